This design comes from an exercise in tuning for small area on the open sky130 flow, not from production work.
The RTL was checked by simulation tests, not by an equivalence proof against the original design.
Order is by start time. A run may have started before the one above it ended, and the first run may already hold edits.
Some runs may be left out. An edit can pass the tests and still lose a function that they never use.
In runs 6 to 9, 11 and 12 the design's own scripts or RTL, not TritonCTS, make the clock network.
No driver is modelled on the clock port, so clock power and skew are understated where the tree is cut down; a real chip needs a root buffer or a tree.
Power is estimated from default activity; no workload was simulated.

==> design/flow/run.sh <==
#!/bin/bash
# synth_recipe.tcl (not shown) runs the flow's synth.tcl, then flattens the netlist and writes it again
# the make line also repeats each setting of config.mk as NAME=value (left out here)
make -C /OpenROAD-flow-scripts/flow DESIGN_CONFIG=/design/flow/config.mk WORK_HOME=/design/flow/orfs CLKGATE_MAP_FILE= SYNTH_SCRIPT=/design/flow/synth_recipe.tcl finish
==> design/flow/config.mk <==
export PLATFORM = sky130hd
export DESIGN_NAME = lcm_reg_bank
export DESIGN_NICKNAME = lcm_reg_bank
export VERILOG_FILES = /design/flow/design.v
export SDC_FILE = /design/flow/constraint.sdc
export NUM_CORES = 4
export LEC_CHECK = 0
export CAP_MARGIN = 20
export CORE_MARGIN = 2
export CORE_UTILIZATION = 40
export SLEW_MARGIN = 20
==> design/flow/constraint.sdc <==
create_clock -name core_clock -period 5.0 [get_ports {clk}]
set_input_delay 1.0000 -clock core_clock [delete_from_list [all_inputs] [get_ports {clk}]]
set_output_delay 1.0000 -clock core_clock [all_outputs]
set_load 0.01 [all_outputs]
==> design/flow/design.v <==
module lcm_reg_bank #(
   parameter int                  NUM_REGS   = 16,
   parameter int                  DATA_W     = 64,
   parameter int                  ADDR_W     = 8,
   parameter logic [NUM_REGS-1:0] PULSE_MASK = 16'h00A4,
   parameter int                  PULSE_LEN  = 1,
   parameter logic [7:0]          LMID       = 8'd31
) (
   input  logic                         clk,
   input  logic                         rst_n,
   input  logic                         wr_valid,
   output logic                         wr_ready,
   input  logic [ADDR_W-1:0]            wr_addr,
   input  logic [DATA_W-1:0]            wr_data,
   input  logic [DATA_W/8-1:0]          wr_be,
   output logic                         wr_err,
   input  logic                         rd_valid,
   input  logic [ADDR_W-1:0]            rd_addr,
   output logic                         rd_data_valid,
   output logic [DATA_W-1:0]            rd_data,
   output logic                         rd_err,
   output logic [NUM_REGS*DATA_W-1:0]   reg_flat,
   output logic [NUM_REGS-1:0]          reg_upd
);
   localparam int BE_W = DATA_W / 8;
   localparam logic [DATA_W-1:0] ID_VAL = DATA_W'({8'(NUM_REGS), LMID});
   logic [DATA_W-1:0]   regs_q [NUM_REGS];
   logic [DATA_W-1:0]   regs_d [NUM_REGS];
   logic [7:0]          cnt_q  [NUM_REGS];
   logic [7:0]          cnt_d  [NUM_REGS];
   logic                wr_ready_q, wr_err_q, wr_err_d;
   logic [NUM_REGS-1:0] reg_upd_q, reg_upd_d;
   logic                rd_data_valid_q, rd_data_valid_d;
   logic [DATA_W-1:0]   rd_data_q, rd_data_d;
   logic                rd_err_q, rd_err_d;
   logic                wr_acc, wr_sel, wr_hit, rd_hit;
   logic [DATA_W-1:0]   wr_mask, rd_sel;
   always_comb begin
      wr_acc    = wr_valid && wr_ready_q;
      wr_mask   = '0;
      wr_sel    = 1'b0;
      wr_hit    = 1'b0;
      rd_hit    = 1'b0;
      rd_sel    = '0;
      reg_upd_d = '0;
      for (int b = 0; b < BE_W; b++)
         wr_mask[8*b +: 8] = {8{wr_be[b]}};
      for (int i = 0; i < NUM_REGS; i++) begin
         regs_d[i]    = regs_q[i];
         cnt_d[i]     = cnt_q[i];
         wr_sel       = wr_acc && (i != 0) && (wr_addr == ADDR_W'(i));
         reg_upd_d[i] = wr_sel;
         wr_hit       = wr_hit | wr_sel;
         if (wr_sel) begin
            regs_d[i] = (regs_q[i] & ~wr_mask) | (wr_data & wr_mask);
            cnt_d[i]  = PULSE_MASK[i] ? 8'(PULSE_LEN) : 8'd0;
         end else if (cnt_q[i] != 8'd0) begin
            cnt_d[i]  = cnt_q[i] - 8'd1;
            regs_d[i] = (cnt_q[i] == 8'd1) ? '0 : regs_q[i];
         end
         if (rd_addr == ADDR_W'(i)) begin
            rd_hit = 1'b1;
            rd_sel = (i == 0) ? ID_VAL : regs_q[i];
         end
      end
      wr_err_d        = wr_acc && !wr_hit;
      rd_data_valid_d = rd_valid;
      rd_err_d        = rd_valid && !rd_hit;
      rd_data_d       = rd_valid ? rd_sel : rd_data_q;
   end
   always_ff @(posedge clk or negedge rst_n) begin
      if (!rst_n) begin
         for (int i = 0; i < NUM_REGS; i++) begin
            regs_q[i] <= '0;
            cnt_q[i]  <= '0;
         end
         wr_ready_q      <= 1'b0;
         wr_err_q        <= 1'b0;
         reg_upd_q       <= '0;
         rd_data_valid_q <= 1'b0;
         rd_data_q       <= '0;
         rd_err_q        <= 1'b0;
      end else begin
         for (int i = 0; i < NUM_REGS; i++) begin
            regs_q[i] <= regs_d[i];
            cnt_q[i]  <= cnt_d[i];
         end
         wr_ready_q      <= 1'b1;
         wr_err_q        <= wr_err_d;
         reg_upd_q       <= reg_upd_d;
         rd_data_valid_q <= rd_data_valid_d;
         rd_data_q       <= rd_data_d;
         rd_err_q        <= rd_err_d;
      end
   end
   for (genvar g = 0; g < NUM_REGS; g++) begin : g_flat
      assign reg_flat[g*DATA_W +: DATA_W] = regs_q[g];
   end
   assign wr_ready      = wr_ready_q;
   assign wr_err        = wr_err_q;
   assign reg_upd       = reg_upd_q;
   assign rd_data_valid = rd_data_valid_q;
   assign rd_data       = rd_data_q;
   assign rd_err        = rd_err_q;
endmodule
==> results.cfg, run 1 <==
[status]
status = finished clean

[timing]
fin_tns_setup_ps = 0
rsz0062_at_grt = false
fmax_ghz = 0.264
worstMarginPinSlew_ps = 1250
final-hold-violation-count = 0
finalCritPeriodShare_pct = 75.7
setup_slack_ps = 1210
worst_clock_skew_ps = 37.6
slew_viol_final = 0
setup_viol_count_final = 0
slew_headroom_pct = 15.8
period_needed_ps = 3790

[cells_and_area]
syn_to_final_growth_pct = 34.7
multiInputGateArea_mm2 = 0.0216
final_common_cell = dfrtp_1
layout_common_cells = dfrtp_1 (1,163), nand2_1 (1,162), o21ai_0 (1,127), clkdlybuf4s50_1 (1,125), a21oi_1 (274)
final-seq-area_mm2 = 0.0291
utilization_pct = 54.5
drive_gt1_share_pct = 7.80
fin_nets = 6839
fillers = 11800

[setup_path]
worstSetupStartpoint = rd_addr[5]
cp.arrival_ps = 4460
rr_startpoint = cnt_q[10][4]$_DFFE_PN0P_
path_class = in -> reg
reg2reg_slack_ps = 1610
critPathCaptureType = flip-flop
critPathRequiredTime_ps = 5670
worstSetupStartpointType = primary input
crit_path_max_fanout = 14
rr_endpoint = regs_q[10][60]$_DFFE_PN0P_
worstRegToRegCells = 7

[detailed_routing]
drc_errors = 0
vias = 54700
wl_per_cell_um = 35.8
routed_wl_um = 307000
first_pass_iters = 8
drtIter0Drc = 7845
ant_nets = 0
avgViaCountPerCell = 6.38

[placement]
dp_slack_ps = 540
port-buffer-count = 1134
place_congestion = 0.963
place_hpwl_um = 214000

[die]
initial_utilization_pct = 40.4
die_x_um = 366
die_area_mm2 = 0.134
die_h_um = 366
core_mm2 = 0.130
num_rows = 132
io_pins = 1200

[logic_synthesis]
syn_area_mm2 = 0.0525
ys_seq_elements = 1163
syn_avg_cell_area_um2 = 9.35
ys.flop_type = dfrtp_1
seq_area_frac_synth_pct = 55.4
netlist-cell-type-count = 79
yosysWarnings = 5
synthArstFlopShare_pct = 100
synth-edff-count = 0
synthCells = 5615

[clock_network]
insertion_delay_ps = 760
cts_resized = 0
cts_buffers = 133
root_buffer = clkbuf_16
post_cts_buffers = 0
path_clk_slew_ps = 60
clk_path_buf_depth = 3
cts_tree = done
cts_hold_buffers = 0
cts.sinks = 1163
htree_levels = 4

[global_routing]
grt_pass1_vias = 51400
grt_pass1_wl_um = 422000
grt_util_met3_pct = 15.2
grt_max_degree = 100
grt_antenna_before_repair = 26
grt_overflow_total = 0
grt_use_met1_pct = 55.3
busiest_layer = met2
met2_usage_pct = 66.0
grt.total_usage_pct = 44.5

[pwr]
peakVddDrop_v = 0.000308
finalPower_uw = 23400
clockPowerShare_pct = 42.0
p_sw_share_pct = 28.1
p_leak_uw = 0.0297
power.density_mw_per_mm2 = 330
power_frac_comb_pct = 12.4
intPower_uw = 16800
switching_power_uw = 6550
pwr-share-seq_pct = 45.5

[flow_run]
maxCapViolCount = 0

[worst_hold_path]
hold_class = in -> async
[power by group through the flow]
stage	combinational (µW)	clock (µW)	sequential, µW
after CTS	2870	9800	10600
after global placement	2800	0	10700
final	2910	9810	10600
after global routing	3160	10200	10700
after detailed placement	2860	0	10800
after floorplan	1590	0	10700
[metrics by stage]
step	area, µm²	cells	hold WS, ps
after floorplan	52700	5679	502
after global placement	66400	8324	481
after detailed placement	66400	8324	491
after CTS	70700	8560	306
after global routing	70700	8564	313
final	70700	8577	262
[flip-flops by register name, indices dropped and copies added (netlist names)]
name / flops
wr_ready_q: 1
wr_err_q: 1
cnt_q: 120
rd_data_q: 64
rd_data_valid_q: 1
rd_err_q: 1
regs_q: 960
reg_upd_q: 15
[critical path, stage by stage]
cell	delay, ps
clkdlybuf4s50_1	460
or4_2	910
buf_4	350
a2111oi_0	940
a311o_1	220
o221ai_1	110
a211o_1	300
a21oi_1	140
[cells by family after synthesis]
logic type               after synthesis  share of synthesized area [%]
multiplexers                         233                           4.87
adder cells (fa/ha/maj)               30                          0.715
flip-flops                          1163                           55.4
AO/OA/AOI/OAI                       1934                           20.4
other                                  2                         0.0143
AND/OR/NAND/NOR                     1693                           13.5
XOR/XNOR                              40                          0.667
buffers and inverters                520                           4.43
[synth_stat cells, types with 6 or more instances]
master	number	share of area, %
buf_4	72	1.0
a2111oi_0	7	0.12
a22o_1	6	0.10
o32ai_1	9	0.15
o311a_1	32	0.61
nor2_1	261	1.9
nand2b_1	22	0.26
or3_1	20	0.24
a211oi_1	21	0.30
mux4_2	13	0.56
o21ai_0	1127	11
nor2b_1	23	0.27
o31ai_1	19	0.27
clkinv_1	16	0.11
nor3_1	37	0.35
nor4_1	37	0.44
nand2_1	1165	8.3
and3_1	6	0.071
nand3_1	49	0.47
o22ai_1	131	1.6
o211ai_1	31	0.44
buf_1	10	0.071
inv_1	56	0.40
a21oi_1	274	2.6
ha_1	30	0.71
clkbuf_1	298	2.1
o21ai_1	146	1.4
xnor2_1	37	0.62
mux2i_1	170	3.2
nand4_1	21	0.25
a22oi_1	14	0.20
nand3b_1	7	0.10
dfrtp_1	1163	55
nand4b_1	19	0.32
o221ai_1	29	0.48
a21o_1	21	0.30
o2bb2ai_1	9	0.15
a221oi_1	10	0.17
mux2_2	50	1.1
a31oi_1	10	0.12
buf_2	65	0.62
[how the worst max path moves through the flow]
| stage | end | slack [ps] | cells past startpoint |
|---|---|---|---|
| 3_5_place_dp | rd_data_q[46]$_DFFE_PN0P_ | 540 | 7 |
| 6_report | rd_data_q[35]$_DFFE_PN0P_ | 1210 | 8 |
| 2_1_floorplan | rd_data_q[4]$_DFFE_PN0P_ | 2190 | 9 |
| 5_1_grt | regs_q[5][38]$_DFFE_PN0P_ | 1200 | 9 |
| 3_3_place_gp | regs_q[5][35]$_DFFE_PN0P_ | 560 | 9 |
| 4_1_cts | regs_q[5][35]$_DFFE_PN0P_ | 1300 | 9 |
[layer usage]
| layer | routed length [µm] | vias to the layer above |
|---|---|---|
| li1 | - | 21800 |
| met1 | 112000 | 27400 |
| met2 | 132000 | 4386 |
| met3 | 38500 | 1093 |
| met4 | 24700 | 14 |
| met5 | 115 | - |
[area by class of cell]
type,instances,share of cell area (%)
diodes,17,0.0601
clock buffers,206,5.54
clock inverters,30,0.495
inverters,72,0.386
multi-input cells,3996,30.5
flip-flops and latches,1163,41.1
well taps,1742,3.08
repair buffers,1351,18.8
==> run 2, diff against run 1 <==
==> design/flow/design.v (replaced) <==
module lcm_reg_bank #(
   parameter int                  NUM_REGS   = 16,
   parameter int                  DATA_W     = 64,
   parameter int                  ADDR_W     = 8,
   parameter logic [NUM_REGS-1:0] PULSE_MASK = 16'h00A4,
   parameter int                  PULSE_LEN  = 1,
   parameter logic [7:0]          LMID       = 8'd31
) (
   input  logic                         clk,
   input  logic                         rst_n,
   input  logic                         wr_valid,
   output logic                         wr_ready,
   input  logic [ADDR_W-1:0]            wr_addr,
   input  logic [DATA_W-1:0]            wr_data,
   input  logic [DATA_W/8-1:0]          wr_be,
   output logic                         wr_err,
   input  logic                         rd_valid,
   input  logic [ADDR_W-1:0]            rd_addr,
   output logic                         rd_data_valid,
   output logic [DATA_W-1:0]            rd_data,
   output logic                         rd_err,
   output logic [NUM_REGS*DATA_W-1:0]   reg_flat,
   output logic [NUM_REGS-1:0]          reg_upd
);
   localparam int BE_W = DATA_W / 8;
   localparam logic [DATA_W-1:0] ID_VAL = DATA_W'({8'(NUM_REGS), LMID});
   logic [DATA_W-1:0]   regs_q [NUM_REGS];
   logic                wr_ready_q, wr_err_q;
   logic [NUM_REGS-1:0] reg_upd_q, wsel;
   logic                rd_data_valid_q, rd_err_q;
   logic [DATA_W-1:0]   rd_data_q, rd_data_d;
   logic                wr_acc, wr_lo, rd_lo;
   logic [NUM_REGS-1:0] rsel;
   logic [DATA_W-1:0]   wr_mask;
   always_comb begin
      wr_acc = wr_valid && wr_ready_q;
      wr_lo  = (wr_addr[ADDR_W-1:4] == '0);
      rd_lo  = (rd_addr[ADDR_W-1:4] == '0);
      for (int b = 0; b < BE_W; b++)
         wr_mask[8*b +: 8] = {8{wr_be[b]}};
      for (int i = 0; i < NUM_REGS; i++) begin
         wsel[i] = (i != 0) && wr_acc && wr_lo && (wr_addr[3:0] == 4'(i));
         rsel[i] = rd_valid && rd_lo && (rd_addr[3:0] == 4'(i));
      end
      rd_data_d = {DATA_W{!rd_valid}} & rd_data_q;
      rd_data_d = rd_data_d | ({DATA_W{rsel[0]}} & ID_VAL);
      for (int i = 1; i < NUM_REGS; i++)
         rd_data_d = rd_data_d | ({DATA_W{rsel[i]}} & regs_q[i]);
   end
   always_ff @(posedge clk or negedge rst_n) begin
      if (!rst_n) begin
         wr_ready_q      <= 1'b0;
         wr_err_q        <= 1'b0;
         reg_upd_q       <= '0;
         rd_data_valid_q <= 1'b0;
         rd_data_q       <= '0;
         rd_err_q        <= 1'b0;
      end else begin
         wr_ready_q      <= 1'b1;
         wr_err_q        <= wr_acc && !(|wsel);
         reg_upd_q       <= wsel;
         rd_data_valid_q <= rd_valid;
         rd_data_q       <= rd_data_d;
         rd_err_q        <= rd_valid && !rd_lo;
      end
   end
   assign regs_q[0] = '0;
   for (genvar g = 1; g < NUM_REGS; g++) begin : g_reg
      logic [DATA_W-1:0] q, d;
      if (PULSE_MASK[g]) begin : g_pulse
         assign d = {DATA_W{wsel[g]}} & ((wr_data & wr_mask) | (q & ~wr_mask));
      end else begin : g_plain
         assign d = ({DATA_W{wsel[g]}} & wr_mask & wr_data) | (~({DATA_W{wsel[g]}} & wr_mask) & q);
      end
      always_ff @(posedge clk or negedge rst_n) begin
         if (!rst_n) q <= '0;
         else        q <= d;
      end
      assign regs_q[g] = q;
   end
   for (genvar g = 0; g < NUM_REGS; g++) begin : g_flat
      assign reg_flat[g*DATA_W +: DATA_W] = regs_q[g];
   end
   assign wr_ready      = wr_ready_q;
   assign wr_err        = wr_err_q;
   assign reg_upd       = reg_upd_q;
   assign rd_data_valid = rd_data_valid_q;
   assign rd_data       = rd_data_q;
   assign rd_err        = rd_err_q;
endmodule
==> design/flow/flow/run.sh (new file) <==
#!/bin/bash
# Own layout flow: the standard synthesis, then its combinational logic is
# replaced by a hand-mapped netlist of the same function (flops untouched),
# then the standard layout with small port buffers.
set -euo pipefail
R=orfs/results/${FLOW_PLATFORM}/lcm_reg_bank/base
bash standard.sh synth > flow_synth.log 2>&1
cp $R/1_2_yosys.v $R/1_2_yosys_std.v
python3 flow/remap.py $R/1_2_yosys_std.v $R/1_2_yosys_remap.v > flow_remap.log 2>&1
cp $R/1_2_yosys_remap.v $R/1_2_yosys.v
rm -f $R/1_synth.odb $R/1_synth.sdc
bash standard.sh "BUFFER_PORTS_ARGS=-buffer_cell sky130_fd_sc_hd__buf_1" ${FLOW_EXTRA:-} finish > flow_finish.log 2>&1
==> design/flow/flow/remap.py (new file) <==
#!/usr/bin/env python3
"""Replace the combinational logic of the standard synthesis netlist with a
hand-mapped sky130hd netlist of the same function.

Every flip-flop instance of the standard netlist is kept as it is (name, cell,
clock, reset and Q net); only the net on its D pin changes. Each flop is
identified by the output port bit its Q pin drives.

usage: remap.py IN.v OUT.v
"""
import re
import sys

P = 'sky130_fd_sc_hd__'
PULSE = {2, 5, 7}
ID_VAL = (16 << 8) | 31
NREG = 16
DW = 64

src = open(sys.argv[1]).read()
m = re.search(r'module\s+lcm_reg_bank\s*\((.*?)\);', src, re.S)
header = m.group(0)
decls = re.findall(r'^\s*(input|output)\s+(\[\d+:\d+\]\s+)?(\w+)\s*;', src, re.M)

flops = []
for cell, name, body in re.findall(r'(' + P + r'df\w+)\s+(\S+)\s*\((.*?)\);', src, re.S):
    pins = dict(re.findall(r'\.(\w+)\(([^()]*)\)', body))
    flops.append((cell, name, {k: v.strip() for k, v in pins.items()}))

lines = []
wires = set()
cnt = [0]


def w(name):
    wires.add(name)
    return name


def cell(typ, **pins):
    cnt[0] += 1
    conn = ', '.join('.%s(%s)' % (k, v) for k, v in pins.items())
    lines.append('  %s%s rm_%d_ (%s);' % (P, typ, cnt[0], conn))


def g(typ, out, outpin='Y', **pins):
    pins[outpin] = w(out)
    cell(typ, **pins)
    return out


# ---------------------------------------------------------------- write side
g('nand2_1', 'w_rdy_n', A='wr_valid', B='wr_ready')        # !wacc
g('inv_1', 'w_acc', A='w_rdy_n')
# wr_addr[7:4] == 0
g('nor4_1', 'w_lo', A='wr_addr[4]', B='wr_addr[5]', C='wr_addr[6]', D='wr_addr[7]')
g('nand2_1', 'w_en_n', A='w_acc', B='w_lo')                # !(wacc & lo)
for k in range(4):
    g('inv_1', 'wa_n%d' % k, A='wr_addr[%d]' % k)
# predecode low pair, active-low: pl_n[v] = !(en & a[1:0]==v)
for v in range(4):
    a0 = 'wr_addr[0]' if v & 1 else 'wa_n0'
    a1 = 'wr_addr[1]' if v & 2 else 'wa_n1'
    g('nand3_1', 'wpl_n%d' % v, A=a0, B=a1, C='w_en')
g('inv_1', 'w_en', A='w_en_n')
for v in range(4):
    a2 = 'wr_addr[2]' if v & 1 else 'wa_n2'
    a3 = 'wr_addr[3]' if v & 2 else 'wa_n3'
    g('nand2_1', 'wph_n%d' % v, A=a2, B=a3)
for r in range(1, NREG):
    g('nor2_1', 'wsel%d' % r, A='wpl_n%d' % (r & 3), B='wph_n%d' % (r >> 2))
    g('inv_1', 'wsel_n%d' % r, A='wsel%d' % r)
# wr_err: accepted and (addr >= 16 or addr == 0)
g('nor2_1', 'w_hit0_n', A='wpl_n0', B='wph_n0')             # en & addr==0
g('a21oi_1', 'w_err_n', A1='w_acc', A2='w_hi', B1='w_hit0_n')
g('inv_1', 'w_hi', A='w_lo')
g('inv_1', 'd_wr_err', A='w_err_n')
for i in range(DW):
    g('nand2_1', 'wdbe_n%d' % i, A='wr_data[%d]' % i, B='wr_be[%d]' % (i // 8))
for r in range(1, NREG):
    for b in range(8):
        if r in PULSE:   # keep the old byte only while written without its enable
            g('nor2_1', 'hold%d_%d' % (r, b), A='wr_be[%d]' % b, B='wsel_n%d' % r)
        else:            # keep the old byte unless written with its enable
            g('nand2_1', 'hold%d_%d' % (r, b), A='wsel%d' % r, B='wr_be[%d]' % b)
    for i in range(DW):
        q = 'reg_flat[%d]' % (r * DW + i)
        t = g('nand2_1', 'kq%d_%d' % (r, i), A=q, B='hold%d_%d' % (r, i // 8))
        g('o21ai_0', 'd_reg%d_%d' % (r, i), A1='wsel_n%d' % r, A2='wdbe_n%d' % i, B1=t)

# ----------------------------------------------------------------- read side
g('nor4_1', 'r_lo', A='rd_addr[4]', B='rd_addr[5]', C='rd_addr[6]', D='rd_addr[7]')
g('nand2_1', 'r_en_n', A='rd_valid', B='r_lo')
g('inv_1', 'r_en', A='r_en_n')
g('inv_1', 'rv_n', A='rd_valid')
g('nor2_1', 'd_rd_err', A='rv_n', B='r_lo')                  # rd_valid & !lo
for k in range(4):
    g('inv_1', 'ra_n%d' % k, A='rd_addr[%d]' % k)
for v in range(4):
    a0 = 'rd_addr[0]' if v & 1 else 'ra_n0'
    a1 = 'rd_addr[1]' if v & 2 else 'ra_n1'
    g('nand3_1', 'rpl_n%d' % v, A=a0, B=a1, C='r_en')
for v in range(4):
    a2 = 'rd_addr[2]' if v & 1 else 'ra_n2'
    a3 = 'rd_addr[3]' if v & 2 else 'ra_n3'
    g('nand2_1', 'rph_n%d' % v, A=a2, B=a3)
for r in range(NREG):
    g('nor2_1', 'rsel%d' % r, A='rpl_n%d' % (r & 3), B='rph_n%d' % (r >> 2))
g('inv_1', 'rsel_n0', A='rsel0')
groups = [(1, 2, 3), (4, 5, 6), (7, 8, 9), (10, 11, 12), (13, 14, 15)]
for i in range(DW):
    ys = []
    for grp in groups:
        pins = {}
        for pin, r in zip('ABC', grp):
            pins[pin + '1'] = 'rsel%d' % r
            pins[pin + '2'] = 'reg_flat[%d]' % (r * DW + i)
        ys.append(g('a222oi_1', 'ry%d_%d' % (grp[0], i), **pins))
    if (ID_VAL >> i) & 1:
        u = g('nand3_1', 'ru%d' % i, A=ys[3], B=ys[4], C='rsel_n0')
    else:
        u = g('nand2_1', 'ru%d' % i, A=ys[3], B=ys[4])
    v = g('a21oi_1', 'rv%d' % i, A1='rv_n', A2='rd_data[%d]' % i, B1=u)
    g('nand4_1', 'd_rd%d' % i, A=ys[0], B=ys[1], C=ys[2], D=v)

# --------------------------------------------------------------- constants
g('conb_1', 'one', outpin='HI')
const_out = ['reg_flat[%d]' % i for i in range(DW)] + ['reg_upd[0]']
for k, o in enumerate(const_out):
    cnt[0] += 1
    lines.append('  %sconb_1 rm_tie%d_ (.LO(%s));' % (P, k, o))


# ------------------------------------------------------------------ flops
def dnet(q):
    mm = re.match(r'(\w+)(?:\[(\d+)\])?$', q)
    base, idx = mm.group(1), mm.group(2)
    idx = None if idx is None else int(idx)
    if base == 'reg_flat':
        r, i = divmod(idx, DW)
        assert r >= 1
        return 'd_reg%d_%d' % (r, i)
    if base == 'rd_data':
        return 'd_rd%d' % idx
    if base == 'reg_upd':
        assert idx >= 1
        return 'wsel%d' % idx
    return {'wr_ready': 'one', 'wr_err': 'd_wr_err', 'rd_data_valid': 'rd_valid',
            'rd_err': 'd_rd_err'}[base]


seen = set()
flop_lines = []
for c, name, pins in flops:
    q = pins['Q']
    assert q not in seen, q
    seen.add(q)
    pins = dict(pins)
    pins['D'] = dnet(q)
    conn = ', '.join('.%s(%s)' % (k, v) for k, v in pins.items())
    flop_lines.append('  %s %s (%s);' % (c, name, conn))
assert len(seen) == 15 * DW + DW + 15 + 4, len(seen)

out = ['/* hand-mapped combinational logic around the standard synthesis flops */', header]
for d, rng, n in decls:
    out.append('  %s %s%s;' % (d, rng or '', n))
    out.append('  wire %s%s;' % (rng or '', n))
for n in sorted(wires):
    if '[' not in n:
        out.append('  wire %s;' % n)
out += flop_lines + lines + ['endmodule', '']
open(sys.argv[2], 'w').write('\n'.join(out))
print('flops', len(flop_lines), 'cells', len(lines))
==> design/flow/standard.sh (new file) <==
#!/bin/bash
# synth_recipe.tcl (not shown) runs the flow's synth.tcl, then flattens the netlist and writes it again
# the make line also repeats each setting of config.mk as NAME=value (left out here)
make -C /OpenROAD-flow-scripts/flow DESIGN_CONFIG=/design/flow/config.mk WORK_HOME=/design/flow/orfs CLKGATE_MAP_FILE= SYNTH_SCRIPT=/design/flow/synth_recipe.tcl "${@:-finish}"
removed: design/flow/run.sh
==> results.cfg, run 2 <==
[status]
error_line = [ERROR PPL-0024] Number of IO pins (1200) exceeds maximum number of available positions (1154). Increase the die perimeter from 1280.18um to 1632.00um.
status = stopped before the end
lastStage = I/O pin placement (3_2_place_iop)

[logic_synthesis]
synthCells = 3810
syn_area_mm2 = 0.0400
syn_avg_cell_area_um2 = 10.5
yosysWarnings = 2

[die]
die_h_um = 320
die_x_um = 320
num_rows = 115
initial_utilization_pct = 40.5
==> run 3, diff against run 2 <==
--- a/design/flow/flow/run.sh
+++ b/design/flow/flow/run.sh
@@ -11,2 +11,2 @@
 rm -f $R/1_synth.odb $R/1_synth.sdc
-bash standard.sh "BUFFER_PORTS_ARGS=-buffer_cell sky130_fd_sc_hd__buf_1" ${FLOW_EXTRA:-} finish > flow_finish.log 2>&1
+bash standard.sh "BUFFER_PORTS_ARGS=-buffer_cell sky130_fd_sc_hd__buf_1" finish > flow_finish.log 2>&1
--- a/design/flow/config.mk
+++ b/design/flow/config.mk
@@ -8,4 +8,4 @@
 export CAP_MARGIN = 20
-export CORE_MARGIN = 2
-export CORE_UTILIZATION = 40
+export CORE_AREA = 5 5 425 425
+export DIE_AREA = 0 0 430 430
 export SLEW_MARGIN = 20
==> results.cfg, run 3 <==
[status]
status = finished clean

[pwr]
power_frac_comb_pct = 4.2
peakVddDrop_v = 0.000335
switching_power_uw = 4680
p_sw_share_pct = 24.9
clockPowerShare_pct = 49.8
intPower_uw = 14100
pwr-share-seq_pct = 46.1
power.density_mw_per_mm2 = 353
p_leak_uw = 0.0225

[clock_network]
root_buffer = clkbuf_16
cts_tree = done
cts_hold_buffers = 0
cts_resized = 0
cts.sinks = 1043
post_cts_buffers = 0
htree_levels = 3
path_clk_slew_ps = 60
clk_path_buf_depth = 3
cts_buffers = 119
insertion_delay_ps = 780

[global_routing]
grt_antenna_before_repair = 41
grt_pass1_wl_um = 367000
grt_overflow_total = 0
grt_pass1_vias = 40800
grt.total_usage_pct = 28.2
grt_max_degree = 120

[cells_and_area]
fillers = 18600
fin_nets = 5318
syn_to_final_growth_pct = 33.3
utilization_pct = 30.3
drive_gt1_share_pct = 7.64
final_common_cell = nand2_1
layout_common_cells = nand2_1 (1,189), buf_1 (1,132), dfrtp_1 (1,043), o21ai_0 (960), a222oi_1 (320)

[die]
num_rows = 154
die_x_um = 430
initial_utilization_pct = 22.7
die_h_um = 430
die_area_mm2 = 0.185
core_mm2 = 0.176
io_pins = 1200

[timing]
finalCritPeriodShare_pct = 74.8
worstMarginPinSlew_ps = 1270
slew_headroom_pct = 15.4
fin_tns_setup_ps = 0
hold_ws_ps = 417
worst_clock_skew_ps = 30.1
period_needed_ps = 3740
setup_viol_count_final = 0
rsz0062_at_grt = false
final-hold-violation-count = 0
fmax_ghz = 0.267
slew_viol_final = 0

[detailed_routing]
drc_errors = 0
ant_nets = 0
drtIter0Drc = 8362
avgViaCountPerCell = 5.61
wl_per_cell_um = 35.6
routed_wl_um = 273000
vias = 43100
first_pass_iters = 17

[setup_path]
reg2reg_slack_ps = 1870
critPathCaptureType = flip-flop
worstRegToRegCells = 11
cp.arrival_ps = 4390
rr_startpoint = wr_ready_q$_DFF_PN0_
path_class = in -> reg
crit_path_max_fanout = 45
rr_endpoint = g_reg[5].q[17]$_DFF_PN0_
worstSetupStartpointType = primary input
critPathRequiredTime_ps = 5650

[worst_hold_path]
hold_class = in -> async

[placement]
place_hpwl_um = 201000
place_congestion = 1.02
port-buffer-count = 1134

[logic_synthesis]
syn_avg_cell_area_um2 = 10.5
yosysWarnings = 2
synthCells = 3810
syn_area_mm2 = 0.0400

[flow_run]
maxCapViolCount = 0
[run 3: power by group through the flow]
| stage | clock (µW) | combinational (µW) | sequential, µW |
|---|---|---|---|
| floorplan | 0 | 159 | 8800 |
| global placement | 0 | 771 | 8790 |
| detailed placement | 0 | 778 | 8800 |
| CTS | 9450 | 780 | 8640 |
| global route | 9790 | 841 | 8650 |
| finish | 9350 | 781 | 8650 |
[run 3: layer usage]
layer | track usage (%) | up-vias | wire [µm] | part of all wire [%]
met1 | 33.5 | 21800 | 96800 | 35
met5 | 0 | - | 223 | 0.082
met3 | 10.8 | 803 | 34900 | 13
met2 | 43.8 | 3606 | 122000 | 45
li1 | - | 16900 | - | -
met4 | 15.7 | 30 | 19300 | 7.1
[run 3: stage by stage]
stage	std cells	total power [µW]	worst slack, ps	instance area [µm²]
2_1_floorplan	3810	8960	717	40000
3_3_place_gp	7445	9570	614	49100
3_5_place_dp	7445	9580	619	49100
4_1_cts	7664	18900	1440	53200
5_1_grt	7670	19300	1150	53200
6_report	7688	18800	1260	53200
[run 3: how the worst max path moves through the flow]
stage                     from                  endpoint  slack [ps]  depth (start not counted)
finish              wr_addr[4]  g_reg[5].q[17]$_DFF_PN0_        1260                         12
global route        wr_addr[4]  g_reg[5].q[16]$_DFF_PN0_        1150                         12
CTS                 wr_addr[4]   g_reg[5].q[5]$_DFF_PN0_        1440                         13
detailed placement  wr_addr[4]   g_reg[5].q[5]$_DFF_PN0_         620                         13
global placement    wr_addr[4]   g_reg[5].q[7]$_DFF_PN0_         610                         13
floorplan           rd_addr[4]    rd_data_q[0]$_DFF_PN0_         720                          9
[run 3: final cells by class]
cell class	instances	area [µm²]	share of cell area, %
antenna	24	60.1	0.113
clock buffer	162	3400	6.39
tap	2340	2930	5.50
clock inverter	57	722	1.36
sequential	1043	26100	49.0
multi-input combinational	2737	13900	26.2
inverter	30	136	0.256
timing repair buffer	1295	5960	11.2
[run 3: critical path: stages]
cell      delay (ps)
buf_1             70
nor4_1           700
buf_4            230
nand2_1           50
inv_1            110
nand3_1          290
nor2_1           280
clkinv_2         360
buf_12           320
nor2_1           670
nand2_1          100
o21ai_0          100
==> run 4, diff against run 3 <==
--- a/design/flow/flow/run.sh
+++ b/design/flow/flow/run.sh
@@ -11,2 +11,4 @@
 rm -f $R/1_synth.odb $R/1_synth.sdc
-bash standard.sh "BUFFER_PORTS_ARGS=-buffer_cell sky130_fd_sc_hd__buf_1" finish > flow_finish.log 2>&1
+bash standard.sh "BUFFER_PORTS_ARGS=-buffer_cell sky130_fd_sc_hd__buf_1" \
+  "CTS_ARGS=-sink_clustering_enable -repair_clock_nets -dont_use_dummy_load -buf_list {sky130_fd_sc_hd__clkbuf_4 sky130_fd_sc_hd__clkbuf_8}" \
+  finish > flow_finish.log 2>&1
--- a/design/flow/config.mk
+++ b/design/flow/config.mk
@@ -7,5 +7,6 @@
 export LEC_CHECK = 0
-export CAP_MARGIN = 20
+export CAP_MARGIN = 10
 export CORE_AREA = 5 5 425 425
 export DIE_AREA = 0 0 430 430
-export SLEW_MARGIN = 20
+export GPL_TIMING_DRIVEN = 0
+export SLEW_MARGIN = 10
==> results.cfg, run 4 <==
[placement]
place_hpwl_um = 203000
dp_slack_ps = 435
place_congestion = 0.975
port-buffer-count = 1134

[die]
num_rows = 154
io_pins = 1200
initial_utilization_pct = 22.7
core_mm2 = 0.176
die_area_mm2 = 0.185
die_x_um = 430
die_h_um = 430

[setup_path]
cp.arrival_ps = 4670
crit_path_max_fanout = 37
worstPathCellList = nand2_1 -> inv_1 -> nand2_1 -> inv_1 -> nand3_1 -> nor2_1 -> inv_4 -> buf_16 -> nor2_1 -> nand2_1 -> o21ai_0
worstSetupStartpointType = flip-flop
crit_family = simple AND/OR/NAND/NOR gates
path_class = reg -> reg
critPathMaxStageDelay_ps = 1040
slowest_stage = nor2_1
critPathCaptureType = flip-flop
critPathBufInv = 4
crit_path_frequent_cell = nand2_1
critPathRequiredTime_ps = 5790

[pwr]
power.density_mw_per_mm2 = 309
peakVddDrop_v = 0.000247
p_leak_uw = 0.0220
finalPower_uw = 16200

[detailed_routing]
drc_errors = 0
vias = 43400
drtIter0Drc = 8333
avgViaCountPerCell = 5.70
wl_per_cell_um = 35.5
ant_nets = 0
first_pass_iters = 13
routed_wl_um = 270000

[clock_network]
htree_levels = 4
root_buffer = clkbuf_8
cts_tree = done
cts_buffers = 190
cts_resized = 0
post_cts_buffers = 0
clk_path_buf_depth = 3
cts.sinks = 1043
path_clk_slew_ps = 60
insertion_delay_ps = 960

[flow_run]
maxCapViolCount = 0

[status]
status = finished clean

[timing]
fmax_ghz = 0.258
period_needed_ps = 3880
rsz0062_at_grt = false
worst_clock_skew_ps = 133
final-hold-violation-count = 0
slew_viol_final = 0
finalCritPeriodShare_pct = 77.6
worstMarginPinSlew_ps = 1300
setup_slack_ps = 1120
slew_headroom_pct = 13.0
setup_viol_count_final = 0
fin_tns_setup_ps = 0

[worst_hold_path]
hold_class = in -> reg

[global_routing]
grt_overflow_total = 0
grt_max_degree = 45
grt_pass1_wl_um = 362000
grt_pass1_vias = 40700
grt_antenna_before_repair = 39
grt.total_usage_pct = 27.8

[cells_and_area]
drive_gt1_share_pct = 6.69
fillers = 18600
layout_common_cells = nand2_1 (1,189), buf_1 (1,128), dfrtp_1 (1,043), o21ai_0 (960), a222oi_1 (320)
syn_to_final_growth_pct = 31.2
fin_nets = 5339
final_common_cell = nand2_1

[logic_synthesis]
syn_avg_cell_area_um2 = 10.5
yosysWarnings = 2
synthCells = 3810
syn_area_mm2 = 0.0400
## run 4: cell types whose count changed in the layout (fill, tap and decap cells not counted), sizes merged, moves of 8 or more
cell and change:
clkbuf +26, clkinv -40, buf -49, clkinvlp -8, bufinv -13
## run 4: per-layer routing
layer | track usage, % | vias to the layer above | wire, µm
met3 | 10.9 | 748 | 37000
met4 | 14.6 | 16 | 17900
met1 | 33.9 | 22000 | 95800
li1 | - | 16800 | -
met2 | 42.5 | 3846 | 119000
met5 | 0.703 | - | 279
## run 4: stage by stage
step	utilization, %	hold WS (ps)	instance area (µm²)	cells
2_1_floorplan	-	533	40000	3810
3_3_place_gp	26.8	483	47100	7284
3_5_place_dp	28.3	492	49700	7392
4_1_cts	29.8	133	52300	7583
5_1_grt	29.8	183	52400	7594
6_report	29.8	264	52400	7605
## run 4: area by class of cell
| class | instances | area [µm²] | share of cell area (%) |
|---|---|---|---|
| diodes | 20 | 50.0 | 0.0955 |
| clock buffers | 190 | 2620 | 4.99 |
| inverters | 30 | 160 | 0.305 |
| multi-input cells | 2737 | 13900 | 26.6 |
| flip-flops and latches | 1043 | 26100 | 49.8 |
| well taps | 2340 | 2930 | 5.58 |
| repair buffers | 1245 | 6620 | 12.6 |
## run 4: report_power, final
part	leakage, µW	internal, µW	switching [µW]	total [µW]
clock	0.00137	3310	3440	6750
combinational	0.00610	155	649	804
sequential	0.0145	8540	102	8650
## run 4: worst paths after layout
kind	slack, ps	cells after the start	start	end
min in group asynchronous	640	2	rst_n	asynchronous set/reset pin
min	260	1	rd_valid	rd_data_valid_q$_DFF_PN0_
max	1120	11	wr_ready_q$_DFF_PN0_	g_reg[2].q[41]$_DFF_PN0_
min reg2reg	490	2	g_reg[5].q[35]$_DFF_PN0_	rd_data_q[35]$_DFF_PN0_
max in group asynchronous	1250	13	rst_n	asynchronous set/reset pin
max reg2reg	1120	11	wr_ready_q$_DFF_PN0_	g_reg[2].q[41]$_DFF_PN0_
## run 4: what timing repair did
item	CTS	global route
endpoints found under the hold margin	10	0
hold buffers	1	0
setup endpoints to repair	0	0
==> run 5, diff against run 4 <==
==> design/flow/flow/run.sh (replaced) <==
#!/bin/bash
# Own layout flow:
#  1. the standard synthesis (standard.sh synth), unchanged;
#  2. remap.py replaces its combinational logic by a hand-mapped netlist of the
#     same function; every flip-flop instance is kept as synthesis made it;
#  3. the standard ORFS layout, with buf_1 port buffers, pins one track apart
#     (so that a smaller die holds them) and, in the CTS step, a hand-built
#     clock tree (clktree.tcl, via pre_cts.tcl) instead of TritonCTS.
set -euo pipefail
W=$PWD
R=orfs/results/${FLOW_PLATFORM}/lcm_reg_bank/base
bash standard.sh synth > flow_synth.log 2>&1
cp $R/1_2_yosys.v $R/1_2_yosys_std.v
python3 flow/remap.py $R/1_2_yosys_std.v $R/1_2_yosys_remap.v > flow_remap.log 2>&1
cp $R/1_2_yosys_remap.v $R/1_2_yosys.v
rm -f $R/1_synth.odb $R/1_synth.sdc
export CT_LEAF_MAX=18 CT_FAN_MAX=4
export CT_LEAF_CELL=sky130_fd_sc_hd__clkbuf_8 CT_MID_CELL=sky130_fd_sc_hd__clkbuf_8 CT_ROOT_CELL=sky130_fd_sc_hd__clkbuf_8
bash standard.sh "BUFFER_PORTS_ARGS=-buffer_cell sky130_fd_sc_hd__buf_1" \
  "PLACE_PINS_ARGS=-min_distance 1 -min_distance_in_tracks" \
  "PRE_CTS_TCL=$W/flow/pre_cts.tcl" \
  finish > flow_finish.log 2>&1
==> design/flow/flow/clktree.tcl (new file) <==
# Build the clock tree by hand: recursive bisection of the flip-flops into
# clusters, one clock buffer per cluster at its centre, then the same for the
# buffers of each level until one root buffer remains, driven by the clock
# port. Sourced in place of clock_tree_synthesis on a placed design.
proc ct_env {name default} {
  if {[info exists ::env($name)] && $::env($name) ne ""} { return $::env($name) }
  return $default
}
set ct_leaf_max [ct_env CT_LEAF_MAX 24]
set ct_fan_max  [ct_env CT_FAN_MAX 8]
set ct_leaf_cell [ct_env CT_LEAF_CELL sky130_fd_sc_hd__clkbuf_4]
set ct_mid_cell  [ct_env CT_MID_CELL sky130_fd_sc_hd__clkbuf_8]
set ct_root_cell [ct_env CT_ROOT_CELL sky130_fd_sc_hd__clkbuf_16]

proc ct_split {items nmax} {
  set n [llength $items]
  if {$n <= $nmax} { return [list $items] }
  set k [expr {($n + $nmax - 1) / $nmax}]
  set xs {}; set ys {}
  foreach it $items { lappend xs [lindex $it 0]; lappend ys [lindex $it 1] }
  set xs [lsort -integer $xs]; set ys [lsort -integer $ys]
  set dx [expr {[lindex $xs end] - [lindex $xs 0]}]
  set dy [expr {[lindex $ys end] - [lindex $ys 0]}]
  set ix [expr {$dx >= $dy ? 0 : 1}]
  set s [lsort -integer -index $ix $items]
  # k groups in all: k/2 of them on the low side
  set kl [expr {$k / 2}]
  set h [expr {($n * $kl + $k / 2) / $k}]
  return [concat [ct_split [lrange $s 0 [expr {$h - 1}]] $nmax] [ct_split [lrange $s $h end] $nmax]]
}

set block [ord::get_db_block]
set db [ord::get_db]
set clknet [$block findNet clk]
set core [$block getCoreArea]
set site_w 460
set row_h 2720

proc ct_place {inst x y} {
  global core
  set m [$inst getMaster]
  set w [$m getWidth]; set h [$m getHeight]
  set x [expr {max([$core xMin], min([$core xMax] - $w, $x - $w / 2))}]
  set y [expr {max([$core yMin], min([$core yMax] - $h, $y - $h / 2))}]
  $inst setLocation $x $y
  $inst setPlacementStatus PLACED
}

# sinks: every input pin on the clock net
set items {}
foreach it [$clknet getITerms] {
  if {[[$it getMTerm] getIoType] ne "INPUT"} continue
  set bb [[$it getInst] getBBox]
  lappend items [list [expr {([$bb xMin] + [$bb xMax]) / 2}] [expr {([$bb yMin] + [$bb yMax]) / 2}] $it]
}
puts "clktree: [llength $items] sinks"

set level 0
set nmax $ct_leaf_max
set cell $ct_leaf_cell
while {1} {
  set groups [ct_split $items $nmax]
  if {[llength $groups] == 1 && $level > 0 && [llength $items] <= 4} { break }
  set next {}
  set gi 0
  foreach grp $groups {
    set sx 0; set sy 0
    foreach it $grp { set sx [expr {$sx + [lindex $it 0]}]; set sy [expr {$sy + [lindex $it 1]}] }
    set cx [expr {$sx / [llength $grp]}]; set cy [expr {$sy / [llength $grp]}]
    set c $cell
    if {[llength $groups] == 1} { set c $ct_root_cell }
    set inst [odb::dbInst_create $block [$db findMaster $c] "clktree_${level}_$gi"]
    set net [odb::dbNet_create $block "clktree_net_${level}_$gi"]
    $net setSigType CLOCK
    foreach it $grp {
      set iterm [lindex $it 2]
      $iterm disconnect
      $iterm connect $net
    }
    [$inst findITerm X] connect $net
    ct_place $inst $cx $cy
    lappend next [list $cx $cy [$inst findITerm A]]
    incr gi
  }
  puts "clktree: level $level, [llength $groups] buffers of $c"
  set items $next
  incr level
  set nmax $ct_fan_max
  set cell $ct_mid_cell
  if {[llength $groups] == 1} { break }
}
foreach it $items { [lindex $it 2] connect $clknet }
==> design/flow/flow/pre_cts.tcl (new file) <==
# Replace clock_tree_synthesis by the hand-built clock tree of clktree.tcl.
set ct_script [file join [file dirname [file normalize [info script]]] clktree.tcl]
rename clock_tree_synthesis ct_unused_clock_tree_synthesis
proc clock_tree_synthesis {args} {
  uplevel #0 [list source $::ct_script]
  set_propagated_clock [all_clocks]
}
--- a/design/flow/flow/remap.py
+++ b/design/flow/flow/remap.py
@@ -71,3 +71,4 @@
     g('nor2_1', 'wsel%d' % r, A='wpl_n%d' % (r & 3), B='wph_n%d' % (r >> 2))
-    g('inv_1', 'wsel_n%d' % r, A='wsel%d' % r)
+    if r in PULSE:
+        g('inv_1', 'wsel_n%d' % r, A='wsel%d' % r)
 # wr_err: accepted and (addr >= 16 or addr == 0)
@@ -81,10 +82,12 @@
     for b in range(8):
+        # hn: byte b of register r is not written with its enable
+        g('nand2_1', 'hn%d_%d' % (r, b), A='wsel%d' % r, B='wr_be[%d]' % b)
         if r in PULSE:   # keep the old byte only while written without its enable
             g('nor2_1', 'hold%d_%d' % (r, b), A='wr_be[%d]' % b, B='wsel_n%d' % r)
-        else:            # keep the old byte unless written with its enable
-            g('nand2_1', 'hold%d_%d' % (r, b), A='wsel%d' % r, B='wr_be[%d]' % b)
     for i in range(DW):
         q = 'reg_flat[%d]' % (r * DW + i)
-        t = g('nand2_1', 'kq%d_%d' % (r, i), A=q, B='hold%d_%d' % (r, i // 8))
-        g('o21ai_0', 'd_reg%d_%d' % (r, i), A1='wsel_n%d' % r, A2='wdbe_n%d' % i, B1=t)
+        hn = 'hn%d_%d' % (r, i // 8)
+        hold = 'hold%d_%d' % (r, i // 8) if r in PULSE else hn
+        t = g('nand2_1', 'kq%d_%d' % (r, i), A=q, B=hold)
+        g('o21ai_0', 'd_reg%d_%d' % (r, i), A1=hn, A2='wdbe_n%d' % i, B1=t)
 
==> design/flow/config.mk (replaced) <==
export PLATFORM = sky130hd
export DESIGN_NAME = lcm_reg_bank
export DESIGN_NICKNAME = lcm_reg_bank
export VERILOG_FILES = /design/flow/design.v
export SDC_FILE = /design/flow/constraint.sdc
export NUM_CORES = 4
export LEC_CHECK = 0
export CAP_MARGIN = 20
export CORE_AREA = 5 5 265 265
export DIE_AREA = 0 0 270 270
export SLEW_MARGIN = 20
==> results.cfg, run 5 <==
[status]
status = stopped before the end
lastStage = clock tree synthesis (4_1_cts)
error_line = Error: cts.tcl, 36 can't read "::ct_script": no such variable

[logic_synthesis]
syn_avg_cell_area_um2 = 10.5
synthCells = 3822
syn_area_mm2 = 0.0400
yosysWarnings = 2

[die]
die_x_um = 270
num_rows = 95
die_h_um = 270
initial_utilization_pct = 59.6
io_pins = 1200

[placement]
port-buffer-count = 1134
place_hpwl_um = 123000
place_congestion = 1.01
dp.cells = 5908
==> run 5: per-stage QoR <==
| stage | total power [µW] | cell area, µm² | hold WS (ps) | setup slack (ps) |
|---|---|---|---|---|
| floorplan | 8840 | 40000 | 534 | 717 |
| global placement | 9260 | 46300 | 483 | 971 |
| detailed placement | 9270 | 46300 | 492 | 959 |
==> run 5: worst min path at each step <==
stage / slack (ps) / endpoint / cells past startpoint
after detailed placement: 490 / flip-flop / 2
after global placement: 480 / flip-flop / 2
after floorplan: 530 / flip-flop / 2
==> run 5: power by group through the flow <==
| stage | registers [µW] | clock network [µW] | logic, µW |
|---|---|---|---|
| after floorplan | 8710 | 0 | 133 |
| after detailed placement | 8700 | 0 | 570 |
| after global placement | 8690 | 0 | 565 |
==> run 6, diff against run 5 <==
==> design/flow/flow/pre_cts.tcl (replaced) <==
# Replace clock_tree_synthesis by the hand-built clock tree of clktree.tcl.
set ::ct_script [file join [file dirname [file normalize [info script]]] clktree.tcl]
rename clock_tree_synthesis ct_unused_clock_tree_synthesis
proc clock_tree_synthesis {args} {
  uplevel #0 [list source $::ct_script]
  set_propagated_clock [all_clocks]
}
==> results.cfg, run 6 <==
[clock_network]
cts_hold_buffers = 0
cts_resized = 0
path_clk_slew_ps = 110
post_cts_buffers = 0
insertion_delay_ps = 570

[pwr]
intPower_uw = 9980
clockPowerShare_pct = 30.8
power_frac_comb_pct = 4.5
pwr-share-seq_pct = 64.8
peakVddDrop_v = 0.000260
power.density_mw_per_mm2 = 278
p_leak_uw = 0.0206
switching_power_uw = 3200
p_sw_share_pct = 24.3

[timing]
rsz0062_at_grt = false
setup_slack_ps = 1280
slew_viol_final = 0
final-hold-violation-count = 0
slew_headroom_pct = 18.9
period_needed_ps = 3720
setup_viol_count_final = 0
worstMarginPinSlew_ps = 1220
worst_clock_skew_ps = 90.3
hold_ws_ps = 516
finalCritPeriodShare_pct = 74.3
fin_tns_setup_ps = 0
fmax_ghz = 0.269

[global_routing]
grt_pass1_wl_um = 256000
grt_overflow_total = 0
grt_antenna_before_repair = 16
grt_max_degree = 146
grt.total_usage_pct = 46.6
grt_pass1_vias = 36600

[worst_hold_path]
hold_class = reg -> reg
min_path_cells = 2

[setup_path]
worstRegToRegCells = 9
cp.arrival_ps = 4100
reg2reg_slack_ps = 1740
critPathRequiredTime_ps = 5380
worstSetupStartpointType = primary input
path_class = in -> reg
rr_startpoint = wr_ready_q$_DFF_PN0_
critPathCaptureType = flip-flop
crit_path_max_fanout = 16

[detailed_routing]
drtIter0Drc = 7032
routed_wl_um = 177000
vias = 39500
avgViaCountPerCell = 6.59
wl_per_cell_um = 29.5
first_pass_iters = 13
drc_errors = 0
ant_nets = 0

[placement]
dp_slack_ps = 959
port-buffer-count = 1134
place_hpwl_um = 123000
place_congestion = 1.01

[logic_synthesis]
synthCells = 3822
yosysWarnings = 2
syn_area_mm2 = 0.0400
syn_avg_cell_area_um2 = 10.5

[die]
num_rows = 95
io_pins = 1200
core_mm2 = 0.0672
initial_utilization_pct = 59.6
die_h_um = 270
die_area_mm2 = 0.0729
die_x_um = 270

[cells_and_area]
final_common_cell = nand2_1
drive_gt1_share_pct = 3.70
layout_common_cells = nand2_1 (1,213), buf_1 (1,132), dfrtp_1 (1,043), o21ai_0 (960), a222oi_1 (320)
syn_to_final_growth_pct = 18.6
fin_nets = 5206

[flow_run]
maxCapViolCount = 0

[status]
status = finished clean
[run 6: per-layer routing]
layer	track usage, %	wire, µm	vias up
met5	5.66	395	-
met3	22.9	29700	671
li1	-	-	16500
met1	59.8	60700	19000
met4	26.7	13900	20
met2	64.0	72300	3364
[run 6: power groups by stage]
stage	clock network (µW)	registers, µW	logic (µW)
2_1_floorplan	0	8710	133
3_3_place_gp	0	8690	565
3_5_place_dp	0	8700	570
4_1_cts	4040	8530	571
5_1_grt	4360	8540	638
6_report	4060	8540	587
[run 6: final cells by class]
type	instances	area, µm²
flip-flops and latches	1043	26100
fillers	5479	19700
multi-input cells	2761	14000
repair buffers	1213	5100
well taps	873	1090
plain buffers	77	1060
inverters	18	67.6
diodes	12	30.0
[run 6: worst max-delay path, cell delays in order]
cell	delay (ps)
buf_1	70
nor4_1	350
nand2_1	280
inv_1	180
nand3_1	210
nor2_2	990
nand2_1	670
nand2_1	230
o21ai_0	100
[run 6: worst max path at each step]
stage                    start                      to  slack [ps]  cells after the start
global placement    wr_addr[4]               flip-flop         970                      9
floorplan           rd_addr[4]  rd_data_q[0]$_DFF_PN0_         720                      9
detailed placement  wr_addr[4]               flip-flop         960                      8
global route        wr_addr[4]               flip-flop        1210                      9
CTS                 wr_addr[4]               flip-flop        1530                      9
finish              wr_addr[4]               flip-flop        1280                      9
[run 6: per-stage QoR]
stage	power [µW]	area, µm²	cells	utilization, %
6_report	13200	47400	5997	70.6
5_1_grt	13500	47400	5991	70.6
4_1_cts	13100	47400	5985	70.6
3_5_place_dp	9270	46300	5908	69.0
3_3_place_gp	9260	46300	5907	69.0
2_1_floorplan	8840	40000	3822	-
==> run 7, diff against run 6 <==
--- a/design/flow/flow/clktree.tcl
+++ b/design/flow/flow/clktree.tcl
@@ -92 +92,32 @@
 foreach it $items { [lindex $it 2] connect $clknet }
+
+# Optional leaf sizing: with the tree legalised and placement parasitics,
+# give each leaf buffer the smallest cell of CT_LEAF_CELLS that keeps its
+# flip-flop clock pins under CT_SLEW_MAX (the largest cell if none does).
+set ct_slew_max [ct_env CT_SLEW_MAX 0]
+if {$ct_slew_max > 0} {
+  detailed_placement
+  set_propagated_clock [all_clocks]
+  estimate_parasitics -placement
+  proc ct_pins_slew {pins} {
+    set w 0
+    foreach p $pins {
+      foreach k {slew_max_rise slew_max_fall} {
+        set s [get_property $p $k]
+        if {$s > $w} { set w $s }
+      }
+    }
+    return $w
+  }
+  set ct_cells [ct_env CT_LEAF_CELLS "sky130_fd_sc_hd__clkbuf_2 sky130_fd_sc_hd__clkbuf_4 sky130_fd_sc_hd__clkbuf_8 sky130_fd_sc_hd__clkbuf_16"]
+  array set ct_count {}
+  foreach inst [get_cells clktree_0_*] {
+    set pins [get_pins -of_objects [get_nets -of_objects [get_pins -of_objects $inst -filter "direction==output"]] -filter "direction==input"]
+    foreach c $ct_cells {
+      replace_cell $inst $c
+      if {[ct_pins_slew $pins] <= $ct_slew_max} break
+    }
+    incr ct_count($c)
+  }
+  puts "clktree: leaf cells [array get ct_count], worst clock pin slew [ct_pins_slew [get_pins */CLK]]"
+}
--- a/design/flow/config.mk
+++ b/design/flow/config.mk
@@ -8,4 +8,4 @@
 export CAP_MARGIN = 20
-export CORE_AREA = 5 5 265 265
-export DIE_AREA = 0 0 270 270
+export CORE_AREA = 5 5 250 250
+export DIE_AREA = 0 0 255 255
 export SLEW_MARGIN = 20
==> results.cfg, run 7 <==
[status]
status = finished clean

[cells_and_area]
final_common_cell = nand2_1
drive_gt1_share_pct = 3.07
fin_nets = 5171
fillers = 4142
syn_to_final_growth_pct = 17.6
final_area_mm2 = 0.0471
fin_cells = 5863
layout_common_cells = nand2_1 (1,213), buf_1 (1,130), dfrtp_1 (1,043), o21ai_0 (960), a222oi_1 (320)

[die]
io_pins = 1200
die_area_mm2 = 0.0650
die_x_um = 255
die_h_um = 255
initial_utilization_pct = 67.5
core_mm2 = 0.0592
num_rows = 89

[timing]
setup_viol_count_final = 0
fin_tns_setup_ps = 0
fmax_ghz = 0.245
final-hold-violation-count = 0
finalCritPeriodShare_pct = 81.5
slew_viol_final = 0
worstMarginPinSlew_ps = 1250
period_needed_ps = 4070
slew_headroom_pct = 16.5
worst_clock_skew_ps = 58.6
rsz0062_at_grt = false

[logic_synthesis]
syn_area_mm2 = 0.0400
syn_avg_cell_area_um2 = 10.5
yosysWarnings = 2
synthCells = 3822

[detailed_routing]
top_layer_used = met5
drtIter0Drc = 7939
wl_met2_um = 71400
ant_nets = 0
drc_errors = 0
vias = 40800
avgViaCountPerCell = 6.97
wl_per_cell_um = 30.5
met3WireLength_um = 35600
routed_wl_um = 179000
drt-met1-wl_um = 54200
first_pass_iters = 17

[pwr]
peakVddDrop_v = 0.000261
p_leak_uw = 0.0204
finalPower_uw = 13100
power.density_mw_per_mm2 = 279

[flow_run]
maxCapViolCount = 0

[clock_network]
cts_hold_buffers = 0
insertion_delay_ps = 540
post_cts_buffers = 0
cts_resized = 0
path_clk_slew_ps = 110

[global_routing]
grt.total_usage_pct = 52.8
grt_pass1_vias = 37100
grt_pass1_wl_um = 253000
grt_max_degree = 173
grt_antenna_before_repair = 16
grt_overflow_total = 0

[placement]
place_hpwl_um = 122000
port-buffer-count = 1134
placed_cell_area_mm2 = 0.0460
dp.cells = 5773
place_congestion = 1.06

[setup_path]
cp.arrival_ps = 4420
worstSetupStartpoint = wr_addr[4]
rr_startpoint = wr_ready_q$_DFF_PN0_
crit_path_max_fanout = 16
critPathRequiredTime_ps = 5350
critPathCaptureType = flip-flop
reg2reg_slack_ps = 1600
path_class = in -> reg
worstSetupStartpointType = primary input

[worst_hold_path]
hold_class = reg -> reg
run 7: changes by cell type in the layout (fill, tap and decap cells not counted), sizes merged:
cell,previous run,this run
buf,1211,1174
clkbuf,79,81
clkinv,0,1
diode,12,13
inv,18,17
run 7: layout make-up:
type                    instances  area [µm²]  share of cell area (%)
diodes                         13        32.5                  0.0691
plain buffers                  77        1060                    2.25
inverters                      18        68.8                   0.146
multi-input cells            2761       14000                    29.7
flip-flops and latches       1043       26100                    55.5
well taps                     773         967                    2.06
repair buffers               1178        4840                    10.3
run 7: final timing paths:
path / end / depth (start not counted)
max in group asynchronous: rd_data_q[4]$_DFF_PN0_ / 2
min in group asynchronous: asynchronous set/reset pin / 1
worst min register to register: flip-flop / 2
worst max register to register: flip-flop / 9
worst max-delay path: flip-flop / 9
worst min-delay path: flip-flop / 2
run 7: where the power goes:
| part | total, µW | switching, µW | leakage, µW | internal [µW] |
|---|---|---|---|---|
| Combinational | 571 | 493 | 0.00528 | 78.1 |
| Clock | 4010 | 2610 | 0.000554 | 1410 |
| Sequential | 8530 | 49.1 | 0.0146 | 8480 |
| Total | 13100 | 3150 | 0.0204 | 9970 |
run 7: metal layers:
layer / vias to the layer above / track usage, %
li1: 16400 / -
met1: 19400 / 63.7
met2: 3990 / 71.3
met3: 981 / 31.9
met4: 20 / 34.3
met5: - / 4.25
run 7: critical path, stage by stage:
cell,delay [ps]
buf_1,80
nor4_1,660
nand2_1,140
inv_1,170
nand3_1,230
nor2_2,1020
nand2_1,740
nand2_1,230
o21ai_0,120
run 7: per-stage QoR:
step | hold slack, ps | worst slack [ps] | utilization, %
floorplan | 534 | 717 | -
global placement | 484 | 990 | 77.6
detailed placement | 492 | 879 | 77.6
CTS | 516 | 1320 | 79.4
global route | 533 | 1060 | 79.4
finish | 513 | 926 | 79.4
==> run 8, diff against run 7 <==
--- a/design/flow/flow/run.sh
+++ b/design/flow/flow/run.sh
@@ -7,3 +7,4 @@
 #     (so that a smaller die holds them) and, in the CTS step, a hand-built
-#     clock tree (clktree.tcl, via pre_cts.tcl) instead of TritonCTS.
+#     clock tree (clktree.tcl, via pre_cts.tcl) instead of TritonCTS, and a
+#     rebuilt reset buffer tree (rsttree.tcl).
 set -euo pipefail
@@ -17,2 +18,3 @@
 export CT_LEAF_MAX=18 CT_FAN_MAX=4
+export RT_LEAF_MAX=60 RT_LEAF_CELL=sky130_fd_sc_hd__buf_4 RT_FAN_MAX=8 RT_MID_CELL=sky130_fd_sc_hd__buf_4
 export CT_LEAF_CELL=sky130_fd_sc_hd__clkbuf_8 CT_MID_CELL=sky130_fd_sc_hd__clkbuf_8 CT_ROOT_CELL=sky130_fd_sc_hd__clkbuf_8
==> design/flow/flow/pre_cts.tcl (replaced) <==
# Replace clock_tree_synthesis by hand-built trees: first the reset net's
# buffer tree is rebuilt (rsttree.tcl), then the clock tree is built
# (clktree.tcl) instead of TritonCTS's.
set ::ct_dir [file dirname [file normalize [info script]]]
rename clock_tree_synthesis ct_unused_clock_tree_synthesis
proc clock_tree_synthesis {args} {
  uplevel #0 [list source [file join $::ct_dir rsttree.tcl]]
  uplevel #0 [list source [file join $::ct_dir clktree.tcl]]
  set_propagated_clock [all_clocks]
}
==> design/flow/flow/rsttree.tcl (new file) <==
# Rebuild the buffer tree of the reset net by hand, as clktree.tcl does for the
# clock: the placed design's reset buffers (below the port's own input buffer)
# are removed, the reset pins are split into clusters by recursive bisection,
# and each cluster gets one small buffer at its centre; the same again for the
# buffers until few enough remain for the port buffer to drive.
proc rt_env {name default} {
  if {[info exists ::env($name)] && $::env($name) ne ""} { return $::env($name) }
  return $default
}
set rt_leaf_max  [rt_env RT_LEAF_MAX 40]
set rt_fan_max   [rt_env RT_FAN_MAX 8]
set rt_leaf_cell [rt_env RT_LEAF_CELL sky130_fd_sc_hd__buf_2]
set rt_mid_cell  [rt_env RT_MID_CELL sky130_fd_sc_hd__buf_4]
set rt_top_max   [rt_env RT_TOP_MAX 4]

set rt_block [ord::get_db_block]
set rt_db [ord::get_db]
set rt_core [$rt_block getCoreArea]

proc rt_is_buf {inst} {
  return [regexp {__(buf|clkbuf)_[0-9]+$} [[$inst getMaster] getName]]
}
proc rt_out {inst} {
  foreach o [$inst getITerms] { if {[$o isOutputSignal]} { return $o } }
  return NULL
}
# the port's input buffer and the net it drives
set rt_pnet [$rt_block findNet rst_n]
set rt_pbuf NULL
foreach it [$rt_pnet getITerms] {
  if {[$it isInputSignal] && [rt_is_buf [$it getInst]]} { set rt_pbuf [$it getInst] }
}
if {$rt_pbuf eq "NULL"} { error "rsttree: no input buffer on rst_n" }
set rt_root [[rt_out $rt_pbuf] getNet]
# walk the tree below it
set rt_sinks {}
set rt_dead {}
set rt_todo [list $rt_root]
while {[llength $rt_todo]} {
  set net [lindex $rt_todo 0]; set rt_todo [lrange $rt_todo 1 end]
  foreach it [$net getITerms] {
    if {![$it isInputSignal]} continue
    set inst [$it getInst]
    if {[rt_is_buf $inst]} {
      lappend rt_dead $inst
      lappend rt_todo [[rt_out $inst] getNet]
    } else {
      lappend rt_sinks $it
    }
  }
}

proc rt_split {items nmax} {
  set n [llength $items]
  if {$n <= $nmax} { return [list $items] }
  set k [expr {($n + $nmax - 1) / $nmax}]
  set xs {}; set ys {}
  foreach it $items { lappend xs [lindex $it 0]; lappend ys [lindex $it 1] }
  set xs [lsort -integer $xs]; set ys [lsort -integer $ys]
  set dx [expr {[lindex $xs end] - [lindex $xs 0]}]
  set dy [expr {[lindex $ys end] - [lindex $ys 0]}]
  set ix [expr {$dx >= $dy ? 0 : 1}]
  set s [lsort -integer -index $ix $items]
  set kl [expr {$k / 2}]
  set h [expr {($n * $kl + $k / 2) / $k}]
  return [concat [rt_split [lrange $s 0 [expr {$h - 1}]] $nmax] [rt_split [lrange $s $h end] $nmax]]
}
proc rt_place {inst x y} {
  global rt_core
  set m [$inst getMaster]
  set w [$m getWidth]; set h [$m getHeight]
  set x [expr {max([$rt_core xMin], min([$rt_core xMax] - $w, $x - $w / 2))}]
  set y [expr {max([$rt_core yMin], min([$rt_core yMax] - $h, $y - $h / 2))}]
  $inst setLocation $x $y
  $inst setPlacementStatus PLACED
}

proc rt_area {m} { return [expr {[$m getWidth] * [$m getHeight]}] }
set rt_old 0
foreach inst $rt_dead { set rt_old [expr {$rt_old + [rt_area [$inst getMaster]]}] }
# area of the new tree: the number of clusters on each level
set rt_n [llength $rt_sinks]
set rt_new 0
set nmax $rt_leaf_max
set cell $rt_leaf_cell
while {$rt_n > $rt_top_max} {
  set k [expr {($rt_n + $nmax - 1) / $nmax}]
  set rt_new [expr {$rt_new + $k * [rt_area [$rt_db findMaster $cell]]}]
  set rt_n $k
  set nmax $rt_fan_max
  set cell $rt_mid_cell
}
puts "rsttree: [llength $rt_dead] buffers of area [expr {$rt_old / 1e6}] on the reset net, a new tree would take [expr {$rt_new / 1e6}]"
if {$rt_new < $rt_old} {
set rt_deadnets {}
foreach inst $rt_dead { lappend rt_deadnets [[rt_out $inst] getNet] }
foreach inst $rt_dead { odb::dbInst_destroy $inst }
foreach net $rt_deadnets { odb::dbNet_destroy $net }
puts "rsttree: removed [llength $rt_dead] buffers, [llength $rt_sinks] sinks"
set items {}
foreach it $rt_sinks {
  $it disconnect
  set bb [[$it getInst] getBBox]
  lappend items [list [expr {([$bb xMin] + [$bb xMax]) / 2}] [expr {([$bb yMin] + [$bb yMax]) / 2}] $it]
}
set level 0
set nmax $rt_leaf_max
set cell $rt_leaf_cell
while {[llength $items] > $rt_top_max} {
  set groups [rt_split $items $nmax]
  set next {}
  set gi 0
  foreach grp $groups {
    set sx 0; set sy 0
    foreach it $grp { set sx [expr {$sx + [lindex $it 0]}]; set sy [expr {$sy + [lindex $it 1]}] }
    set cx [expr {$sx / [llength $grp]}]; set cy [expr {$sy / [llength $grp]}]
    set inst [odb::dbInst_create $rt_block [$rt_db findMaster $cell] "rsttree_${level}_$gi"]
    set net [odb::dbNet_create $rt_block "rsttree_net_${level}_$gi"]
    foreach it $grp { [lindex $it 2] connect $net }
    [$inst findITerm X] connect $net
    rt_place $inst $cx $cy
    lappend next [list $cx $cy [$inst findITerm A]]
    incr gi
  }
  puts "rsttree: level $level, [llength $groups] buffers of $cell"
  set items $next
  incr level
  set nmax $rt_fan_max
  set cell $rt_mid_cell
}
foreach it $items { [lindex $it 2] connect $rt_root }
}
==> results.cfg, run 8 <==
[clock_network]
cts_resized = 0
post_cts_buffers = 0
cts_hold_buffers = 0
insertion_delay_ps = 540
path_clk_slew_ps = 110

[pwr]
p_leak_uw = 0.0204
peakVddDrop_v = 0.000261
power.density_mw_per_mm2 = 279

[placement]
dp.cells = 5773
port-buffer-count = 1134
place_congestion = 1.06
dp_slack_ps = 879
place_hpwl_um = 122000

[cells_and_area]
drive_gt1_share_pct = 3.07
utilization_pct = 79.4
syn_to_final_growth_pct = 17.6
final_common_cell = nand2_1
fin_cells = 5863
layout_common_cells = nand2_1 (1,213), buf_1 (1,130), dfrtp_1 (1,043), o21ai_0 (960), a222oi_1 (320)
fin_nets = 5171

[timing]
fin_tns_setup_ps = 0
slew_headroom_pct = 16.5
worst_clock_skew_ps = 58.6
fmax_ghz = 0.245
finalCritPeriodShare_pct = 81.5
slew_viol_final = 0
worstMarginPinSlew_ps = 1250
setup_slack_ps = 926
rsz0062_at_grt = false
final-hold-violation-count = 0
setup_viol_count_final = 0
period_needed_ps = 4070

[die]
num_rows = 89
io_pins = 1200
die_h_um = 255
die_area_mm2 = 0.0650
core_mm2 = 0.0592
die_x_um = 255
initial_utilization_pct = 67.5

[detailed_routing]
wl_per_cell_um = 30.5
avgViaCountPerCell = 6.97
routed_wl_um = 179000
drc_errors = 0
drtIter0Drc = 7939
first_pass_iters = 17
vias = 40800
ant_nets = 0

[global_routing]
grt_pass1_wl_um = 253000
grt_pass1_vias = 37100
grt_max_degree = 173
grt.total_usage_pct = 52.8
grt_antenna_before_repair = 16
grt_overflow_total = 0

[setup_path]
worstSetupStartpointType = primary input
critPathCaptureType = flip-flop
cp.arrival_ps = 4420
critPathRequiredTime_ps = 5350
crit_path_max_fanout = 16
path_class = in -> reg

[logic_synthesis]
syn_avg_cell_area_um2 = 10.5
syn_area_mm2 = 0.0400
yosysWarnings = 2
synthCells = 3822

[status]
status = finished clean

[worst_hold_path]
hold_class = reg -> reg

[flow_run]
maxCapViolCount = 0
## run 8: layout make-up
| cell class | instances | area [µm²] |
|---|---|---|
| diodes | 13 | 32.5 |
| plain buffers | 77 | 1060 |
| fillers | 4142 | 12200 |
| inverters | 18 | 68.8 |
| multi-input cells | 2761 | 14000 |
| flip-flops and latches | 1043 | 26100 |
| well taps | 773 | 967 |
| repair buffers | 1178 | 4840 |
## run 8: path summary, 6_finish.rpt
path	from	to	slack, ps	cells past startpoint
min in group asynchronous	rst_n	asynchronous set/reset pin	520	1
worst max register to register	wr_ready_q$_DFF_PN0_	flip-flop	1600	9
worst min register to register	flip-flop	flip-flop	510	2
max in group asynchronous	rst_n	rd_data_q[4]$_DFF_PN0_	3090	2
worst min-delay path	flip-flop	flip-flop	510	2
worst max-delay path	wr_addr[4]	flip-flop	930	9
## run 8: worst max-delay path, stage by stage
cell     delay, ps
buf_1           80
nor4_1         660
nand2_1        140
inv_1          170
nand3_1        230
nor2_2        1020
nand2_1        740
nand2_1        230
o21ai_0        120
## run 8: per-layer routing
layer,wire length (µm),GRT usage [%],vias up
met2,71400,71.3,3990
li1,-,-,16400
met4,17300,34.3,20
met5,344,4.25,-
met3,35600,31.9,981
met1,54200,63.7,19400
## run 8: stage by stage
| stage | hold slack, ps | area [µm²] | power (µW) |
|---|---|---|---|
| floorplan | 534 | 40000 | 8840 |
| global placement | 484 | 46000 | 9230 |
| detailed placement | 492 | 46000 | 9240 |
| CTS | 516 | 47000 | 13000 |
| global route | 533 | 47000 | 13400 |
| finish | 513 | 47100 | 13100 |
## run 8: report_power, final
| group | switching [µW] | total (µW) | internal [µW] | leakage [µW] |
|---|---|---|---|---|
| clock network | 2610 | 4010 | 1410 | 0.000554 |
| registers | 49.1 | 8530 | 8480 | 0.0146 |
| logic | 493 | 571 | 78.1 | 0.00528 |
==> run 9, diff against run 8 <==
--- a/design/flow/flow/run.sh
+++ b/design/flow/flow/run.sh
@@ -8,3 +8,4 @@
 #     clock tree (clktree.tcl, via pre_cts.tcl) instead of TritonCTS, and a
-#     rebuilt reset buffer tree (rsttree.tcl).
+#     rebuilt reset buffer tree (rsttree.tcl); the resizer may not use the
+#     largest buffers (dontuse.tcl).
 set -euo pipefail
@@ -17,3 +18,3 @@
 rm -f $R/1_synth.odb $R/1_synth.sdc
-export CT_LEAF_MAX=18 CT_FAN_MAX=4
+export CT_LEAF_MAX=18 CT_FAN_MAX=6
 export RT_LEAF_MAX=60 RT_LEAF_CELL=sky130_fd_sc_hd__buf_4 RT_FAN_MAX=8 RT_MID_CELL=sky130_fd_sc_hd__buf_4
@@ -23,2 +24,3 @@
   "PRE_CTS_TCL=$W/flow/pre_cts.tcl" \
+  "PRE_GLOBAL_PLACE_TCL=$W/flow/dontuse.tcl" "PRE_GLOBAL_ROUTE_TCL=$W/flow/dontuse.tcl" \
   finish > flow_finish.log 2>&1
==> design/flow/flow/dontuse.tcl (new file) <==
# Keep the resizer to small buffers: the large ones are added to the
# platform's don't-use list for this step (sourced as a PRE_*_TCL hook).
append ::env(DONT_USE_CELLS) " sky130_fd_sc_hd__buf_8 sky130_fd_sc_hd__buf_12 sky130_fd_sc_hd__buf_16 sky130_fd_sc_hd__bufbuf_8 sky130_fd_sc_hd__bufbuf_16 sky130_fd_sc_hd__clkbuf_16"
--- a/design/flow/flow/pre_cts.tcl
+++ b/design/flow/flow/pre_cts.tcl
@@ -4,2 +4,3 @@
 set ::ct_dir [file dirname [file normalize [info script]]]
+source [file join $::ct_dir dontuse.tcl]
 rename clock_tree_synthesis ct_unused_clock_tree_synthesis
==> results.cfg, run 9 <==
[timing]
setup_viol_count_final = 0
final-hold-violation-count = 0
finalCritPeriodShare_pct = 78.7
worst_clock_skew_ps = 42.2
worstMarginPinSlew_ps = 1130
slew_viol_final = 0
fin_tns_setup_ps = 0
slew_headroom_pct = 24.5
period_needed_ps = 3930
rsz0062_at_grt = false
fmax_ghz = 0.254
setup_slack_ps = 1070

[detailed_routing]
vias = 40400
wl_per_cell_um = 30.0
ant_nets = 0
drtIter0Drc = 7615
first_pass_iters = 14
routed_wl_um = 177000
avgViaCountPerCell = 6.86
drc_errors = 0

[pwr]
power.density_mw_per_mm2 = 276
peakVddDrop_v = 0.000251
p_leak_uw = 0.0204

[cells_and_area]
final-seq-area_mm2 = 0.0261
final_common_cell = nand2_1
fillers = 4168
layout_common_cells = nand2_1 (1,213), buf_1 (1,131), dfrtp_1 (1,043), o21ai_0 (960), a222oi_1 (320)
multiInputGateArea_mm2 = 0.0140
fin_nets = 5196
drive_gt1_share_pct = 3.53
syn_to_final_growth_pct = 17.2
utilization_pct = 79.1

[die]
die_h_um = 255
die_area_mm2 = 0.0650
core_mm2 = 0.0592
initial_utilization_pct = 67.5
die_x_um = 255
io_pins = 1200
num_rows = 89

[global_routing]
grt_antenna_before_repair = 13
grt.total_usage_pct = 51.9
grt_max_degree = 59
met2_usage_pct = 69.9
grt_overflow_total = 0
busiest_layer = met2
grt_use_met1_pct = 62.4
grt_pass1_vias = 37100
grt_pass1_wl_um = 250000
grt_util_met3_pct = 30.9

[placement]
place_hpwl_um = 125000
dp_slack_ps = 924
port-buffer-count = 1134
place_congestion = 1.08

[setup_path]
crit_path_max_fanout = 16
worstSetupStartpointType = primary input
rr_startpoint = wr_ready_q$_DFF_PN0_
cp.arrival_ps = 4370
critPathRequiredTime_ps = 5440
path_class = in -> reg
critPathCaptureType = flip-flop
worstSetupStartpoint = wr_addr[4]

[clock_network]
cts_hold_buffers = 0
path_clk_slew_ps = 110
cts_resized = 0
insertion_delay_ps = 620
post_cts_buffers = 0

[logic_synthesis]
syn_avg_cell_area_um2 = 10.5
syn_area_mm2 = 0.0400
yosysWarnings = 2
synthCells = 3822

[flow_run]
maxCapViolCount = 0

[worst_hold_path]
hold_class = reg -> reg

[status]
status = finished clean
## run 9: worst paths after layout
kind                                                   end  slack, ps  cells after the start
worst min-delay path                             flip-flop        520                      2
worst max register to register                   flip-flop       1820                      9
min in group asynchronous       asynchronous set/reset pin       1050                      3
worst max-delay path                             flip-flop       1070                      9
worst min register to register                   flip-flop        520                      2
max in group asynchronous          rd_data_q[37]$_DFF_PN0_       3400                      3
## run 9: critical path, stage by stage
cell	delay [ps]
buf_1	80
nor4_1	870
nand2_1	110
inv_1	150
nand3_1	210
nor2_2	920
nand2_1	650
nand2_1	240
o21ai_0	140
## run 9: cell type report
cell class / instances / area share (%)
Sequential cell: 1043 / 55.7
Tap cell: 773 / 2.06
Antenna cell: 13 / 0.0694
Timing Repair Buffer: 1189 / 9.79
Multi-Input combinational cell: 2761 / 29.8
Inverter: 18 / 0.147
Buffer: 91 / 2.39
## run 9: power by group
group          total [µW]  internal (µW)  switching (µW)
Combinational         567           74.0             493
Clock                3840           1280            2560
Sequential           8530           8480            48.8
Total               12900           9830            3110
## run 9: layer usage
metal | vias to the layer above | wire (µm)
li1 | 16500 | -
met1 | 19300 | 54000
met2 | 3738 | 70300
met3 | 911 | 34700
met4 | 22 | 17200
met5 | - | 342
## run 9: stage by stage
step           instance area, µm²  total power [µW]  cells  hold slack, ps
2_1_floorplan               40000              8840   3822             534
3_3_place_gp                45900              9230   5825             483
3_5_place_dp                45900              9240   5825             492
4_1_cts                     46800             12900   5875             516
5_1_grt                     46800             13200   5880             538
6_report                    46900             12900   5888             515
==> run 10, diff against run 9 <==
--- a/design/flow/config.mk
+++ b/design/flow/config.mk
@@ -8,4 +8,4 @@
 export CAP_MARGIN = 20
-export CORE_AREA = 5 5 250 250
-export DIE_AREA = 0 0 255 255
+export CORE_AREA = 5 5 243 243
+export DIE_AREA = 0 0 248 248
 export SLEW_MARGIN = 20
==> results.cfg, run 10 <==
[status]
status = stopped before the end
lastStage = global routing (5_1_grt)
error_line = [ERROR GRT-0116] Global routing finished with congestion. Check the congestion regions in the DRC Viewer.

[logic_synthesis]
syn_avg_cell_area_um2 = 10.5
synthCells = 3822
syn_area_mm2 = 0.0400
yosysWarnings = 2

[clock_network]
cts_resized = 0
post_cts_buffers = 0
cts_hold_buffers = 0

[global_routing]
grt_pass1_wl_um = 268000
grt_overflow_total = 1
grt_max_degree = 59
grt_pass1_vias = 42500
grt.total_usage_pct = 59.5

[placement]
port-buffer-count = 1134
place_congestion = 1.04
place_hpwl_um = 128000
dp.cells = 5818
dp_slack_ps = 1040

[die]
die_h_um = 248
io_pins = 1200
initial_utilization_pct = 71.1
die_x_um = 248
num_rows = 87
[run 10: how the worst max path moves through the flow]
| stage | from | end | slack (ps) | depth (start not counted) |
|---|---|---|---|---|
| 4_1_cts | wr_addr[4] | flip-flop | 1690 | 10 |
| 3_5_place_dp | wr_addr[4] | flip-flop | 1040 | 10 |
| 3_3_place_gp | wr_addr[4] | flip-flop | 1120 | 10 |
| 2_1_floorplan | rd_addr[4] | rd_data_q[0]$_DFF_PN0_ | 720 | 9 |
[run 10: power by group through the flow]
stage               Combinational (µW)  Sequential (µW)  Clock (µW)
CTS                                544             8540        3770
floorplan                          133             8710           0
global placement                   541             8700           0
detailed placement                 554             8700           0
[run 10: per-stage QoR]
stage	power, µW	util (%)	cell area [µm²]	hold WS (ps)
after floorplan	8840	-	40000	534
after global placement	9240	81.7	46000	483
after detailed placement	9250	81.7	46000	495
after CTS	12800	83.3	46900	517
[run 10: metal layers]
layer / overflow / track usage (%)
met1: 0 / 65.8
met2: 1 / 79.2
met5: 0 / 6.60
met4: 0 / 47.3
met3: 0 / 39.6
==> run 11, diff against run 10 <==
--- a/design/flow/flow/run.sh
+++ b/design/flow/flow/run.sh
@@ -18,3 +18,3 @@
 rm -f $R/1_synth.odb $R/1_synth.sdc
-export CT_LEAF_MAX=18 CT_FAN_MAX=6
+export CT_LEAF_MAX=18 CT_FAN_MAX=8
 export RT_LEAF_MAX=60 RT_LEAF_CELL=sky130_fd_sc_hd__buf_4 RT_FAN_MAX=8 RT_MID_CELL=sky130_fd_sc_hd__buf_4
--- a/design/flow/config.mk
+++ b/design/flow/config.mk
@@ -8,4 +8,4 @@
 export CAP_MARGIN = 20
-export CORE_AREA = 5 5 243 243
-export DIE_AREA = 0 0 248 248
+export CORE_AREA = 5 5 250 250
+export DIE_AREA = 0 0 255 255
 export SLEW_MARGIN = 20
==> results.cfg, run 11 <==
[detailed_routing]
routed_wl_um = 177000
first_pass_iters = 14
wl_per_cell_um = 30.1
avgViaCountPerCell = 6.87
drc_errors = 0
ant_nets = 0
vias = 40400
drtIter0Drc = 7548

[timing]
finalCritPeriodShare_pct = 77.0
setup_slack_ps = 1150
hold_ws_ps = 411
period_needed_ps = 3850
fmax_ghz = 0.260
fin_tns_setup_ps = 0
rsz0062_at_grt = false
worstMarginPinSlew_ps = 1130
setup_viol_count_final = 0
slew_headroom_pct = 24.5
final-hold-violation-count = 0
worst_clock_skew_ps = 34.3
slew_viol_final = 0

[setup_path]
critPathMaxStageDelay_ps = 910
crit_path_max_fanout = 16
critPathRequiredTime_ps = 5590
critPathCaptureType = flip-flop
worstSetupStartpointType = primary input
cp.arrival_ps = 4440
crit_path_frequent_cell = nand2_1
slowest_stage = nor4_1
path_class = in -> reg
worstPathCellList = buf_1 -> nor4_1 -> nand2_1 -> inv_1 -> nand3_1 -> nor2_2 -> nand2_1 -> nand2_1 -> o21ai_0

[die]
core_mm2 = 0.0592
die_x_um = 255
die_area_mm2 = 0.0650
die_h_um = 255
num_rows = 89
initial_utilization_pct = 67.5
io_pins = 1200

[clock_network]
post_cts_buffers = 0
cts_hold_buffers = 0
path_clk_slew_ps = 110
insertion_delay_ps = 750
cts_resized = 0

[cells_and_area]
fillers = 4174
fin_cells = 5882
fin_nets = 5193
utilization_pct = 79.0
drive_gt1_share_pct = 3.47
final_common_cell = nand2_1
syn_to_final_growth_pct = 17.0
layout_common_cells = nand2_1 (1,213), buf_1 (1,131), dfrtp_1 (1,043), o21ai_0 (960), a222oi_1 (320)

[global_routing]
grt.total_usage_pct = 52.0
grt_pass1_wl_um = 251000
grt_overflow_total = 0
grt_pass1_vias = 37100
grt_max_degree = 59
grt_antenna_before_repair = 16

[pwr]
pwr-share-seq_pct = 66.3
intPower_uw = 9770
p_sw_share_pct = 24.1
clockPowerShare_pct = 29.3
p_leak_uw = 0.0204
power_frac_comb_pct = 4.4
power.density_mw_per_mm2 = 275
switching_power_uw = 3100
peakVddDrop_v = 0.000249

[placement]
place_hpwl_um = 125000
place_congestion = 1.08
dp_slack_ps = 924
dp.cells = 5825
port-buffer-count = 1134

[logic_synthesis]
synthCells = 3822
syn_area_mm2 = 0.0400
syn_avg_cell_area_um2 = 10.5
yosysWarnings = 2

[worst_hold_path]
hold_class = in -> reg

[flow_run]
maxCapViolCount = 0

[status]
status = finished clean
-- run 11: worst paths after layout --
kind                                      start                          to  slack, ps  depth (start not counted)
min in group asynchronous                 rst_n  asynchronous set/reset pin        910                          3
setup / recovery                     wr_addr[4]                   flip-flop       1150                          9
hold reg to reg                       flip-flop                   flip-flop        520                          2
max in group asynchronous                 rst_n    g_reg[5].q[48]$_DFF_PN0_       3550                          3
setup reg to reg           wr_ready_q$_DFF_PN0_                   flip-flop       1810                          9
hold / removal                         rd_valid   rd_data_valid_q$_DFF_PN0_        410                          1
-- run 11: final cells by class --
cell class / instances / area (µm²) / area share [%]
diodes: 10 / 25.0 / 0.0535
plain buffers: 88 / 1080 / 2.31
inverters: 18 / 68.8 / 0.147
multi-input cells: 2761 / 14000 / 29.9
flip-flops and latches: 1043 / 26100 / 55.8
well taps: 773 / 967 / 2.07
repair buffers: 1189 / 4590 / 9.80
-- run 11: stage by stage --
step	power [µW]	instance area, µm²
2_1_floorplan	8840	40000
3_3_place_gp	9230	45900
3_5_place_dp	9240	45900
4_1_cts	12800	46800
5_1_grt	13200	46800
6_report	12900	46800
-- run 11: metal layers --
| layer | global-route usage [%] | wire length, µm | part of all wire [%] | vias up |
|---|---|---|---|---|
| met2 | 70.1 | 71000 | 40 | 3794 |
| met1 | 62.3 | 54100 | 31 | 19200 |
| li1 | - | - | - | 16500 |
| met3 | 31.1 | 34300 | 19 | 905 |
| met5 | 6.67 | 635 | 0.36 | - |
| met4 | 34.7 | 16800 | 9.5 | 34 |
-- run 11: critical path: cells and delay by family --
family | cells | cell delay [ps]
and+or+nand+nor | 6 | 3080
AOI/OAI and AO/OA | 1 | 120
buffers and inverters | 2 | 230
-- run 11: power by group through the flow --
| stage | Sequential [µW] | Combinational, µW | Clock [µW] |
|---|---|---|---|
| final | 8530 | 566 | 3770 |
| after detailed placement | 8690 | 547 | 0 |
| after CTS | 8530 | 539 | 3730 |
| after floorplan | 8710 | 133 | 0 |
| after global placement | 8690 | 538 | 0 |
| after global routing | 8540 | 613 | 4020 |
==> run 12, diff against run 11 <==
--- a/design/flow/flow/run.sh
+++ b/design/flow/flow/run.sh
@@ -9,3 +9,3 @@
 #     rebuilt reset buffer tree (rsttree.tcl); the resizer may not use the
-#     largest buffers (dontuse.tcl).
+#     largest buffers (dontuse.tcl); the constant outputs share one tie cell.
 set -euo pipefail
@@ -25,2 +25,3 @@
   "PRE_GLOBAL_PLACE_TCL=$W/flow/dontuse.tcl" "PRE_GLOBAL_ROUTE_TCL=$W/flow/dontuse.tcl" \
+  SKIP_REPAIR_TIE_FANOUT=1 \
   finish > flow_finish.log 2>&1
--- a/design/flow/flow/remap.py
+++ b/design/flow/flow/remap.py
@@ -131,5 +131,5 @@
 const_out = ['reg_flat[%d]' % i for i in range(DW)] + ['reg_upd[0]']
-for k, o in enumerate(const_out):
-    cnt[0] += 1
-    lines.append('  %sconb_1 rm_tie%d_ (.LO(%s));' % (P, k, o))
+g('conb_1', 'zero', outpin='LO')
+for o in const_out:
+    lines.append('  assign %s = zero;' % o)
 
==> results.cfg, run 12 <==
[status]
status = finished clean

[pwr]
switching_power_uw = 3130
peakVddDrop_v = 0.000243
p_leak_uw = 0.0202
intPower_uw = 9770
power_frac_comb_pct = 4.4
power.density_mw_per_mm2 = 277
clockPowerShare_pct = 29.4
pwr-share-seq_pct = 66.2
p_sw_share_pct = 24.2

[timing]
slew_headroom_pct = 15.2
fmax_ghz = 0.266
setup_slack_ps = 1240
fin_tns_setup_ps = 0
worstMarginPinSlew_ps = 1270
finalCritPeriodShare_pct = 75.2
slew_viol_final = 0
worst_clock_skew_ps = 41.7
final-hold-violation-count = 0
rsz0062_at_grt = false
setup_viol_count_final = 0
period_needed_ps = 3760

[cells_and_area]
drive_gt1_share_pct = 3.63
final-seq-area_mm2 = 0.0261
syn_to_final_growth_pct = 17.3
fillers = 4244
fin_nets = 5135
utilization_pct = 78.7
fin_cells = 5825
multiInputGateArea_mm2 = 0.0138
final_common_cell = nand2_1
final_area_mm2 = 0.0466
layout_common_cells = nand2_1 (1,213), buf_1 (1,131), dfrtp_1 (1,043), o21ai_0 (960), a222oi_1 (320)

[global_routing]
grt_pass1_wl_um = 254000
grt_pass1_vias = 37900
grt.total_usage_pct = 53.2
grt_overflow_total = 0
grt_max_degree = 66
grt_antenna_before_repair = 14

[setup_path]
cp.arrival_ps = 4360
critPathCaptureType = flip-flop
critPathRequiredTime_ps = 5600
worstRegToRegCells = 9
worstSetupStartpointType = primary input
path_class = in -> reg
crit_path_max_fanout = 16
reg2reg_slack_ps = 1610
rr_startpoint = wr_ready_q$_DFF_PN0_

[die]
die_area_mm2 = 0.0650
initial_utilization_pct = 67.1
die_h_um = 255
io_pins = 1200
die_x_um = 255
core_mm2 = 0.0592
num_rows = 89

[detailed_routing]
ant_nets = 0
wl_per_cell_um = 31.0
first_pass_iters = 17
drc_errors = 0
vias = 41200
avgViaCountPerCell = 7.07
routed_wl_um = 181000
drtIter0Drc = 9013

[worst_hold_path]
holdPathEnd = rd_data_valid_q$_DFF_PN0_
min_path_cells = 1
hp-start = rd_valid
hold_class = in -> reg

[logic_synthesis]
syn_area_mm2 = 0.0398
yosysWarnings = 2
synthCells = 3758
syn_avg_cell_area_um2 = 10.6

[clock_network]
path_clk_slew_ps = 120
cts_hold_buffers = 0
cts_resized = 0
post_cts_buffers = 0
insertion_delay_ps = 770

[placement]
dp_slack_ps = 837
place_congestion = 1.06
place_hpwl_um = 126000
port-buffer-count = 1134
placed_cell_area_mm2 = 0.0457
dp.cells = 5765

[flow_run]
maxCapViolCount = 0
-- run 12: layout make-up --
type,instances,area share [%]
Buffer,88,2.32
Multi-Input combinational cell,2697,29.5
Antenna cell,11,0.0590
Tap cell,773,2.07
Sequential cell,1043,56.0
Inverter,18,0.145
Timing Repair Buffer,1195,9.95
-- run 12: worst max-delay path by stage --
| stage | slack, ps | cells past startpoint | from | endpoint |
|---|---|---|---|---|
| final | 1240 | 9 | wr_addr[4] | flip-flop |
| after global routing | 1230 | 9 | wr_addr[4] | flip-flop |
| after CTS | 1590 | 9 | wr_addr[4] | flip-flop |
| after detailed placement | 840 | 9 | wr_addr[4] | flip-flop |
| after global placement | 920 | 9 | wr_addr[4] | flip-flop |
| after floorplan | 720 | 9 | rd_addr[4] | rd_data_q[0]$_DFF_PN0_ |
-- run 12: routing by layer --
metal | part of all wire, % | track usage, % | vias up | wire, µm
met5 | 0.45 | 9.45 | - | 806
met4 | 9.8 | 35.6 | 34 | 17800
met3 | 21 | 32.8 | 1010 | 37100
met2 | 38 | 68.1 | 4285 | 68700
met1 | 31 | 66.0 | 19500 | 56200
li1 | - | - | 16400 | -
-- run 12: metrics by stage --
step | hold WS [ps] | power [µW]
floorplan | 534 | 8840
CTS | 414 | 12800
global placement | 484 | 9240
global route | 427 | 13200
finish | 404 | 12900
detailed placement | 491 | 9250
-- run 12: critical path: stages --
cell	delay, ps
buf_1	70
nor4_1	400
nand2_1	280
inv_1	180
nand3_1	240
nor2_2	1040
nand2_1	770
nand2_1	240
o21ai_0	110
-- run 12: power by group through the flow --
| stage | Sequential [µW] | Clock (µW) | Combinational, µW |
|---|---|---|---|
| finish | 8540 | 3790 | 572 |
| global route | 8540 | 4020 | 616 |
| CTS | 8530 | 3730 | 548 |
| detailed placement | 8700 | 0 | 558 |
| global placement | 8700 | 0 | 549 |
| floorplan | 8710 | 0 | 133 |

separate check: timing with driven ports:
The flow's constraints put no driver on any port. The routed layouts listed below were extracted and timed again, unchanged, in two steps. Step 1, drivers: a clkbuf_16 drives clk and a buf_2 each remaining input, both assumed. Step 2 moves the port delays by t, midway between the first and last clock arrival at a register: inputs arrive t later, outputs are due t later. That takes back most of the time a late clock gives input paths. a / b / c = ideal / step 1 / step 2; a / b = the first two.
| run | t, ns | setup WS [ns] | worst hold slack (ns) | clock arrival spread, ns | slew at the worst register clock pin (ns) |
|---|---|---|---|---|---|
| run 1 | 0.828 | 1.214 / 1.252 / 0.424 | 0.262 / 0.233 / 0.508 | 0.038 / 0.037 | 0.07 / 0.07 |
| run 3 | 0.845 | 1.260 / 1.320 / 0.475 | 0.417 / 0.366 / 0.508 | 0.041 / 0.041 | 0.07 / 0.07 |
| run 4 | 0.982 | 1.119 / 1.119 / 0.318 | 0.264 / 0.207 / 0.487 | 0.139 / 0.139 | 0.06 / 0.06 |
| run 6 | 0.658 | 1.283 / 1.391 / 0.733 | 0.516 / 0.467 / 0.516 | 0.094 / 0.094 | 0.12 / 0.12 |
| run 7 | 0.657 | 0.926 / 1.037 / 0.380 | 0.513 / 0.416 / 0.513 | 0.090 / 0.090 | 0.11 / 0.11 |
| run 8 | 0.657 | 0.926 / 1.037 / 0.380 | 0.513 / 0.416 / 0.513 | 0.090 / 0.090 | 0.11 / 0.11 |
| run 9 | 0.690 | 1.067 / 1.130 / 0.440 | 0.515 / 0.467 / 0.515 | 0.047 / 0.047 | 0.12 / 0.12 |
| run 11 | 0.807 | 1.150 / 1.193 / 0.386 | 0.411 / 0.369 / 0.516 | 0.038 / 0.038 | 0.12 / 0.12 |
| run 12 | 0.817 | 1.239 / 1.283 / 0.466 | 0.404 / 0.362 / 0.516 | 0.051 / 0.051 | 0.12 / 0.12 |
After both steps every run listed still meets setup and hold. For run 4, which loses most, drivers alone change the setup slack by 0.000 ns; drivers and shift together by -0.801 ns. The worst setup slack also covers recovery checks on asynchronous resets.
